Background: an optimization exercise with open tools, aiming at small area, a short achievable clock period and few clock cycles. Do not read the settings as production practice.
Where RTL was checked, it was by simulation tests only, not by an equivalence proof against the original.
Order is by start time. A run may have started before the one above it ended, and the first run may already hold edits.
Not every run is shown, and edits may drop behaviour that the tests do not exercise.
No functional check of the RTL was part of runs 2 and 3.

==> design.v <==
`timescale 1ns/10ps
package mips_pkg;
  typedef logic [31:0] word_t;
  typedef logic [4:0]  regbits_t;
  typedef logic [15:0] imm16_t;
  typedef enum logic [5:0] {
    RTYPE = 6'b000000,
    ADDIU = 6'b001001,
    SLTI  = 6'b001010,
    SLTIU = 6'b001011,
    ANDI  = 6'b001100,
    ORI   = 6'b001101,
    XORI  = 6'b001110,
    LUI   = 6'b001111,
    HALT  = 6'b111111
  } opcode_t;
  typedef enum logic [5:0] {
    SLL  = 6'b000000,
    SRL  = 6'b000010,
    ADDU = 6'b100001,
    SUBU = 6'b100011,
    AND  = 6'b100100,
    OR   = 6'b100101,
    XOR  = 6'b100110,
    NOR  = 6'b100111,
    SLT  = 6'b101010,
    SLTU = 6'b101011
  } funct_t;
  typedef enum logic [3:0] {
    ALU_SLL,
    ALU_SRL,
    ALU_ADD,
    ALU_SUB,
    ALU_AND,
    ALU_OR,
    ALU_XOR,
    ALU_NOR,
    ALU_SLT,
    ALU_SLTU
  } aluop_t;
  typedef struct packed {
    logic  cyc;
    logic  stb;
    logic  we;
    word_t adr;
  } wb_req_t;
  typedef struct packed {
    logic  ack;
    word_t dat;
  } wb_rsp_t;
  typedef struct packed {
    word_t pc;
    word_t instr;
  } fetch_item_t;
  typedef struct packed {
    logic     valid;
    regbits_t wsel;
    word_t    wdata;
  } retire_t;
endpackage
`timescale 1ns/10ps
module fetch_unit #(
  parameter mips_pkg::word_t PC_INIT = '0
) (
  input  logic                  CLK,
  input  logic                  nRST,
  input  logic                  halt_i,
  input  logic                  full_i,
  output mips_pkg::wb_req_t     wb_req_o,
  input  mips_pkg::wb_rsp_t     wb_rsp_i,
  output logic                  push_o,
  output mips_pkg::fetch_item_t push_item_o
);
  typedef enum logic {
    IDLE,
    REQ
  } state_t;
  state_t state, nxt_state;
  mips_pkg::word_t  pc;
  logic   accept;
  assign accept = (state == REQ) && wb_rsp_i.ack;
  always_comb begin
    nxt_state = state;
    case (state)
      IDLE: if (!full_i && !halt_i) nxt_state = REQ;
      REQ:  if (wb_rsp_i.ack) nxt_state = IDLE;
      default: nxt_state = IDLE;
    endcase
  end
  always_ff @(posedge CLK, negedge nRST) begin
    if (!nRST) begin
      state <= IDLE;
    end else begin
      state <= nxt_state;
    end
  end
  always_ff @(posedge CLK, negedge nRST) begin
    if (!nRST) begin
      pc <= PC_INIT;
    end else if (accept) begin
      pc <= pc + 32'd4;
    end
  end
  assign wb_req_o.cyc = (state == REQ);
  assign wb_req_o.stb = (state == REQ);
  assign wb_req_o.we  = 1'b0;
  assign wb_req_o.adr = pc;
  assign push_o            = accept;
  assign push_item_o.pc    = pc;
  assign push_item_o.instr = wb_rsp_i.dat;
endmodule
`timescale 1ns/10ps
module instr_queue #(
  parameter int QUEUE_DEPTH = 4
) (
  input  logic                  CLK,
  input  logic                  nRST,
  input  logic                  push_i,
  input  mips_pkg::fetch_item_t push_item_i,
  input  logic                  pop_i,
  output mips_pkg::fetch_item_t head_o,
  output logic                  full_o,
  output logic                  empty_o
);
  localparam int PTR_W = $clog2(QUEUE_DEPTH);
  localparam logic [PTR_W:0] FULL_CNT = (PTR_W + 1)'(QUEUE_DEPTH);
  logic [63:0]          mem [0:QUEUE_DEPTH-1];
  logic [PTR_W-1:0]     rd_ptr;
  logic [PTR_W-1:0]     wr_ptr;
  logic [PTR_W:0]       count;
  always_ff @(posedge CLK) begin
    if (push_i) begin
      mem[wr_ptr] <= push_item_i;
    end
  end
  always_ff @(posedge CLK, negedge nRST) begin
    if (!nRST) begin
      rd_ptr <= '0;
      wr_ptr <= '0;
      count  <= '0;
    end else begin
      if (push_i) wr_ptr <= wr_ptr + 1'b1;
      if (pop_i)  rd_ptr <= rd_ptr + 1'b1;
      case ({push_i, pop_i})
        2'b10:   count <= count + 1'b1;
        2'b01:   count <= count - 1'b1;
        default: count <= count;
      endcase
    end
  end
  assign head_o  = mem[rd_ptr];
  assign full_o  = (count == FULL_CNT);
  assign empty_o = (count == '0);
endmodule
`timescale 1ns/10ps
module register_file (
  input  logic               CLK,
  input  logic               nRST,
  input  logic               wen_i,
  input  mips_pkg::regbits_t wsel_i,
  input  mips_pkg::regbits_t rsel1_i,
  input  mips_pkg::regbits_t rsel2_i,
  input  mips_pkg::word_t    wdat_i,
  output mips_pkg::word_t    rdat1_o,
  output mips_pkg::word_t    rdat2_o
);
  mips_pkg::word_t regs [32];
  always_ff @(posedge CLK, negedge nRST) begin
    if (!nRST) begin
      for (int i = 0; i < 32; i++) begin
        regs[i] <= '0;
      end
    end else if (wen_i && (wsel_i != '0)) begin
      regs[wsel_i] <= wdat_i;
    end
  end
  assign rdat1_o = (rsel1_i == '0) ? '0 : regs[rsel1_i];
  assign rdat2_o = (rsel2_i == '0) ? '0 : regs[rsel2_i];
endmodule
`timescale 1ns/10ps
module alu (
  input  mips_pkg::aluop_t aluop_i,
  input  mips_pkg::word_t  port_a_i,
  input  mips_pkg::word_t  port_b_i,
  input  logic [4:0]       shamt_i,
  output mips_pkg::word_t  out_o
);
  always_comb begin
    case (aluop_i)
      mips_pkg::ALU_SLL:  out_o = port_b_i << shamt_i;
      mips_pkg::ALU_SRL:  out_o = port_b_i >> shamt_i;
      mips_pkg::ALU_ADD:  out_o = port_a_i + port_b_i;
      mips_pkg::ALU_SUB:  out_o = port_a_i - port_b_i;
      mips_pkg::ALU_AND:  out_o = port_a_i & port_b_i;
      mips_pkg::ALU_OR:   out_o = port_a_i | port_b_i;
      mips_pkg::ALU_XOR:  out_o = port_a_i ^ port_b_i;
      mips_pkg::ALU_NOR:  out_o = ~(port_a_i | port_b_i);
      mips_pkg::ALU_SLT:  out_o = {31'b0, ($signed(port_a_i) < $signed(port_b_i))};
      mips_pkg::ALU_SLTU: out_o = {31'b0, (port_a_i < port_b_i)};
      default:  out_o = '0;
    endcase
  end
endmodule
`timescale 1ns/10ps
module execute_unit (
  input  logic                  CLK,
  input  logic                  nRST,
  input  mips_pkg::fetch_item_t head_i,
  input  logic                  empty_i,
  output logic                  pop_o,
  output mips_pkg::retire_t     retire_o,
  output logic                  halt_o
);
  mips_pkg::word_t    instr;
  mips_pkg::opcode_t  opcode;
  mips_pkg::funct_t   funct;
  mips_pkg::regbits_t rs, rt, rd;
  logic [4:0] shamt;
  mips_pkg::imm16_t   imm16;
  mips_pkg::aluop_t   aluop;
  logic     reg_dst;    
  logic     alu_src;    
  logic     sign_ext;
  logic     wb_upper;   
  logic     reg_wr;
  logic     is_halt;
  mips_pkg::word_t    ext_imm, rdat1, rdat2, port_b, alu_out, wdata;
  mips_pkg::regbits_t wsel;
  logic     halt_q;
  logic     retire_valid_q;
  mips_pkg::regbits_t retire_wsel_q;
  mips_pkg::word_t    retire_wdata_q;
  assign instr  = head_i.instr;
  assign opcode = mips_pkg::opcode_t'(instr[31:26]);
  assign funct  = mips_pkg::funct_t'(instr[5:0]);
  assign rs     = instr[25:21];
  assign rt     = instr[20:16];
  assign rd     = instr[15:11];
  assign shamt  = instr[10:6];
  assign imm16  = instr[15:0];
  assign pop_o = !empty_i && !halt_q;
  always_comb begin
    aluop    = mips_pkg::ALU_ADD;
    reg_dst  = 1'b0;
    alu_src  = 1'b1;
    sign_ext = 1'b1;
    wb_upper = 1'b0;
    reg_wr   = 1'b0;
    is_halt  = 1'b0;
    case (opcode)
      mips_pkg::RTYPE: begin
        reg_dst = 1'b1;
        alu_src = 1'b0;
        reg_wr  = 1'b1;
        case (funct)
          mips_pkg::SLL:     aluop = mips_pkg::ALU_SLL;
          mips_pkg::SRL:     aluop = mips_pkg::ALU_SRL;
          mips_pkg::ADDU:    aluop = mips_pkg::ALU_ADD;
          mips_pkg::SUBU:    aluop = mips_pkg::ALU_SUB;
          mips_pkg::AND:     aluop = mips_pkg::ALU_AND;
          mips_pkg::OR:      aluop = mips_pkg::ALU_OR;
          mips_pkg::XOR:     aluop = mips_pkg::ALU_XOR;
          mips_pkg::NOR:     aluop = mips_pkg::ALU_NOR;
          mips_pkg::SLT:     aluop = mips_pkg::ALU_SLT;
          mips_pkg::SLTU:    aluop = mips_pkg::ALU_SLTU;
          default: reg_wr = 1'b0;
        endcase
      end
      mips_pkg::ADDIU: reg_wr = 1'b1;
      mips_pkg::SLTI: begin
        aluop  = mips_pkg::ALU_SLT;
        reg_wr = 1'b1;
      end
      mips_pkg::SLTIU: begin
        aluop  = mips_pkg::ALU_SLTU;
        reg_wr = 1'b1;
      end
      mips_pkg::ANDI: begin
        aluop    = mips_pkg::ALU_AND;
        sign_ext = 1'b0;
        reg_wr   = 1'b1;
      end
      mips_pkg::ORI: begin
        aluop    = mips_pkg::ALU_OR;
        sign_ext = 1'b0;
        reg_wr   = 1'b1;
      end
      mips_pkg::XORI: begin
        aluop    = mips_pkg::ALU_XOR;
        sign_ext = 1'b0;
        reg_wr   = 1'b1;
      end
      mips_pkg::LUI: begin
        wb_upper = 1'b1;
        reg_wr   = 1'b1;
      end
      mips_pkg::HALT:    is_halt = 1'b1;
      default: reg_wr = 1'b0;
    endcase
  end
  assign ext_imm = sign_ext ? {{16{imm16[15]}}, imm16} : {16'h0000, imm16};
  assign port_b  = alu_src ? ext_imm : rdat2;
  assign wsel    = reg_dst ? rd : rt;
  assign wdata   = wb_upper ? {imm16, 16'h0000} : alu_out;
  register_file i_register_file (
    .CLK     (CLK),
    .nRST    (nRST),
    .wen_i   (pop_o && reg_wr),
    .wsel_i  (wsel),
    .rsel1_i (rs),
    .rsel2_i (rt),
    .wdat_i  (wdata),
    .rdat1_o (rdat1),
    .rdat2_o (rdat2)
  );
  alu i_alu (
    .aluop_i  (aluop),
    .port_a_i (rdat1),
    .port_b_i (port_b),
    .shamt_i  (shamt),
    .out_o    (alu_out)
  );
  always_ff @(posedge CLK, negedge nRST) begin
    if (!nRST) begin
      retire_valid_q <= 1'b0;
      halt_q         <= 1'b0;
    end else begin
      retire_valid_q <= pop_o && reg_wr && (wsel != '0);
      if (pop_o && is_halt) halt_q <= 1'b1;
    end
  end
  always_ff @(posedge CLK) begin
    retire_wsel_q  <= wsel;
    retire_wdata_q <= wdata;
  end
  assign retire_o.valid = retire_valid_q;
  assign retire_o.wsel  = retire_wsel_q;
  assign retire_o.wdata = retire_wdata_q;
  assign halt_o         = halt_q;
endmodule
`timescale 1ns/10ps
module mips_core #(
  parameter mips_pkg::word_t PC_INIT     = '0,
  parameter int              QUEUE_DEPTH = 4
) (
  input  logic              CLK,
  input  logic              nRST,
  output logic [34:0]       wb_req_o,
  input  logic [32:0]       wb_rsp_i,
  output logic [37:0]       retire_o,
  output logic              halt_o
);
  mips_pkg::wb_req_t wb_req;
  mips_pkg::wb_rsp_t wb_rsp;
  mips_pkg::retire_t retire;
  assign wb_req_o = wb_req;
  assign wb_rsp   = wb_rsp_i;
  assign retire_o = retire;
  logic        push;
  mips_pkg::fetch_item_t push_item;
  logic        full;
  mips_pkg::fetch_item_t head;
  logic        empty;
  logic        pop;
  fetch_unit #(
    .PC_INIT (PC_INIT)
  ) i_fetch_unit (
    .CLK         (CLK),
    .nRST        (nRST),
    .halt_i      (halt_o),
    .full_i      (full),
    .wb_req_o    (wb_req),
    .wb_rsp_i    (wb_rsp),
    .push_o      (push),
    .push_item_o (push_item)
  );
  instr_queue #(
    .QUEUE_DEPTH (QUEUE_DEPTH)
  ) i_instr_queue (
    .CLK         (CLK),
    .nRST        (nRST),
    .push_i      (push),
    .push_item_i (push_item),
    .pop_i       (pop),
    .head_o      (head),
    .full_o      (full),
    .empty_o     (empty)
  );
  execute_unit i_execute_unit (
    .CLK      (CLK),
    .nRST     (nRST),
    .head_i   (head),
    .empty_i  (empty),
    .pop_o    (pop),
    .retire_o (retire),
    .halt_o   (halt_o)
  );
endmodule
==> run.sh <==
#!/bin/bash
# synth_recipe.tcl (not shown) runs the flow's synth.tcl, then flattens the netlist and writes it again
# the make line also repeats each setting of config.mk as NAME=value (left out here)
make -C /OpenROAD-flow-scripts/flow DESIGN_CONFIG=/design/flow/config.mk WORK_HOME=/design/flow/orfs CLKGATE_MAP_FILE= SYNTH_SCRIPT=/design/flow/synth_recipe.tcl finish
==> config.mk <==
export PLATFORM = sky130hd
export DESIGN_NAME = mips_core
export DESIGN_NICKNAME = mips_core
export VERILOG_FILES = /design/flow/design.v
export SDC_FILE = /design/flow/constraint.sdc
export NUM_CORES = 4
export LEC_CHECK = 0
export CAP_MARGIN = 20
export CORE_MARGIN = 2
export CORE_UTILIZATION = 25
export PLACE_DENSITY = 0.4
export SLEW_MARGIN = 20
==> constraint.sdc <==
create_clock -name core_clock -period 10.0 [get_ports {CLK}]
set_input_delay 2.0000 -clock core_clock [delete_from_list [all_inputs] [get_ports {CLK}]]
set_output_delay 2.0000 -clock core_clock [all_outputs]
set_load 0.01 [all_outputs]
==> metrics.csv, run 1 <==
metric,value,unit
r2r_start,i_instr_queue.rd_ptr[0],
syn_area_per_cell,9.69,µm²
vias,65600,
cts_root_buf,clkbuf_16,
cts_hold_buf,0,
regToRegSetupSlack,0.63,ns
worst_slack,0.633,ns
multi_input_area,34700,µm²
cts_inserted_buffers,146,
clock_skew,0.0940,ns
async_flop_share,0.862,
cp-end-kind,flop,
yosysUniqueCellTypes,117,
dp_hpwl,292,mm
seqCellArea,30400,µm²
antenna_left,0,
startpoint,i_instr_queue.rd_ptr[0],
synth_warnings,6,
synth_top_area_frac,0.384,
globalplace.congestion,0.996,
dp.cells,10300,
synthFlopType,dfrtp_1,
relSlewSlack,0.129,
grt_pass1_vias,62300,
ys_ff_latch,1197,
tns,0,ns
cp_slowest_cell,nor2_4,
ys_top_cells_by_area,"dfrtp_1 (38%), mux2_2 (7.7%), a22oi_1 (5.7%)",
post-cts-setup-buffer-count,0,
top_level_ports,109,
grtUsageTotal,0.304,
grt-ovfl-total,0,
wl_per_cell,40.2,µm
critPathRequiredTime,10.76,ns
vias_per_cell,6.17,
final_layout_size_suffix_gt1_frac,0.196,
synth_top_area_cell,dfrtp_1,
grt_max_degree,157,
tritoncts,done,
nets,7080,
hp-class,reg2reg,
dp_slack,0.935,ns
crit_type,reg2reg,
crit_end,i_execute_unit.i_register_file.regs[25][31],
yosysSeqAreaShare,0.452,
first_iter_violations,10300,
firstDrtPassIters,7,
crit_fanout,32,
r2r_cells,25,
htree_levels,4,
instances_no_fill,10600,
core_region_area,268000,µm²
max_stage_delay,0.98,ns
cts-resized-gates,0,
worst-slew-pin-transition,1.30,ns
routed_wl,427,mm
portBuffers,105,
dpl_cell_area,74200,µm²
max-cap-violations,0,
synthTopCellsByCount,"dfrtp_1 (1032), nand2_1 (799), o21ai_0 (533)",
syn-cell-area,67200,µm²
path_clk_slew,0.06,ns
status,no timing/DRC/antenna violations,
syn_to_final_growth,17.9,%
fmax,107,MHz
cts_sinks,1197,
fin_crit,9.37,ns
slew_violations,0,
cts.path.max_buffers,3,
start_kind,flop,
drc_errors,0,
hold_viol,0,
antenna_found_initial,46,
die_y,523,µm
cp_common_cell,buf_4,
setup_viol,0,
netlist_instances,6934,
r2r-end,i_execute_unit.i_register_file.regs[25][31],
die_w,523,µm
start_util,0.251,
final_area,79200,µm²
dieArea,273000,µm²
synth_edf_count,128,
grt_pass1_wl,570,mm
yosysMostFrequentCell,dfrtp_1,
cp.arrival,10.13,ns
nFillCells,28200,
post-route-period-util,0.937,
rsz0062_at_grt,no,
rows,190,
insertion_delay,0.89,ns
-- flip-flops by register name, indices dropped and copies added (netlist names) --
name and flops:
i_fetch_unit.state 1, i_instr_queue.rd_ptr 2, i_execute_unit.retire_wsel_q 5, i_execute_unit.halt_q 1, i_instr_queue.count 3, i_execute_unit.retire_valid_q 1
i_fetch_unit.pc 30, i_instr_queue.mem 128, i_execute_unit.retire_wdata_q 32, i_execute_unit.i_register_file.regs 992, i_instr_queue.wr_ptr 2
-- cells in the final DEF, fill, tap and decap left out, types with 117 or more instances in the layout --
cell type  Yosys  layout
dfrtp_1     1032    1030
nand2_1      799     766
o21ai_0      533     529
a22oi_1      512     509
mux2_2       460     460
buf_4         14     345
and3_1       289     285
nor2_1       332     275
a21oi_1      232     218
nand3_1      176     174
clkbuf_16      0     147
inv_1        136     136
edfxtp_1     128     128
o21ai_1      130     126
nand4_1      121     121
ha_1         117     117
-- critical path, delay by kind of cell, from the launching register on --
kind | cells | cell delay (ns)
adders and majority gates | 1 | 0.40
buffers and inverters | 4 | 1.13
and+or+nand+nor | 7 | 2.50
muxes | 2 | 1.17
AOI/OAI and AO/OA | 11 | 3.29
DFF | 1 | 0.67
-- through the flow --
step,util,hold WS (ns)
global placement,0.277,0.463
floorplan,-,0.449
finish,0.296,0.477
CTS,0.296,0.481
global route,0.296,0.488
detailed placement,0.277,0.469
-- layer usage --
layer	part of all wire	global-route usage
met5	0.00048	0
met4	0.072	0.188
met3	0.11	0.0889
met2	0.41	0.433
met1	0.41	0.401
-- kinds of logic (layout without fill, tap and decap cells) --
kind of cell / count (synthesis) / in the layout / synth area share
AO/OA/AOI/OAI: 2201 / 2201 / 0.225
AND/OR/NAND/NOR: 2013 / 2013 / 0.145
flip-flops: 1197 / 1197 / 0.452
buffers and inverters: 775 / 880 / 0.0483
multiplexers: 553 / 553 / 0.0973
adder cells (fa/ha/maj): 120 / 120 / 0.0227
XOR/XNOR: 74 / 74 / 0.00964
other: 1 / 37 / 0.0000558
-- worst min-delay path by stage --
stage | cells past startpoint | slack, ns | from | end
floorplan | 2 | 0.45 | i_execute_unit.i_register_file.regs[9][2] | i_execute_unit.i_register_file.regs[9][2]
global placement | 2 | 0.46 | i_execute_unit.i_register_file.regs[9][2] | i_execute_unit.i_register_file.regs[9][2]
detailed placement | 1 | 0.47 | i_fetch_unit.pc[31] | i_fetch_unit.pc[31]
CTS | 1 | 0.48 | i_fetch_unit.pc[31] | i_fetch_unit.pc[31]
global route | 1 | 0.49 | i_fetch_unit.pc[31] | i_fetch_unit.pc[31]
finish | 1 | 0.48 | i_fetch_unit.pc[31] | i_fetch_unit.pc[31]
-- area by class of cell --
type | instances | share of cell area
multi-input cells | 4964 | 0.437
flip-flops and latches | 1197 | 0.384
well taps | 3552 | 0.0561
repair buffers | 476 | 0.0525
clock buffers | 206 | 0.0523
clock inverters | 58 | 0.0101
inverters | 140 | 0.00663
diodes | 34 | 0.00107
Testbench counts, summed over its fixed seeds: cycles 72,036.
Power of run 1 is not shown: the default activity estimate is doubtful for this run.
==> run 2: changes to the inputs <==
==> design.v (replaced) <==
`timescale 1ns/10ps
package mips_pkg;
  typedef logic [31:0] word_t;
  typedef logic [4:0]  regbits_t;
  typedef logic [15:0] imm16_t;
  typedef enum logic [5:0] {
    RTYPE = 6'b000000,
    ADDIU = 6'b001001,
    SLTI  = 6'b001010,
    SLTIU = 6'b001011,
    ANDI  = 6'b001100,
    ORI   = 6'b001101,
    XORI  = 6'b001110,
    LUI   = 6'b001111,
    HALT  = 6'b111111
  } opcode_t;
  typedef enum logic [5:0] {
    SLL  = 6'b000000,
    SRL  = 6'b000010,
    ADDU = 6'b100001,
    SUBU = 6'b100011,
    AND  = 6'b100100,
    OR   = 6'b100101,
    XOR  = 6'b100110,
    NOR  = 6'b100111,
    SLT  = 6'b101010,
    SLTU = 6'b101011
  } funct_t;
  typedef enum logic [3:0] {
    ALU_SLL,
    ALU_SRL,
    ALU_ADD,
    ALU_SUB,
    ALU_AND,
    ALU_OR,
    ALU_XOR,
    ALU_NOR,
    ALU_SLT,
    ALU_SLTU
  } aluop_t;
  typedef struct packed {
    logic  cyc;
    logic  stb;
    logic  we;
    word_t adr;
  } wb_req_t;
  typedef struct packed {
    logic  ack;
    word_t dat;
  } wb_rsp_t;
  typedef struct packed {
    word_t pc;
    word_t instr;
  } fetch_item_t;
  typedef struct packed {
    logic     valid;
    regbits_t wsel;
    word_t    wdata;
  } retire_t;
endpackage
`timescale 1ns/10ps
`timescale 1ns/10ps
`timescale 1ns/10ps
module register_file (
  input  logic        CLK,
  input  logic        nRST,
  input  logic        wen_i,
  input  logic [4:0]  wsel_i,
  input  logic [31:0] wdat_i,
  input  logic [4:0]  rsel1_i,
  input  logic [4:0]  rsel2_i,
  output logic [31:0] rdat1_o,
  output logic [31:0] rdat2_o
);
  logic [31:0] regs [1:31];
  logic [31:1] valid;
  always_ff @(posedge CLK, negedge nRST) begin
    if (!nRST) begin
      valid <= '0;
    end else if (wen_i) begin
      valid[wsel_i] <= 1'b1;
    end
  end
  always_ff @(posedge CLK) begin
    if (wen_i) begin
      regs[wsel_i] <= wdat_i;
    end
  end
  always_comb begin
    rdat1_o = '0;
    rdat2_o = '0;
    for (int i = 1; i < 32; i++) begin
      rdat1_o = rdat1_o | ({32{(rsel1_i == 5'(i)) && valid[i]}} & regs[i]);
      rdat2_o = rdat2_o | ({32{(rsel2_i == 5'(i)) && valid[i]}} & regs[i]);
    end
  end
endmodule
`timescale 1ns/10ps
module alu (
  input  logic [31:0] a_i,
  input  logic [31:0] b_i,
  input  logic [4:0]  sh_i,
  input  logic        add_i,
  input  logic        sub_i,
  input  logic        and_i,
  input  logic        or_i,
  input  logic        xor_i,
  input  logic        nor_i,
  input  logic        slt_i,
  input  logic        sltu_i,
  input  logic        sll_i,
  input  logic        srl_i,
  output logic [31:0] out_o
);
  logic        inv;
  logic [32:0] sum;
  logic        lt, ltu;
  assign inv = sub_i | slt_i | sltu_i;
  assign sum = {1'b0, a_i} + {1'b0, b_i ^ {32{inv}}} + {32'b0, inv};
  assign ltu = !sum[32];
  assign lt  = (a_i[31] ^ b_i[31]) ? a_i[31] : sum[31];
  assign out_o = ({32{add_i | sub_i}} & sum[31:0])
               | ({32{and_i}} & (a_i & b_i))
               | ({32{or_i}}  & (a_i | b_i))
               | ({32{xor_i}} & (a_i ^ b_i))
               | ({32{nor_i}} & ~(a_i | b_i))
               | ({32{sll_i}} & (b_i << sh_i))
               | ({32{srl_i}} & (b_i >> sh_i))
               | {31'b0, (slt_i & lt) | (sltu_i & ltu)};
endmodule
`timescale 1ns/10ps
`timescale 1ns/10ps
module mips_core (
  input  logic              CLK,
  input  logic              nRST,
  output logic [34:0]       wb_req_o,
  input  logic [32:0]       wb_rsp_i,
  output logic [37:0]       retire_o,
  output logic              halt_o
);
  logic        ack;
  logic [31:0] dat;
  assign ack = wb_rsp_i[32];
  assign dat = wb_rsp_i[31:0];
  logic        run_q, done_q;
  logic [29:0] pc_q;
  logic        accept, halt_word;
  assign accept    = run_q && ack;
  assign halt_word = (dat[31:26] == 6'b111111);
  always_ff @(posedge CLK, negedge nRST) begin
    if (!nRST) begin
      run_q  <= 1'b0;
      done_q <= 1'b0;
      pc_q   <= '0;
    end else begin
      if (accept && halt_word) done_q <= 1'b1;
      run_q <= !(done_q || (accept && halt_word));
      if (accept) pc_q <= pc_q + 30'd1;
    end
  end
  assign wb_req_o = {run_q, run_q, 1'b0, pc_q, 2'b00};
  logic        ir_v_q;
  logic [31:0] ir_q;
  always_ff @(posedge CLK, negedge nRST) begin
    if (!nRST) ir_v_q <= 1'b0;
    else       ir_v_q <= accept;
  end
  always_ff @(posedge CLK) begin
    ir_q <= dat;
  end
  logic [5:0]  op, fn;
  logic [4:0]  rs, rt, rd, dst;
  logic [15:0] imm;
  logic        is_r, wr, use_imm, sext, is_lui, is_halt;
  logic        d_add, d_sub, d_and, d_or, d_xor, d_nor, d_slt, d_sltu, d_sll, d_srl;
  assign op  = ir_q[31:26];
  assign fn  = ir_q[5:0];
  assign rs  = ir_q[25:21];
  assign rt  = ir_q[20:16];
  assign rd  = ir_q[15:11];
  assign imm = ir_q[15:0];
  always_comb begin
    is_r    = (op == 6'b000000);
    use_imm = 1'b1;
    sext    = 1'b0;
    is_lui  = 1'b0;
    is_halt = (op == 6'b111111);
    wr      = 1'b1;
    {d_add, d_sub, d_and, d_or, d_xor, d_nor, d_slt, d_sltu, d_sll, d_srl} = '0;
    case (op)
      6'b000000: begin
        use_imm = 1'b0;
        case (fn)
          6'b000000: d_sll  = 1'b1;
          6'b000010: d_srl  = 1'b1;
          6'b100001: d_add  = 1'b1;
          6'b100011: d_sub  = 1'b1;
          6'b100100: d_and  = 1'b1;
          6'b100101: d_or   = 1'b1;
          6'b100110: d_xor  = 1'b1;
          6'b100111: d_nor  = 1'b1;
          6'b101010: d_slt  = 1'b1;
          6'b101011: d_sltu = 1'b1;
          default:   wr     = 1'b0;
        endcase
      end
      6'b001001: begin d_add  = 1'b1; sext = 1'b1; end
      6'b001010: begin d_slt  = 1'b1; sext = 1'b1; end
      6'b001011: begin d_sltu = 1'b1; sext = 1'b1; end
      6'b001100: d_and = 1'b1;
      6'b001101: d_or  = 1'b1;
      6'b001110: d_xor = 1'b1;
      6'b001111: begin d_or = 1'b1; is_lui = 1'b1; end
      default:   wr = 1'b0;
    endcase
  end
  assign dst = is_r ? rd : rt;
  logic        ex_wr_q, ex_halt_q;
  logic [4:0]  ex_dst_q, ex_sh_q;
  logic [31:0] ex_a_q, ex_b_q;
  logic        ex_add_q, ex_sub_q, ex_and_q, ex_or_q, ex_xor_q, ex_nor_q;
  logic        ex_slt_q, ex_sltu_q, ex_sll_q, ex_srl_q;
  logic        wb_v_q;
  logic [4:0]  wb_dst_q;
  logic [31:0] wb_dat_q;
  logic [31:0] ex_res;
  logic [31:0] rf_a, rf_b;
  register_file i_register_file (
    .CLK     (CLK),
    .nRST    (nRST),
    .wen_i   (wb_v_q),
    .wsel_i  (wb_dst_q),
    .wdat_i  (wb_dat_q),
    .rsel1_i (rs),
    .rsel2_i (rt),
    .rdat1_o (rf_a),
    .rdat2_o (rf_b)
  );
  logic        fa_ex, fa_wb, fb_ex, fb_wb;
  logic [31:0] opa, opb, imm_ext;
  assign fa_ex = ex_wr_q && (ex_dst_q == rs);
  assign fa_wb = wb_v_q  && (wb_dst_q == rs);
  assign fb_ex = ex_wr_q && (ex_dst_q == rt);
  assign fb_wb = wb_v_q  && (wb_dst_q == rt);
  always_comb begin
    if (is_lui)      opa = '0;
    else if (fa_ex)  opa = ex_res;
    else if (fa_wb)  opa = wb_dat_q;
    else             opa = rf_a;
  end
  assign imm_ext = is_lui ? {imm, 16'h0000} : {{16{sext & imm[15]}}, imm};
  always_comb begin
    if (use_imm)     opb = imm_ext;
    else if (fb_ex)  opb = ex_res;
    else if (fb_wb)  opb = wb_dat_q;
    else             opb = rf_b;
  end
  always_ff @(posedge CLK, negedge nRST) begin
    if (!nRST) begin
      ex_wr_q   <= 1'b0;
      ex_halt_q <= 1'b0;
    end else begin
      ex_wr_q   <= ir_v_q && wr && (dst != 5'd0);
      ex_halt_q <= (ir_v_q && is_halt) || ex_halt_q;
    end
  end
  always_ff @(posedge CLK) begin
    ex_dst_q  <= dst;
    ex_sh_q   <= ir_q[10:6];
    ex_a_q    <= opa;
    ex_b_q    <= opb;
    ex_add_q  <= d_add;
    ex_sub_q  <= d_sub;
    ex_and_q  <= d_and;
    ex_or_q   <= d_or;
    ex_xor_q  <= d_xor;
    ex_nor_q  <= d_nor;
    ex_slt_q  <= d_slt;
    ex_sltu_q <= d_sltu;
    ex_sll_q  <= d_sll;
    ex_srl_q  <= d_srl;
  end
  alu i_alu (
    .a_i    (ex_a_q),
    .b_i    (ex_b_q),
    .sh_i   (ex_sh_q),
    .add_i  (ex_add_q),
    .sub_i  (ex_sub_q),
    .and_i  (ex_and_q),
    .or_i   (ex_or_q),
    .xor_i  (ex_xor_q),
    .nor_i  (ex_nor_q),
    .slt_i  (ex_slt_q),
    .sltu_i (ex_sltu_q),
    .sll_i  (ex_sll_q),
    .srl_i  (ex_srl_q),
    .out_o  (ex_res)
  );
  logic halt_q;
  always_ff @(posedge CLK, negedge nRST) begin
    if (!nRST) begin
      wb_v_q <= 1'b0;
      halt_q <= 1'b0;
    end else begin
      wb_v_q <= ex_wr_q;
      if (ex_halt_q) halt_q <= 1'b1;
    end
  end
  always_ff @(posedge CLK) begin
    wb_dst_q <= ex_dst_q;
    wb_dat_q <= ex_res;
  end
  assign retire_o = {wb_v_q, wb_dst_q, wb_dat_q};
  assign halt_o   = halt_q;
endmodule
--- a/config.mk
+++ b/config.mk
@@ -8,5 +8,6 @@
 export CAP_MARGIN = 20
 export CORE_MARGIN = 2
-export CORE_UTILIZATION = 25
-export PLACE_DENSITY = 0.4
+export CORE_UTILIZATION = 50
+export PLACE_DENSITY = 0.6
+export SETUP_SLACK_MARGIN = 5
 export SLEW_MARGIN = 20
==> run 2 against run 1 <==
- global-route usage grew 16 points
- routed wire length decreased by 35%
- hold slack got worse by 0.079 ns
- die area shrank 57%
- first-iteration DRC count up 0.80%
- flip-flop and latch count grew 16
==> metrics.csv, run 2 <==
metric,value,unit
yosysMostFrequentCell,edfxtp_1,
vias_per_cell,8.02,
worst_slack,5.29,ns
hold_path_startpoint,ex_dst_q[0],
cp_cell_sequence,clkdlybuf4s50_1,
drc_errors,0,
synthFlopType,edfxtp_1,
vias,48700,
status,no timing/DRC/antenna violations,
dieArea,117000,µm²
rows,123,
cts_root_buf,clkbuf_16,
cp_slowest_cell,dfxtp_1,
multi_input_area,20800,µm²
top_register,i_register_file.regs,
final_cell_mix,"edfxtp_1 (992), a22oi_1 (404), a221oi_1 (287), a22o_1 (273), nand2_1 (187)",
netlist_instances,4464,
ys_top_cells_by_area,"edfxtp_1 (52%), dfxtp_1 (5.4%), a22oi_1 (5.3%)",
startpoint,wb_dat_q[24],
synth_top_area_cell,edfxtp_1,
die_w,342,µm
fin_crit,4.71,ns
cp-end-kind,primary output,
dpl_cell_area,59900,µm²
grt_pass1_vias,45800,
top_level_ports,109,
syn_to_final_growth,12.7,%
routed_wl,278,mm
critical_path_buf_inv_count,1,
final_area,64300,µm²
syn-cell-area,57000,µm²
cts_inserted_buffers,130,
antenna_left,0,
die_y,342,µm
worst-slew-pin-transition,1.36,ns
final_layout_size_suffix_gt1_frac,0.122,
wl_per_cell,45.8,µm
final_core_util,0.570,
cts_sinks,1213,
dp_slack,5.31,ns
crit_type,reg2out,
first_iter_violations,10400,
syn_area_per_cell,12.8,µm²
grt_max_degree,71,
dp_hpwl,160,mm
cp.arrival,2.71,ns
htree_levels,4,
synth_top_area_frac,0.522,
clock_skew,0.0320,ns
path_clk_slew,0.06,ns
fmax,212,MHz
tns,0,ns
max-cap-violations,0,
critical-path-top-delay-family,flip-flops,
globalplace.congestion,1.00,
antenna_found_initial,15,
tritoncts,done,
ys_ff_latch,1213,
post-cts-setup-buffer-count,0,
synthTopCellsByCount,"edfxtp_1 (992), a22oi_1 (404), a221oi_1 (287)",
portBuffers,105,
crit_fanout,34,
async_flop_share,0.0561,
post-route-period-util,0.471,
relSlewSlack,0.0875,
seqCellArea,34600,µm²
rsz0062_at_grt,no,
nets,4610,
start_util,0.506,
core_region_area,113000,µm²
grt_pass1_wl,375,mm
grt-ovfl-total,0,
nFillCells,9159,
yosysUniqueCellTypes,87,
slew_violations,0,
critPathRequiredTime,8.00,ns
setup_viol,0,
max_stage_delay,1.09,ns
firstDrtPassIters,12,
synth_warnings,2,
grtUsageTotal,0.468,
final_common_cell,edfxtp_1,
start_kind,flop,
synth_edf_count,992,
cts.path.max_buffers,3,
insertion_delay,0.79,ns
hold_viol,0,
largest_register_ffs,992,
r2r_start,ir_q[17],
yosysSeqAreaShare,0.606,
hp-class,reg2reg,
[run 2: changes by cell type after synthesis, sizes merged, moves of 88 or more]
cell and delta:
dfrtp -964, edfxtp +864, nand2 -614, o21ai -599
mux2 -438, and3 -219, a221oi +194, a22o +191
clkbuf -178, nor2 -161, a21oi -125, dfxtp +116
a22oi -108, a2111oi -88
[run 2: path summary, 6_finish.rpt]
path                       slack [ns]  depth (start not counted)                        to
max reg2reg                      5.54                          9                ex_b_q[30]
max                              5.29                          1              retire_o[24]
min                              0.40                          0               wb_dst_q[0]
min reg2reg                      0.40                          0               wb_dst_q[0]
min in group asynchronous        1.33                          1  i_register_file.valid[2]
max in group asynchronous        8.08                          1                   pc_q[3]
[run 2: layout make-up]
| type | count | area share |
|---|---|---|
| well taps | 1500 | 0.0292 |
| diodes | 10 | 0.000389 |
| repair buffers | 273 | 0.0359 |
| clock buffers | 176 | 0.0562 |
| clock inverters | 55 | 0.0106 |
| inverters | 107 | 0.00625 |
| multi-input cells | 2741 | 0.324 |
| flip-flops and latches | 1213 | 0.538 |
[run 2: what timing repair did]
action / in CTS / in global routing
hold buffers: 0 / 0
setup endpoints to repair: 0 / 7
hold endpoints to repair: 0 / 0
resized for setup: 0 / 1
[run 2: cell families (layout without fill, tap and decap cells)]
family,count (synthesis),in the layout,synth area share
compound gates,1487,1487,0.204
flops,1213,1213,0.606
simple gates,906,906,0.0808
buf+inv,512,611,0.0354
mux,136,136,0.0343
fa+ha+maj,109,109,0.0240
xor+xnor,100,100,0.0154
other cells,1,13,0.0000658
[run 2: through the flow]
| stage | hold WS (ns) | cells |
|---|---|---|
| after detailed placement | 0.385 | 5834 |
| final | 0.398 | 6075 |
| after global routing | 0.394 | 6066 |
| after floorplan | 0.344 | 4466 |
| after global placement | 0.389 | 5834 |
| after CTS | 0.399 | 6065 |
[run 2: routing by layer]
metal	track usage	wire length, µm
met5	0.0204	639
met4	0.329	25600
met3	0.232	49200
met2	0.656	113000
met1	0.558	90400
Power of run 2 is not shown: the default activity estimate is doubtful for this run.
==> run 3: changes to the inputs <==
--- a/config.mk
+++ b/config.mk
@@ -8,6 +8,5 @@
 export CAP_MARGIN = 20
 export CORE_MARGIN = 2
-export CORE_UTILIZATION = 50
-export PLACE_DENSITY = 0.6
-export SETUP_SLACK_MARGIN = 5
+export CORE_UTILIZATION = 25
+export PLACE_DENSITY = 0.4
 export SLEW_MARGIN = 20
==> run 3 against run 2 <==
- final cell count up 26%
- global-route usage is 20 points lower
- count of clock-buffer cells in the layout grew 3
- setup slack lost 0.18 ns
- die area is 99% higher
- non-clock buffer count grew 27
- via count is 0.26% higher
- core utilization down 27 points
- area after synthesis did not move
- synthesized cell count is the same
- flip-flop and latch count stayed put
- design area rose by 4.4%
- highest routed layer unchanged
==> metrics.csv, run 3 <==
metric,value,unit
crit_type,reg2reg,
setup_viol,0,
status,no timing/DRC/antenna violations,
cts_hold_buf,0,
wl_per_cell,42.5,µm
async_flop_share,0.0561,
ys_ff_latch,1213,
syn_area_per_cell,12.8,µm²
post-cts-setup-buffer-count,0,
cts.path.max_buffers,3,
grt_max_degree,70,
top_register,i_register_file.regs,
core_region_area,227000,µm²
fmax,204,MHz
die_w,482,µm
startpoint,wb_dst_q[0],
critical-path-top-delay-family,simple AND/OR/NAND/NOR gates,
dp_slack,5.21,ns
tritoncts,done,
routed_wl,325,mm
nets,4649,
cp_cell_sequence,"inv_1, ha_1, nor2_1, o21ai_0, a21oi_1, a31oi_1, nor2_1, nand3_1, ha_1, or4b_2, nor3_1, nand4_1, nor2b_1, nor3b_1, a21o_1",
die_y,482,µm
yosysMostFrequentCell,edfxtp_1,
cp_slowest_cell,dfxtp_1,
cp-end-kind,flop,
hold_slack,0.386,ns
dieArea,232000,µm²
cts-resized-gates,0,
final_layout_size_suffix_gt1_frac,0.133,
crit_fanout,19,
clock_skew,0.0767,ns
insertion_delay,0.84,ns
path_clk_slew,0.06,ns
yosysSeqAreaShare,0.606,
cts_root_buf,clkbuf_16,
r2r_start,wb_dst_q[0],
top_level_ports,109,
max-cap-violations,0,
worst-slew-pin-transition,1.30,ns
tns,0,ns
htree_levels,4,
nFillCells,22800,
antenna_left,0,
relSlewSlack,0.130,
hp-class,reg2reg,
vias_per_cell,6.39,
critical_path_buf_inv_count,1,
synthFlopType,edfxtp_1,
hold_viol,0,
ys_top_cells_by_area,"edfxtp_1 (52%), dfxtp_1 (5.4%), a22oi_1 (5.3%)",
yosysUniqueCellTypes,87,
synth_top_area_frac,0.522,
cts_inserted_buffers,142,
grt_pass1_vias,45800,
fin_crit,4.89,ns
rows,175,
cts_sinks,1213,
max_stage_delay,0.78,ns
syn-cell-area,57000,µm²
synth_edf_count,992,
largest_register_ffs,992,
synth_warnings,2,
slew_violations,0,
synth_top_area_cell,edfxtp_1,
critPathRequiredTime,10.73,ns
syn_to_final_growth,17.7,%
vias,48800,
globalplace.congestion,0.942,
dp_hpwl,191,mm
start_util,0.251,
final_common_cell,edfxtp_1,
drc_errors,0,
firstDrtPassIters,10,
portBuffers,105,
netlist_instances,4464,
final_cell_mix,"edfxtp_1 (992), a22oi_1 (404), a221oi_1 (287), a22o_1 (273), buf_4 (194)",
grt-ovfl-total,0,
hold_path_startpoint,ex_dst_q[0],
first_iter_violations,9341,
grtUsageTotal,0.271,
start_kind,flop,
rsz0062_at_grt,no,
grt_pass1_wl,428,mm
cp.arrival,5.62,ns
synthTopCellsByCount,"edfxtp_1 (992), a22oi_1 (404), a221oi_1 (287)",
post-route-period-util,0.489,
antenna_found_initial,21,
worst_slack,5.11,ns
-- run 3: cells by family (layout without fill, tap and decap cells) --
kind of cell               count (synthesis)  count (layout)  share of synthesized area
AOI/OAI and AO/OA                       1487            1487                      0.204
xor gates and xnor gates                 100             100                     0.0154
adders and majority gates                109             109                     0.0240
buffers and inverters                    512             668                     0.0354
DFF                                     1213            1213                      0.606
muxes                                    136             136                     0.0343
other                                      1              12                  0.0000658
and+or+nand+nor                          906             906                     0.0808
-- run 3: path summary, 6_finish.rpt --
kind | end | slack (ns) | cells past startpoint
worst max register to register | i_register_file.valid[23] | 5.11 | 15
worst max-delay path | i_register_file.valid[23] | 5.11 | 15
worst min register to register | wb_dst_q[0] | 0.39 | 0
worst min-delay path | wb_dst_q[0] | 0.39 | 0
min in group asynchronous | i_register_file.valid[10] | 1.13 | 1
max in group asynchronous | pc_q[25] | 8.25 | 2
-- run 3: layout make-up --
| type | instances | area, µm² | share of cell area |
|---|---|---|---|
| sequential | 1213 | 34600 | 0.515 |
| antenna | 9 | 22.5 | 0.000335 |
| tap | 3009 | 3760 | 0.0561 |
| multi-input combinational | 2741 | 20900 | 0.311 |
| timing repair buffer | 300 | 2540 | 0.0379 |
| clock inverter | 82 | 1220 | 0.0182 |
| inverter | 107 | 402 | 0.00598 |
| clock buffer | 179 | 3770 | 0.0562 |
-- run 3: metrics by stage --
stage / utilization / instances / instance area [µm²]
2_1_floorplan: - / 4466 / 57000
3_3_place_gp: 0.273 / 7369 / 62100
3_5_place_dp: 0.273 / 7369 / 62100
4_1_cts: 0.295 / 7630 / 67100
5_1_grt: 0.296 / 7633 / 67100
6_report: 0.296 / 7640 / 67100
-- run 3: metal layers --
metal / up-vias / wire length, µm / global-route usage
met5: - / 156 / 0.00228
met4: 14 / 19400 / 0.136
met3: 1008 / 38700 / 0.0804
met2: 4151 / 139000 / 0.403
met1: 25300 / 127000 / 0.357
li1: 18400 / - / -
Power of run 3 is not shown: the default activity estimate is doubtful for this run.
==> run 4: changes to the inputs <==
--- a/design.v
+++ b/design.v
@@ -64,25 +64,15 @@
 module register_file (
   input  logic        CLK,
-  input  logic        nRST,
-  input  logic        wen_i,
-  input  logic [4:0]  wsel_i,
+  input  logic [31:1] we_i,
   input  logic [31:0] wdat_i,
-  input  logic [4:0]  rsel1_i,
-  input  logic [4:0]  rsel2_i,
+  input  logic [31:1] sel1_i,
+  input  logic [31:1] sel2_i,
   output logic [31:0] rdat1_o,
   output logic [31:0] rdat2_o
 );
   logic [31:0] regs [1:31];
-  logic [31:1] valid;
-  always_ff @(posedge CLK, negedge nRST) begin
-    if (!nRST) begin
-      valid <= '0;
-    end else if (wen_i) begin
-      valid[wsel_i] <= 1'b1;
-    end
-  end
   always_ff @(posedge CLK) begin
-    if (wen_i) begin
-      regs[wsel_i] <= wdat_i;
+    for (int i = 1; i < 32; i++) begin
+      if (we_i[i]) regs[i] <= wdat_i;
     end
   end
@@ -91,6 +81,6 @@
     rdat2_o = '0;
     for (int i = 1; i < 32; i++) begin
-      rdat1_o = rdat1_o | ({32{(rsel1_i == 5'(i)) && valid[i]}} & regs[i]);
-      rdat2_o = rdat2_o | ({32{(rsel2_i == 5'(i)) && valid[i]}} & regs[i]);
+      rdat1_o = rdat1_o | ({32{sel1_i[i]}} & regs[i]);
+      rdat2_o = rdat2_o | ({32{sel2_i[i]}} & regs[i]);
     end
   end
@@ -99,8 +89,9 @@
 module alu (
   input  logic [31:0] a_i,
-  input  logic [31:0] b_i,
+  input  logic [31:0] b_i,    
   input  logic [4:0]  sh_i,
   input  logic        add_i,
   input  logic        sub_i,
+  input  logic        inv_i,
   input  logic        and_i,
   input  logic        or_i,
@@ -114,17 +105,47 @@
 );
   logic        inv;
-  logic [32:0] sum;
-  logic        lt, ltu;
-  assign inv = sub_i | slt_i | sltu_i;
-  assign sum = {1'b0, a_i} + {1'b0, b_i ^ {32{inv}}} + {32'b0, inv};
-  assign ltu = !sum[32];
-  assign lt  = (a_i[31] ^ b_i[31]) ? a_i[31] : sum[31];
-  assign out_o = ({32{add_i | sub_i}} & sum[31:0])
-               | ({32{and_i}} & (a_i & b_i))
-               | ({32{or_i}}  & (a_i | b_i))
-               | ({32{xor_i}} & (a_i ^ b_i))
-               | ({32{nor_i}} & ~(a_i | b_i))
-               | ({32{sll_i}} & (b_i << sh_i))
-               | ({32{srl_i}} & (b_i >> sh_i))
+  logic [31:0] bx, g, p, c, sum;
+  logic [31:0] gg [0:5];
+  logic [31:0] pp [0:5];
+  logic        cout, lt, ltu;
+  assign inv = inv_i;
+  assign bx  = b_i;
+  assign g   = a_i & bx;
+  assign p   = a_i ^ bx;
+  assign gg[0] = {g[31:1], g[0] | (p[0] & inv)};
+  assign pp[0] = p;
+  for (genvar l = 0; l < 5; l++) begin : g_lvl
+    for (genvar i = 0; i < 32; i++) begin : g_bit
+      if (((i >> l) & 1) == 1) begin : g_merge
+        localparam int J = ((i >> l) << l) - 1;
+        assign gg[l+1][i] = gg[l][i] | (pp[l][i] & gg[l][J]);
+        assign pp[l+1][i] = pp[l][i] & pp[l][J];
+      end else begin : g_pass
+        assign gg[l+1][i] = gg[l][i];
+        assign pp[l+1][i] = pp[l][i];
+      end
+    end
+  end
+  assign c    = {gg[5][30:0], inv};
+  assign sum  = p ^ c;
+  assign cout = gg[5][31];
+  assign ltu  = !cout;
+  assign lt   = p[31] ? sum[31] : a_i[31];
+  logic [31:0] bs, shl;
+  for (genvar i = 0; i < 32; i++) begin : g_rev
+    assign bs[i] = srl_i ? b_i[31-i] : b_i[i];
+  end
+  assign shl = bs << sh_i;
+  logic [31:0] shr;
+  for (genvar i = 0; i < 32; i++) begin : g_rev_out
+    assign shr[i] = shl[31-i];
+  end
+  assign out_o = ({32{add_i | sub_i}} & sum)
+               | ({32{and_i}} & g)
+               | ({32{or_i}}  & (g | p))
+               | ({32{xor_i}} & p)
+               | ({32{nor_i}} & ~(g | p))
+               | ({32{sll_i}} & shl)
+               | ({32{srl_i}} & shr)
                | {31'b0, (slt_i & lt) | (sltu_i & ltu)};
 endmodule
@@ -162,24 +183,26 @@
   logic        ir_v_q;
   logic [31:0] ir_q;
-  always_ff @(posedge CLK, negedge nRST) begin
-    if (!nRST) ir_v_q <= 1'b0;
-    else       ir_v_q <= accept;
-  end
-  always_ff @(posedge CLK) begin
-    ir_q <= dat;
-  end
+  logic [31:1] sel_a_q, sel_b_q;
+  logic        fa_ex_q, fa_wb_q, fb_ex_q, fb_wb_q;
+  logic        ex_wr_q, ex_halt_q;
+  logic [4:0]  ex_dst_q, ex_sh_q;
+  logic [31:0] ex_a_q, ex_b_q;
+  logic        ex_inv_q;
+  logic        ex_add_q, ex_sub_q, ex_and_q, ex_or_q, ex_xor_q, ex_nor_q;
+  logic        ex_slt_q, ex_sltu_q, ex_sll_q, ex_srl_q;
+  logic [31:0] ex_res;
+  logic        wb_v_q;
+  logic [4:0]  wb_dst_q;
+  logic [31:0] wb_dat_q;
+  logic [31:1] valid_q, valid_d;
   logic [5:0]  op, fn;
-  logic [4:0]  rs, rt, rd, dst;
+  logic [4:0]  rd_dst;
   logic [15:0] imm;
-  logic        is_r, wr, use_imm, sext, is_lui, is_halt;
+  logic        wr, use_imm, sext, is_lui, is_halt, rd_wr;
   logic        d_add, d_sub, d_and, d_or, d_xor, d_nor, d_slt, d_sltu, d_sll, d_srl;
   assign op  = ir_q[31:26];
   assign fn  = ir_q[5:0];
-  assign rs  = ir_q[25:21];
-  assign rt  = ir_q[20:16];
-  assign rd  = ir_q[15:11];
   assign imm = ir_q[15:0];
   always_comb begin
-    is_r    = (op == 6'b000000);
     use_imm = 1'b1;
     sext    = 1'b0;
@@ -215,45 +238,63 @@
     endcase
   end
-  assign dst = is_r ? rd : rt;
-  logic        ex_wr_q, ex_halt_q;
-  logic [4:0]  ex_dst_q, ex_sh_q;
-  logic [31:0] ex_a_q, ex_b_q;
-  logic        ex_add_q, ex_sub_q, ex_and_q, ex_or_q, ex_xor_q, ex_nor_q;
-  logic        ex_slt_q, ex_sltu_q, ex_sll_q, ex_srl_q;
-  logic        wb_v_q;
-  logic [4:0]  wb_dst_q;
-  logic [31:0] wb_dat_q;
-  logic [31:0] ex_res;
-  logic [31:0] rf_a, rf_b;
+  assign rd_dst = (op == 6'b000000) ? ir_q[15:11] : ir_q[20:16];
+  assign rd_wr  = ir_v_q && wr && (rd_dst != 5'd0);
+  logic [4:0] f_rs, f_rt;
+  logic [5:0] f_op;
+  logic       f_no_a, f_no_b;
+  assign f_op   = dat[31:26];
+  assign f_rs   = dat[25:21];
+  assign f_rt   = dat[20:16];
+  assign f_no_a = (f_op == 6'b001111);
+  assign f_no_b = (f_op != 6'b000000);
+  logic [31:1] wb_we;
+  for (genvar i = 1; i < 32; i++) begin : g_we
+    assign wb_we[i] = wb_v_q && (wb_dst_q == 5'(i));
+  end
+  assign valid_d = valid_q | wb_we;
+  always_ff @(posedge CLK, negedge nRST) begin
+    if (!nRST) begin
+      ir_v_q  <= 1'b0;
+      valid_q <= '0;
+    end else begin
+      ir_v_q  <= accept;
+      valid_q <= valid_d;
+    end
+  end
+  always_ff @(posedge CLK) begin
+    ir_q <= dat;
+    for (int i = 1; i < 32; i++) begin
+      sel_a_q[i] <= !f_no_a && (f_rs == 5'(i)) && valid_d[i];
+      sel_b_q[i] <= !f_no_b && (f_rt == 5'(i)) && valid_d[i];
+    end
+    fa_ex_q <= !f_no_a && rd_wr   && (rd_dst   == f_rs);
+    fa_wb_q <= !f_no_a && ex_wr_q && (ex_dst_q == f_rs);
+    fb_ex_q <= !f_no_b && rd_wr   && (rd_dst   == f_rt);
+    fb_wb_q <= !f_no_b && ex_wr_q && (ex_dst_q == f_rt);
+  end
+  logic [31:0] rf_a, rf_b, opa, opb, imm_ext;
   register_file i_register_file (
     .CLK     (CLK),
-    .nRST    (nRST),
-    .wen_i   (wb_v_q),
-    .wsel_i  (wb_dst_q),
+    .we_i    (wb_we),
     .wdat_i  (wb_dat_q),
-    .rsel1_i (rs),
-    .rsel2_i (rt),
+    .sel1_i  (sel_a_q),
+    .sel2_i  (sel_b_q),
     .rdat1_o (rf_a),
     .rdat2_o (rf_b)
   );
-  logic        fa_ex, fa_wb, fb_ex, fb_wb;
-  logic [31:0] opa, opb, imm_ext;
-  assign fa_ex = ex_wr_q && (ex_dst_q == rs);
-  assign fa_wb = wb_v_q  && (wb_dst_q == rs);
-  assign fb_ex = ex_wr_q && (ex_dst_q == rt);
-  assign fb_wb = wb_v_q  && (wb_dst_q == rt);
+  assign imm_ext = is_lui ? {imm, 16'h0000} : {{16{sext & imm[15]}}, imm};
   always_comb begin
-    if (is_lui)      opa = '0;
-    else if (fa_ex)  opa = ex_res;
-    else if (fa_wb)  opa = wb_dat_q;
-    else             opa = rf_a;
+    if (fa_ex_q)      opa = ex_res;
+    else if (fa_wb_q) opa = wb_dat_q;
+    else              opa = rf_a;
   end
-  assign imm_ext = is_lui ? {imm, 16'h0000} : {{16{sext & imm[15]}}, imm};
   always_comb begin
-    if (use_imm)     opb = imm_ext;
-    else if (fb_ex)  opb = ex_res;
-    else if (fb_wb)  opb = wb_dat_q;
-    else             opb = rf_b;
+    if (use_imm)      opb = imm_ext;
+    else if (fb_ex_q) opb = ex_res;
+    else if (fb_wb_q) opb = wb_dat_q;
+    else              opb = rf_b;
   end
+  logic d_inv;
+  assign d_inv = d_sub | d_slt | d_sltu;
   always_ff @(posedge CLK, negedge nRST) begin
     if (!nRST) begin
@@ -261,13 +302,14 @@
       ex_halt_q <= 1'b0;
     end else begin
-      ex_wr_q   <= ir_v_q && wr && (dst != 5'd0);
+      ex_wr_q   <= rd_wr;
       ex_halt_q <= (ir_v_q && is_halt) || ex_halt_q;
     end
   end
   always_ff @(posedge CLK) begin
-    ex_dst_q  <= dst;
+    ex_dst_q  <= rd_dst;
     ex_sh_q   <= ir_q[10:6];
     ex_a_q    <= opa;
-    ex_b_q    <= opb;
+    ex_b_q    <= opb ^ {32{d_inv}};
+    ex_inv_q  <= d_inv;
     ex_add_q  <= d_add;
     ex_sub_q  <= d_sub;
@@ -287,4 +329,5 @@
     .add_i  (ex_add_q),
     .sub_i  (ex_sub_q),
+    .inv_i  (ex_inv_q),
     .and_i  (ex_and_q),
     .or_i   (ex_or_q),
--- a/config.mk
+++ b/config.mk
@@ -8,5 +8,6 @@
 export CAP_MARGIN = 20
 export CORE_MARGIN = 2
-export CORE_UTILIZATION = 25
-export PLACE_DENSITY = 0.4
+export CORE_UTILIZATION = 50
+export PLACE_DENSITY = 0.6
+export SETUP_SLACK_MARGIN = 5
 export SLEW_MARGIN = 20
==> run 4 against run 3 <==
- critical path type is now reg2out
- hold slack improved by 0.019 ns
- non-clock buffer count shrank 36
- die area shrank 51%
- design area fell by 5.4%
==> metrics.csv, run 4 <==
metric,value,unit
core_region_area,111000,µm²
crit_type,reg2out,
tns,0,ns
cts_hold_buf,0,
hold_viol,0,
largest_register_ffs,992,
synth_edf_count,992,
dp_hpwl,142,mm
worst_slack,5.30,ns
post-cts-setup-buffer-count,0,
firstDrtPassIters,8,
grt_max_degree,69,
worst-slew-pin-transition,1.37,ns
final_layout_size_suffix_gt1_frac,0.129,
max_stage_delay,1.09,ns
start_util,0.505,
dieArea,115000,µm²
yosysUniqueCellTypes,78,
regToRegSetupSlack,5.94,ns
dp_slack,5.69,ns
setup_viol,0,
die_w,338,µm
cp.arrival,2.70,ns
post-route-period-util,0.470,
antenna_found_initial,14,
antenna_left,0,
ys_top_cells_by_area,"edfxtp_1 (53%), dfxtp_1 (7.7%), a22oi_1 (5.7%)",
htree_levels,4,
final_area,63500,µm²
max-cap-violations,0,
netlist_instances,4158,
grt_pass1_vias,43900,
grt_pass1_wl,359,mm
seqCellArea,35900,µm²
slew_violations,0,
final_common_cell,edfxtp_1,
cts_inserted_buffers,133,
rsz0062_at_grt,no,
synth_top_area_frac,0.533,
grt-ovfl-total,0,
worstHoldPathCells,0,
portBuffers,105,
synth_top_area_cell,edfxtp_1,
wl_per_cell,45.4,µm
rows,122,
grtUsageTotal,0.453,
synth_warnings,6,
cts.path.max_buffers,3,
syn-cell-area,55900,µm²
cts_sinks,1275,
die_y,338,µm
startpoint,wb_dat_q[29],
top_level_ports,109,
hold_path_startpoint,ir_q[6],
relSlewSlack,0.0824,
async_flop_share,0.0533,
final_cell_mix,"edfxtp_1 (992), a22oi_1 (428), a221oi_1 (294), a22o_1 (276), buf_4 (156)",
critical_path_buf_inv_count,1,
multi_input_area,18800,µm²
dpl_cell_area,59200,µm²
cts_root_buf,clkbuf_16,
cts-resized-gates,0,
top_register,i_register_file.regs,
nFillCells,9013,
synthTopCellsByCount,"edfxtp_1 (992), a22oi_1 (428), a221oi_1 (294)",
hp-class,reg2reg,
path_clk_slew,0.06,ns
first_iter_violations,10100,
r2r_start,ex_b_q[0],
syn_to_final_growth,13.6,%
cp-end-kind,primary output,
r2r-end,ex_b_q[16],
cp_slowest_cell,dfxtp_1,
clock_skew,0.0321,ns
vias,46600,
syn_area_per_cell,13.4,µm²
cp_cell_sequence,clkdlybuf4s50_1,
fmax,213,MHz
insertion_delay,0.78,ns
r2r_cells,16,
final_core_util,0.573,
nets,4363,
vias_per_cell,7.95,
yosysSeqAreaShare,0.640,
routed_wl,266,mm
tritoncts,done,
min_to,ex_sh_q[0],
synthFlopType,edfxtp_1,
status,no timing/DRC/antenna violations,
crit_fanout,34,
yosysMostFrequentCell,edfxtp_1,
fin_crit,4.70,ns
critical-path-top-delay-family,flip-flops,
ys_ff_latch,1275,
globalplace.congestion,0.977,
start_kind,flop,
drc_errors,0,
critPathRequiredTime,8.00,ns
run 4: how the worst max path moves through the flow:
stage               cells after the start           end  slack [ns]
CTS                                     1  retire_o[29]        5.41
global route                            1  retire_o[29]        5.32
detailed placement                      9      pc_q[29]        5.69
floorplan                               9      pc_q[29]        6.35
global placement                        9      pc_q[29]        5.67
finish                                  1  retire_o[29]        5.30
run 4: metal layers:
metal / vias to the layer above / routed length (µm) / track usage
li1: 17300 / - / -
met1: 22700 / 88600 / 0.577
met2: 5166 / 105000 / 0.619
met3: 1501 / 47700 / 0.201
met4: 20 / 24300 / 0.304
met5: - / 377 / 0.00333
run 4: per-stage QoR:
step | hold WS, ns | instances
after detailed placement | 0.386 | 5610
after global placement | 0.387 | 5607
after global routing | 0.404 | 5856
final | 0.405 | 5863
after CTS | 0.401 | 5856
after floorplan | 0.346 | 4160
run 4: area by class of cell:
cell class | count | area share
diodes | 7 | 0.000276
clock buffers | 180 | 0.0590
clock inverters | 66 | 0.00857
inverters | 117 | 0.00691
multi-input cells | 2466 | 0.296
flip-flops and latches | 1275 | 0.565
well taps | 1488 | 0.0293
repair buffers | 264 | 0.0355
run 4: cell families (layout without fill, tap and decap cells):
logic type	count (synthesis)	count (layout)	share of synthesized area
xor gates and xnor gates	95	95	0.0149
buffers and inverters	419	627	0.0294
other	1	10	0.0000671
AOI/OAI and AO/OA	1406	1406	0.194
DFF	1275	1275	0.640
and+or+nand+nor	746	746	0.0668
adders and majority gates	71	71	0.0167
muxes	145	145	0.0379
Testbench counts for the RTL of run 4, summed over its fixed seeds: cycles 36,402.
Power of run 4 is not shown: the default activity estimate is doubtful for this run.
==> run 5: changes to the inputs <==
--- a/design.v
+++ b/design.v
@@ -113,21 +113,8 @@
   assign g   = a_i & bx;
   assign p   = a_i ^ bx;
-  assign gg[0] = {g[31:1], g[0] | (p[0] & inv)};
-  assign pp[0] = p;
-  for (genvar l = 0; l < 5; l++) begin : g_lvl
-    for (genvar i = 0; i < 32; i++) begin : g_bit
-      if (((i >> l) & 1) == 1) begin : g_merge
-        localparam int J = ((i >> l) << l) - 1;
-        assign gg[l+1][i] = gg[l][i] | (pp[l][i] & gg[l][J]);
-        assign pp[l+1][i] = pp[l][i] & pp[l][J];
-      end else begin : g_pass
-        assign gg[l+1][i] = gg[l][i];
-        assign pp[l+1][i] = pp[l][i];
-      end
-    end
-  end
-  assign c    = {gg[5][30:0], inv};
-  assign sum  = p ^ c;
-  assign cout = gg[5][31];
+  logic [32:0] full;
+  assign full = {1'b0, a_i} + {1'b0, bx} + {32'b0, inv};
+  assign sum  = full[31:0];
+  assign cout = full[32];
   assign ltu  = !cout;
   assign lt   = p[31] ? sum[31] : a_i[31];
==> flow/run.sh (new file) <==
#!/bin/bash
# The standard layout (standard synthesis unchanged) with two changes:
# repair_timing aims at a larger setup margin so that it optimises the design
# below the 10 ns period, and clock tree synthesis uses clkbuf_8 clusters
# without dummy loads. Make's full output goes to standard_make.log here.
set -euo pipefail
bash standard.sh \
  SETUP_SLACK_MARGIN=7.0 \
  CTS_ARGS="-sink_clustering_enable -repair_clock_nets -dont_use_dummy_load -sink_clustering_size 18 -sink_clustering_max_diameter 60 -buf_list sky130_fd_sc_hd__clkbuf_16" \
  finish > standard_make.log 2>&1
==> standard.sh (new file) <==
#!/bin/bash
# synth_recipe.tcl (not shown) runs the flow's synth.tcl, then flattens the netlist and writes it again
# the make line also repeats each setting of config.mk as NAME=value (left out here)
make -C /OpenROAD-flow-scripts/flow DESIGN_CONFIG=/design/flow/config.mk WORK_HOME=/design/flow/orfs CLKGATE_MAP_FILE= SYNTH_SCRIPT=/design/flow/synth_recipe.tcl "${@:-finish}"
--- a/config.mk
+++ b/config.mk
@@ -10,4 +10,3 @@
 export CORE_UTILIZATION = 50
 export PLACE_DENSITY = 0.6
-export SETUP_SLACK_MARGIN = 5
 export SLEW_MARGIN = 20
removed: run.sh
==> run 5 against run 4 <==
- flip-flop and latch count unchanged
- die area increased by 2.1%
- area after synthesis increased by 2.1%
- setup slack improved by 1.3 ns
- count of clock-buffer cells in the layout decreased by 75
- hold slack got worse by 0.0044 ns
- first-iteration DRC count increased by 8.8%
- final cell count increased by 5.1%
- global-route usage increased by 3.4 points
- routed wire length increased by 9.5%
- critical path type unchanged
- highest routed layer unchanged
==> metrics.csv, run 5 <==
metric,value,unit
status,no timing/DRC/antenna violations,
hp-class,reg2reg,
firstDrtPassIters,10,
cp-end-kind,primary output,
final_core_util,0.606,
synth_top_area_frac,0.522,
vias,50400,
max-cap-violations,0,
rows,123,
ys_top_cells_by_area,"edfxtp_1 (52%), dfxtp_1 (7.5%), a22oi_1 (5.7%)",
netlist_instances,4316,
path_clk_slew,0.08,ns
insertion_delay,0.75,ns
yosysMostFrequentCell,edfxtp_1,
wl_per_cell,47.3,µm
post-route-period-util,0.338,
critPathRequiredTime,8.00,ns
start_util,0.506,
setup_viol,0,
core_region_area,113000,µm²
synthFlopType,edfxtp_1,
synth_warnings,3,
synthTopCellsByCount,"edfxtp_1 (992), a22oi_1 (433), a221oi_1 (293)",
tns,0,ns
cts_inserted_buffers,105,
grt.met1_usage,0.604,
top_register,i_register_file.regs,
syn-cell-area,57100,µm²
crit_fanout,2,
top_level_ports,109,
fin_crit,3.38,ns
cts_sinks,1275,
grt_pass1_vias,46400,
final_cell_mix,"edfxtp_1 (992), a22oi_1 (430), buf_4 (325), a221oi_1 (289), a22o_1 (273)",
final_common_cell,edfxtp_1,
first_iter_violations,11000,
syn_area_per_cell,13.2,µm²
rsz0062_at_grt,yes,
r2r_cells,9,
nFillCells,8755,
cts_root_buf,clkbuf_16,
async_flop_share,0.0533,
met2_usage,0.672,
slew_violations,0,
portBuffers,105,
hold_viol,0,
grt_max_degree,69,
htree_levels,3,
nets,4743,
yosysSeqAreaShare,0.627,
relSlewSlack,0.0981,
routed_wl,291,mm
antenna_found_initial,17,
worstHoldPathCells,0,
tritoncts,done,
vias_per_cell,8.18,
antenna_left,0,
clock_skew,0.0784,ns
fmax,296,MHz
final_layout_size_suffix_gt1_frac,0.244,
cp.arrival,1.38,ns
globalplace.congestion,1.02,
dieArea,117000,µm²
die_y,342,µm
start_kind,flop,
synth_edf_count,992,
syn_to_final_growth,19.8,%
largest_register_ffs,992,
grt_pass1_wl,388,mm
grt-ovfl-total,0,
crit_type,reg2out,
dp_hpwl,154,mm
cts.path.max_buffers,3,
worst-slew-pin-transition,1.35,ns
grtUsageTotal,0.486,
synth_top_area_cell,edfxtp_1,
drc_errors,0,
grt.busiest_layer,met2,
met3_usage,0.218,
die_w,342,µm
ys_ff_latch,1275,
yosysUniqueCellTypes,81,
==> run 5: changes by cell type in the layout (fill, tap and decap cells not counted), moves of 32 or more <==
| cell | previous run | this run |
|---|---|---|
| dfxtp_4 | 0 | 57 |
| clkbuf_1 | 33 | 0 |
| dfxtp_1 | 145 | 77 |
| buf_6 | 1 | 63 |
| buf_12 | 1 | 40 |
| clkdlybuf4s50_1 | 104 | 27 |
| clkbuf_16 | 142 | 109 |
| bufbuf_16 | 0 | 32 |
| buf_4 | 156 | 325 |
==> run 5: cell type report <==
type	instances	area [µm²]	share of cell area
flip-flops and latches	1275	36100	0.528
inverters	133	539	0.00788
repair buffers	535	5760	0.0842
clock buffers	105	2630	0.0384
well taps	1500	1880	0.0274
multi-input cells	2590	21400	0.313
repair inverters	1	7.51	0.000110
diodes	23	57.6	0.000841
==> run 5: timing repair <==
action / CTS / global route
hold buffers: 0 / 0
setup buffers: 146 / 72
pin swaps: 39 / 91
gates cloned: 33 / 4
endpoints found under the setup margin: 186 / 154
resized for setup: 722 / 219
==> run 5: kinds of logic after synthesis <==
group / after synthesis / synth area share
flops: 1275 / 0.627
buf+inv: 453 / 0.0315
compound gates: 1462 / 0.197
simple gates: 791 / 0.0690
xor+xnor: 90 / 0.0138
mux: 177 / 0.0473
other cells: 1 / 0.0000657
fa+ha+maj: 67 / 0.0149
==> run 5: stage by stage <==
step | setup WS, ns | cell area [µm²] | instances | hold slack [ns]
after global routing | 6.61 | 68400 | 6139 | 0.411
final | 6.62 | 68400 | 6162 | 0.400
after global placement | 5.83 | 60500 | 5778 | 0.389
after floorplan | 6.67 | 57200 | 4318 | 0.346
after detailed placement | 5.81 | 60500 | 5778 | 0.395
after CTS | 6.62 | 66600 | 6062 | 0.397
==> run 5: path summary, 6_finish.rpt <==
check | from | end | slack [ns]
max reg2reg | sel_b_q[20] | ex_b_q[29] | 6.65
max | wb_dat_q[18] | retire_o[18] | 6.62
min | ex_dst_q[0] | wb_dst_q[0] | 0.40
max in group asynchronous | nRST | wb_v_q | 7.84
min reg2reg | ex_dst_q[0] | wb_dst_q[0] | 0.40
min in group asynchronous | nRST | halt_q | 1.47
==> run 5: per-layer routing <==
metal	up-vias	share of wire
li1	18300	-
met1	24300	0.32
met2	5963	0.40
met3	1785	0.18
met4	8	0.10
met5	-	0.00019
==> run 5: critical path, stage by stage (launching register included) <==
cell	delay, ns
dfxtp_4	0.36
buf_12	0.14
buf_8	0.13
Testbench counts for the RTL of run 5, summed over its fixed seeds: cycles 36,402.
Power of run 5 is not shown: the default activity estimate is doubtful for this run.
==> run 6: changes to the inputs <==
--- a/design.v
+++ b/design.v
@@ -113,8 +113,21 @@
   assign g   = a_i & bx;
   assign p   = a_i ^ bx;
-  logic [32:0] full;
-  assign full = {1'b0, a_i} + {1'b0, bx} + {32'b0, inv};
-  assign sum  = full[31:0];
-  assign cout = full[32];
+  assign gg[0] = {g[31:1], g[0] | (p[0] & inv)};
+  assign pp[0] = p;
+  for (genvar l = 0; l < 5; l++) begin : g_lvl
+    for (genvar i = 0; i < 32; i++) begin : g_bit
+      if (((i >> l) & 1) == 1) begin : g_merge
+        localparam int J = ((i >> l) << l) - 1;
+        assign gg[l+1][i] = gg[l][i] | (pp[l][i] & gg[l][J]);
+        assign pp[l+1][i] = pp[l][i] & pp[l][J];
+      end else begin : g_pass
+        assign gg[l+1][i] = gg[l][i];
+        assign pp[l+1][i] = pp[l][i];
+      end
+    end
+  end
+  assign c    = {gg[5][30:0], inv};
+  assign sum  = p ^ c;
+  assign cout = gg[5][31];
   assign ltu  = !cout;
   assign lt   = p[31] ? sum[31] : a_i[31];
==> flow/run.sh (replaced) <==
#!/bin/bash
set -euo pipefail
MARGIN=$(cat flow/margin.txt)
bash standard.sh \
  SETUP_SLACK_MARGIN="$MARGIN" \
  CTS_ARGS="-sink_clustering_enable -repair_clock_nets -dont_use_dummy_load" \
  finish > standard_make.log 2>&1
==> flow/margin.txt (new file) <==
6.5
==> run 6 against run 5 <==
- global-route usage fell by 1.5 points
- setup slack got worse by 0.23 ns
- count of clock-buffer cells in the layout rose by 32
- sequential share of layout area rose by 3.2 points
- fmax fell by 6.4%
- design area fell by 6.0%
- still clean
- core utilization fell by 2.5 points
- routed wire length fell by 5.1%
- clock skew fell by 0.025 ns
==> metrics.csv, run 6 <==
metric,value,unit
final_cell_mix,"edfxtp_1 (992), a22oi_1 (428), a221oi_1 (293), a22o_1 (276), buf_4 (216)",
tritoncts,done,
start_kind,flop,
synth_edf_count,992,
hold_viol,0,
routed_wl,277,mm
largest_register_ffs,992,
hold_slack,0.431,ns
die_w,338,µm
cp_slowest_cell,clkinv_1,
regToRegSetupSlack,6.39,ns
htree_levels,4,
relSlewSlack,0.147,
vias_per_cell,8.15,
yosysUniqueCellTypes,78,
min_to,wb_dst_q[0],
worst-slew-pin-transition,1.28,ns
synth_top_area_cell,edfxtp_1,
syn-cell-area,55900,µm²
insertion_delay,0.77,ns
hold_path_startpoint,ex_dst_q[0],
r2r-end,ex_b_q[26],
r2r_start,fb_wb_q,
cp_cell_sequence,"buf_4, clkinv_1, buf_4, o32ai_1, nor2_1, a21oi_1, o21ai_1, xnor2_1",
yosysMostFrequentCell,edfxtp_1,
top_register,i_register_file.regs,
max-cap-violations,0,
async_flop_share,0.0533,
antenna_found_initial,27,
nets,4469,
grt-ovfl-total,0,
rows,122,
cp-end-kind,flop,
cts_sinks,1275,
grt_pass1_wl,370,mm
start_util,0.505,
ys_top_cells_by_area,"edfxtp_1 (53%), dfxtp_1 (7.7%), a22oi_1 (5.7%)",
synthFlopType,edfxtp_1,
worstHoldPathCells,0,
synthTopCellsByCount,"edfxtp_1 (992), a22oi_1 (428), a221oi_1 (294)",
drc_errors,0,
synth_top_area_frac,0.533,
portBuffers,105,
synth_warnings,6,
cts_inserted_buffers,137,
vias,47800,
setup_viol,0,
fmax,277,MHz
rsz0062_at_grt,yes,
dp_hpwl,145,mm
grt_pass1_vias,44400,
cts.path.max_buffers,3,
yosysSeqAreaShare,0.640,
crit_fanout,25,
r2r_cells,8,
syn_area_per_cell,13.4,µm²
syn_to_final_growth,15.1,%
wl_per_cell,47.2,µm
antenna_left,0,
dieArea,115000,µm²
cts_root_buf,clkbuf_16,
first_iter_violations,11000,
path_clk_slew,0.06,ns
slew_violations,0,
post-route-period-util,0.361,
netlist_instances,4158,
final_core_util,0.581,
firstDrtPassIters,12,
grt_max_degree,69,
core_region_area,111000,µm²
die_y,338,µm
status,no timing/DRC/antenna violations,
tns,0,ns
startpoint,fb_wb_q,
hp-class,reg2reg,
globalplace.congestion,1.03,
ys_ff_latch,1275,
grtUsageTotal,0.471,
max_stage_delay,0.82,ns
cp_common_cell,buf_4,
cp.arrival,4.24,ns
clock_skew,0.0538,ns
final_layout_size_suffix_gt1_frac,0.163,
fin_crit,3.61,ns
crit_type,reg2reg,
critPathRequiredTime,10.63,ns
top_level_ports,109,
final_common_cell,edfxtp_1,
run 6: metrics by stage:
step	worst slack [ns]	cell area, µm²	std cells
global route	6.32	64300	5852
CTS	6.28	64000	5833
floorplan	6.51	55900	4160
detailed placement	5.83	59300	5622
global placement	5.79	59300	5622
finish	6.39	64300	5867
run 6: cells by family (layout without fill, tap and decap cells):
kind of cell               after synthesis  count (layout)  synth area share
buffers and inverters                  419             620            0.0294
muxes                                  145             145            0.0379
and+or+nand+nor                        746             746            0.0668
other                                    1              21         0.0000671
adders and majority gates               71              71            0.0167
AOI/OAI and AO/OA                     1406            1406             0.194
DFF                                   1275            1275             0.640
xor gates and xnor gates                95              95            0.0149
run 6: critical path, delay by kind of cell, from the launching register on:
family                 cells  cell delay [ns]
XOR/XNOR                   1             0.13
AND/OR/NAND/NOR            1             0.14
flip-flops                 1             0.31
buffers and inverters      3             1.92
AO/OA/AOI/OAI              3             0.95
run 6: how the worst max path moves through the flow:
stage / cells past startpoint / to
6_report: 8 / ex_b_q[26]
5_1_grt: 16 / ex_b_q[17]
4_1_cts: 1 / retire_o[18]
3_5_place_dp: 9 / pc_q[29]
3_3_place_gp: 9 / pc_q[29]
2_1_floorplan: 9 / pc_q[29]
run 6: layout make-up:
cell class	instances	area (µm²)
fillers	8886	46500
flip-flops and latches	1275	36000
multi-input cells	2466	18900
repair buffers	365	3620
clock buffers	137	3430
well taps	1488	1860
inverters	117	443
diodes	18	45.0
repair inverters	1	5.00
run 6: routing by layer:
metal	track usage	wire, µm
met4	0.346	29000
met3	0.218	50400
met1	0.579	88100
met5	0.0100	439
met2	0.646	109000
run 6: timing repair:
item	in CTS	in global routing
pin swaps	14	17
resized for setup	276	46
hold buffers	0	0
setup buffers	58	11
cloned	16	3
setup endpoints to repair	110	58
Testbench counts for the RTL of run 6, summed over its fixed seeds: cycles 36,402.
Power of run 6 is not shown: the default activity estimate is doubtful for this run.
==> run 7: changes to the inputs <==
--- a/design.v
+++ b/design.v
@@ -113,21 +113,8 @@
   assign g   = a_i & bx;
   assign p   = a_i ^ bx;
-  assign gg[0] = {g[31:1], g[0] | (p[0] & inv)};
-  assign pp[0] = p;
-  for (genvar l = 0; l < 5; l++) begin : g_lvl
-    for (genvar i = 0; i < 32; i++) begin : g_bit
-      if (((i >> l) & 1) == 1) begin : g_merge
-        localparam int J = ((i >> l) << l) - 1;
-        assign gg[l+1][i] = gg[l][i] | (pp[l][i] & gg[l][J]);
-        assign pp[l+1][i] = pp[l][i] & pp[l][J];
-      end else begin : g_pass
-        assign gg[l+1][i] = gg[l][i];
-        assign pp[l+1][i] = pp[l][i];
-      end
-    end
-  end
-  assign c    = {gg[5][30:0], inv};
-  assign sum  = p ^ c;
-  assign cout = gg[5][31];
+  logic [32:0] full;
+  assign full = {1'b0, a_i} + {1'b0, bx} + {32'b0, inv};
+  assign sum  = full[31:0];
+  assign cout = full[32];
   assign ltu  = !cout;
   assign lt   = p[31] ? sum[31] : a_i[31];
==> flow/run.sh (replaced) <==
#!/bin/bash
# The standard layout (standard synthesis unchanged) with two changes:
# repair_timing aims at a larger setup margin so that it optimises the design
# below the 10 ns period, and clock tree synthesis uses clkbuf_8 clusters
# without dummy loads. Make's full output goes to standard_make.log here.
set -euo pipefail
bash standard.sh \
  SETUP_SLACK_MARGIN=6.6 \
  CTS_ARGS="-sink_clustering_enable -repair_clock_nets -dont_use_dummy_load -sink_clustering_size 18 -sink_clustering_max_diameter 60 -buf_list sky130_fd_sc_hd__clkbuf_16" \
  finish > standard_make.log 2>&1
removed: flow/margin.txt
==> run 7 against run 6 <==
- non-clock buffer count grew 43
- clock skew grew 0.044 ns
- design area is 1.8% higher
- critical path depth up 1
- synthesized cell count up 3.8%
- register-to-register slack got worse by 0.02 ns
- flip-flop and latch count stayed put
- via count grew 3.0%
- sequential share of layout area down 0.90 points
- setup slack worse by 0.021 ns
- area after synthesis is 2.1% higher
==> metrics.csv, run 7 <==
metric,value,unit
die_y,342,µm
vias_per_cell,8.18,
synth_warnings,3,
dpl_cell_area,60400,µm²
grt_pass1_vias,45800,
max_stage_delay,1.01,ns
status,no timing/DRC/antenna violations,
syn-cell-area,57100,µm²
startpoint,sel_b_q[5],
cp_slowest_cell,o32ai_1,
cp_common_cell,a21oi_1,
ys_ff_latch,1275,
nets,4617,
antenna_left,0,
start_kind,flop,
crit_fanout,25,
cts_inserted_buffers,107,
start_util,0.506,
final_common_cell,edfxtp_1,
ys_top_cells_by_area,"edfxtp_1 (52%), dfxtp_1 (7.5%), a22oi_1 (5.7%)",
relSlewSlack,0.0893,
cts.path.max_buffers,3,
hold_viol,0,
portBuffers,105,
synth_edf_count,992,
insertion_delay,0.78,ns
synth_top_area_frac,0.522,
synthTopCellsByCount,"edfxtp_1 (992), a22oi_1 (433), a221oi_1 (293)",
yosysMostFrequentCell,edfxtp_1,
dp_slack,5.87,ns
grtUsageTotal,0.481,
r2r_start,sel_b_q[5],
antenna_found_initial,21,
wl_per_cell,47.7,µm
instances_no_fill,6019,
r2r-end,ex_b_q[4],
r2r_cells,9,
synth_compound_area_frac,0.197,
synthFlopType,edfxtp_1,
final_cell_mix,"edfxtp_1 (992), a22oi_1 (431), a221oi_1 (292), a22o_1 (273), buf_4 (244)",
htree_levels,3,
top_register,i_register_file.regs,
path_clk_slew,0.08,ns
max-cap-violations,0,
synth-xor-area-share,0.0138,
tns,0,ns
fmax,276,MHz
yosysSeqAreaShare,0.627,
worst-slew-pin-transition,1.36,ns
syn_area_per_cell,13.2,µm²
yosysUniqueCellTypes,81,
post-route-period-util,0.363,
final_area,65500,µm²
first_iter_violations,11400,
regToRegSetupSlack,6.37,ns
drc_errors,0,
synthSimpleGateAreaFrac,0.0690,
largest_register_ffs,992,
cp.arrival,4.26,ns
netlist_instances,4316,
rows,123,
worst_slack,6.37,ns
crit_end,ex_b_q[4],
grt_max_degree,69,
cts_sinks,1275,
grt-ovfl-total,0,
cp-end-kind,flop,
final_layout_size_suffix_gt1_frac,0.182,
crit_type,reg2reg,
critPathRequiredTime,10.63,ns
rsz0062_at_grt,yes,
clock_skew,0.0980,ns
die_w,342,µm
grt_pass1_wl,383,mm
cts_root_buf,clkbuf_16,
nFillCells,9108,
vias,49300,
slew_violations,0,
async_flop_share,0.0533,
firstDrtPassIters,12,
setup_viol,0,
hp-class,reg2reg,
dieArea,117000,µm²
synthMuxAreaShare,0.0473,
routed_wl,287,mm
syn_to_final_growth,14.6,%
synthAdderAreaFrac,0.0149,
top_level_ports,109,
globalplace.congestion,1.04,
cp_cell_sequence,"buf_4, a22o_1, a221oi_1, nand4_1, o32ai_1, nor2_1, a21oi_1, a21oi_1, xnor2_1",
dp_hpwl,154,mm
fin_crit,3.63,ns
dp.cells,5775,
synth_comb_area_leader,compound AO/OA/AOI/OAI gates,
tritoncts,done,
cts_hold_buf,0,
core_region_area,113000,µm²
synth_top_area_cell,edfxtp_1,
-- run 7: cell types whose count changed in the layout (fill, tap and decap cells not counted), sizes merged, moves of 18 or more --
cell	delta
nand2	+23
dlygate4sd2	-46
clkbuf	-28
inv	+18
a21oi	+20
buf	+70
mux4	+19
-- run 7: logic make-up (layout without fill, tap and decap cells) --
| family | Yosys count | in the layout |
|---|---|---|
| compound gates | 1462 | 1462 |
| xor+xnor | 90 | 90 |
| fa+ha+maj | 67 | 67 |
| buf+inv | 453 | 648 |
| flops | 1275 | 1275 |
| mux | 177 | 177 |
| other cells | 1 | 9 |
| simple gates | 791 | 791 |
-- run 7: repair_timing --
action	4_1_cts	5_1_grt
gates resized for setup	446	73
pin swaps	2	8
setup buffers	83	22
cloned	26	0
endpoints found under the setup margin	136	87
-- run 7: layout make-up --
cell class	instances	area, µm²	area share
timing repair buffer	408	4230	0.0646
inverter	133	502	0.00766
multi-input combinational	2590	20100	0.307
antenna	6	15.0	0.000229
tap	1500	1880	0.0287
sequential	1275	36000	0.550
clock buffer	107	2680	0.0409
-- run 7: through the flow --
step | util | hold slack [ns]
6_report | 0.580 | 0.433
5_1_grt | 0.579 | 0.444
4_1_cts | 0.576 | 0.433
3_5_place_dp | 0.535 | 0.406
3_3_place_gp | 0.535 | 0.417
2_1_floorplan | - | 0.346
-- run 7: how the worst min path moves through the flow --
stage	start	endpoint	slack, ns	cells after the start
after floorplan	ir_q[8]	ex_sh_q[2]	0.35	0
after global placement	ex_wr_q	wb_v_q	0.42	0
after detailed placement	ex_wr_q	wb_v_q	0.41	0
after CTS	ex_wr_q	wb_v_q	0.43	0
after global routing	ex_dst_q[2]	wb_dst_q[2]	0.44	0
final	ex_wr_q	wb_v_q	0.43	0
-- run 7: worst max-delay path: cells and delay by family, from the launching register on --
family / cells / cell delay, ns
simple gates: 2 / 0.40
compound gates: 5 / 1.98
xor+xnor: 1 / 0.15
flops: 1 / 0.48
buf+inv: 1 / 0.46
-- run 7: per-layer routing --
metal / vias to the layer above / global-route usage / share of wire / wire length, µm
met5: - / 0.0184 / 0.0025 / 704
met4: 44 / 0.346 / 0.10 / 29100
met3: 1796 / 0.224 / 0.18 / 51900
met2: 5754 / 0.660 / 0.39 / 113000
met1: 23600 / 0.592 / 0.32 / 92500
li1: 18000 / - / - / -
Testbench counts for the RTL of run 7, summed over its fixed seeds: cycles 36,402.
Power of run 7 is not shown: the default activity estimate is doubtful for this run.
==> run 8: changes to the inputs <==
--- a/flow/run.sh
+++ b/flow/run.sh
@@ -7,4 +7,4 @@
 bash standard.sh \
   SETUP_SLACK_MARGIN=6.6 \
-  CTS_ARGS="-sink_clustering_enable -repair_clock_nets -dont_use_dummy_load -sink_clustering_size 18 -sink_clustering_max_diameter 60 -buf_list sky130_fd_sc_hd__clkbuf_16" \
+  CTS_ARGS="-sink_clustering_enable -repair_clock_nets -dont_use_dummy_load -sink_clustering_size 25 -sink_clustering_max_diameter 70 -buf_list sky130_fd_sc_hd__clkbuf_16" \
   finish > standard_make.log 2>&1
--- a/config.mk
+++ b/config.mk
@@ -8,5 +8,5 @@
 export CAP_MARGIN = 20
 export CORE_MARGIN = 2
-export CORE_UTILIZATION = 50
-export PLACE_DENSITY = 0.6
+export CORE_UTILIZATION = 65
+export PLACE_DENSITY = 0.75
 export SLEW_MARGIN = 20
==> run 8 against run 7 <==
- count of clock-buffer cells in the layout down 41
- core utilization increased by 15 points
- synthesized cell count stayed put
- clock skew is 0.013 ns higher
- die area fell by 23%
==> metrics.csv, run 8 <==
metric,value,unit
status,no timing/DRC/antenna violations,
worstHoldPathCells,0,
synthFlopType,edfxtp_1,
slew_violations,0,
ys_ff_latch,1275,
top_register,i_register_file.regs,
max-cap-violations,0,
final_cell_mix,"edfxtp_1 (992), a22oi_1 (432), a221oi_1 (292), a22o_1 (273), buf_4 (217)",
synth_warnings,3,
die_w,300,µm
start_util,0.657,
r2r-end,ex_a_q[8],
min_to,wb_dst_q[2],
dp_slack,5.86,ns
hold_path_startpoint,ex_dst_q[2],
worst-slew-pin-transition,1.32,ns
largest_register_ffs,992,
vias_per_cell,8.97,
path_clk_slew,0.09,ns
nFillCells,5676,
yosysMostFrequentCell,edfxtp_1,
firstDrtPassIters,13,
syn-cell-area,57100,µm²
fin_crit,3.65,ns
core_region_area,86900,µm²
grt_pass1_wl,357,mm
first_iter_violations,12700,
clock_skew,0.111,ns
wl_per_cell,47.0,µm
dp_hpwl,138,mm
final_layout_size_suffix_gt1_frac,0.162,
relSlewSlack,0.119,
hold_viol,0,
ys_top_cells_by_area,"edfxtp_1 (52%), dfxtp_1 (7.5%), a22oi_1 (5.7%)",
routed_wl,264,mm
seqCellArea,36000,µm²
htree_levels,3,
regToRegSetupSlack,6.35,ns
grt_pass1_vias,46400,
nets,4548,
critPathRequiredTime,10.37,ns
crit_fanout,23,
globalplace.congestion,1.05,
insertion_delay,0.71,ns
grtUsageTotal,0.578,
tns,0,ns
top_level_ports,109,
start_kind,flop,
dieArea,90200,µm²
syn_to_final_growth,11.8,%
cts_sinks,1275,
multi_input_area,20200,µm²
synth_top_area_frac,0.522,
synth_edf_count,992,
antenna_found_initial,28,
yosysUniqueCellTypes,81,
portBuffers,105,
antenna_left,0,
setup_viol,0,
cts_root_buf,clkbuf_16,
yosysSeqAreaShare,0.627,
netlist_instances,4316,
rows,108,
r2r_start,fa_wb_q,
grt_max_degree,69,
cts_inserted_buffers,66,
grt-ovfl-total,0,
drc_errors,0,
vias,50500,
cp-end-kind,flop,
cp.arrival,4.02,ns
synthTopCellsByCount,"edfxtp_1 (992), a22oi_1 (433), a221oi_1 (293)",
die_y,300,µm
post-route-period-util,0.365,
r2r_cells,5,
fmax,274,MHz
synth_top_area_cell,edfxtp_1,
cts.path.max_buffers,3,
crit_type,reg2reg,
tritoncts,done,
syn_area_per_cell,13.2,µm²
async_flop_share,0.0533,
final_common_cell,edfxtp_1,
rsz0062_at_grt,yes,
hp-class,reg2reg,
worst_slack,6.35,ns
## run 8: cell counts after synthesis
Identical to the previous run, type by type.
## run 8: layout make-up
| class | count | share of cell area |
|---|---|---|
| clock buffers | 66 | 0.0259 |
| well taps | 1155 | 0.0226 |
| inverters | 133 | 0.00796 |
| diodes | 26 | 0.00102 |
| multi-input cells | 2590 | 0.316 |
| flip-flops and latches | 1275 | 0.564 |
| repair buffers | 380 | 0.0619 |
## run 8: cell families after synthesis
| family | count (synthesis) | synth area share |
|---|---|---|
| other cells | 1 | 0.0000657 |
| xor+xnor | 90 | 0.0138 |
| fa+ha+maj | 67 | 0.0149 |
| mux | 177 | 0.0473 |
| compound gates | 1462 | 0.197 |
| flops | 1275 | 0.627 |
| buf+inv | 453 | 0.0315 |
| simple gates | 791 | 0.0690 |
## run 8: layer usage
metal  GRT usage  share of wire
met1       0.684           0.29
met3       0.350           0.21
met5      0.0434         0.0024
met4       0.447           0.12
met2       0.753           0.38
## run 8: repair_timing
| action | 4_1_cts | 5_1_grt |
|---|---|---|
| pin swaps | 2 | 10 |
| setup buffers | 79 | 14 |
| resized for setup | 300 | 94 |
| setup endpoints to repair | 142 | 85 |
| cloned | 20 | 4 |
| hold buffers | 0 | 0 |
## run 8: worst max-delay path by stage
| stage | slack (ns) | to | start |
|---|---|---|---|
| after global placement | 5.91 | ex_b_q[4] | ex_sh_q[0] |
| after global routing | 6.42 | ex_b_q[23] | ex_b_q[8] |
| final | 6.35 | ex_a_q[8] | fa_wb_q |
| after floorplan | 6.63 | pc_q[27] | wb_rsp_i[32] |
| after CTS | 6.42 | retire_o[31] | wb_dat_q[31] |
| after detailed placement | 5.86 | pc_q[29] | wb_rsp_i[32] |
## run 8: per-stage QoR
step                      hold WS (ns)  area (µm²)  cells  utilization
after floorplan                  0.346       57100   4318            -
after global placement           0.402       59800   5410        0.689
after detailed placement         0.407       59900   5411        0.689
after CTS                        0.418       63300   5576        0.728
after global routing             0.422       63800   5607        0.734
final                            0.415       63800   5625        0.735
## run 8: critical path: stages, from the launching register on
cell	delay, ns
dfxtp_4	0.78
buf_4	0.52
inv_2	0.31
buf_4	0.45
o32ai_2	0.65
o21ai_0	0.55
Power of run 8 is not shown: the default activity estimate is doubtful for this run.
==> run 9: changes to the inputs <==
--- a/design.v
+++ b/design.v
@@ -182,4 +182,7 @@
   logic [4:0]  wb_dst_q;
   logic [31:0] wb_dat_q;
+  logic        ret_v_q;
+  logic [4:0]  ret_dst_q;
+  logic [31:0] ret_dat_q;
   logic [31:1] valid_q, valid_d;
   logic [5:0]  op, fn;
@@ -249,14 +252,19 @@
     end
   end
+  logic f_a_ex, f_a_wb, f_b_ex, f_b_wb;
+  assign f_a_ex = !f_no_a && rd_wr   && (rd_dst   == f_rs);
+  assign f_a_wb = !f_no_a && ex_wr_q && (ex_dst_q == f_rs) && !f_a_ex;
+  assign f_b_ex = !f_no_b && rd_wr   && (rd_dst   == f_rt);
+  assign f_b_wb = !f_no_b && ex_wr_q && (ex_dst_q == f_rt) && !f_b_ex;
   always_ff @(posedge CLK) begin
     ir_q <= dat;
     for (int i = 1; i < 32; i++) begin
-      sel_a_q[i] <= !f_no_a && (f_rs == 5'(i)) && valid_d[i];
-      sel_b_q[i] <= !f_no_b && (f_rt == 5'(i)) && valid_d[i];
+      sel_a_q[i] <= !f_no_a && (f_rs == 5'(i)) && valid_d[i] && !f_a_ex && !f_a_wb;
+      sel_b_q[i] <= !f_no_b && (f_rt == 5'(i)) && valid_d[i] && !f_b_ex && !f_b_wb;
     end
-    fa_ex_q <= !f_no_a && rd_wr   && (rd_dst   == f_rs);
-    fa_wb_q <= !f_no_a && ex_wr_q && (ex_dst_q == f_rs);
-    fb_ex_q <= !f_no_b && rd_wr   && (rd_dst   == f_rt);
-    fb_wb_q <= !f_no_b && ex_wr_q && (ex_dst_q == f_rt);
+    fa_ex_q <= f_a_ex;
+    fa_wb_q <= f_a_wb;
+    fb_ex_q <= f_b_ex;
+    fb_wb_q <= f_b_wb;
   end
   logic [31:0] rf_a, rf_b, opa, opb, imm_ext;
@@ -271,15 +279,7 @@
   );
   assign imm_ext = is_lui ? {imm, 16'h0000} : {{16{sext & imm[15]}}, imm};
-  always_comb begin
-    if (fa_ex_q)      opa = ex_res;
-    else if (fa_wb_q) opa = wb_dat_q;
-    else              opa = rf_a;
-  end
-  always_comb begin
-    if (use_imm)      opb = imm_ext;
-    else if (fb_ex_q) opb = ex_res;
-    else if (fb_wb_q) opb = wb_dat_q;
-    else              opb = rf_b;
-  end
+  assign opa = ({32{fa_ex_q}} & ex_res) | ({32{fa_wb_q}} & wb_dat_q) | rf_a;
+  assign opb = ({32{fb_ex_q}} & ex_res) | ({32{fb_wb_q}} & wb_dat_q) | rf_b
+             | ({32{use_imm}} & imm_ext);
   logic d_inv;
   assign d_inv = d_sub | d_slt | d_sltu;
@@ -327,19 +327,25 @@
     .out_o  (ex_res)
   );
-  logic halt_q;
+  logic wb_halt_q, halt_q;
   always_ff @(posedge CLK, negedge nRST) begin
     if (!nRST) begin
-      wb_v_q <= 1'b0;
-      halt_q <= 1'b0;
+      wb_v_q    <= 1'b0;
+      wb_halt_q <= 1'b0;
+      ret_v_q   <= 1'b0;
+      halt_q    <= 1'b0;
     end else begin
-      wb_v_q <= ex_wr_q;
-      if (ex_halt_q) halt_q <= 1'b1;
+      wb_v_q    <= ex_wr_q;
+      ret_v_q   <= wb_v_q;
+      if (ex_halt_q) wb_halt_q <= 1'b1;
+      if (wb_halt_q) halt_q    <= 1'b1;
     end
   end
   always_ff @(posedge CLK) begin
-    wb_dst_q <= ex_dst_q;
-    wb_dat_q <= ex_res;
+    wb_dst_q  <= ex_dst_q;
+    wb_dat_q  <= ex_res;
+    ret_dst_q <= wb_dst_q;
+    ret_dat_q <= wb_dat_q;
   end
-  assign retire_o = {wb_v_q, wb_dst_q, wb_dat_q};
+  assign retire_o = {ret_v_q, ret_dst_q, ret_dat_q};
   assign halt_o   = halt_q;
 endmodule
--- a/flow/run.sh
+++ b/flow/run.sh
@@ -6,5 +6,5 @@
 set -euo pipefail
 bash standard.sh \
-  SETUP_SLACK_MARGIN=6.6 \
+  SETUP_SLACK_MARGIN=6.8 \
   CTS_ARGS="-sink_clustering_enable -repair_clock_nets -dont_use_dummy_load -sink_clustering_size 25 -sink_clustering_max_diameter 70 -buf_list sky130_fd_sc_hd__clkbuf_16" \
   finish > standard_make.log 2>&1
==> run 9 against run 8 <==
- via count decreased by 0.52%
- setup slack improved by 0.21 ns
- global-route usage decreased by 0.11 points
- critical path depth increased by 3
- critical path type unchanged
- largest cell class unchanged
==> metrics.csv, run 9 <==
metric,value,unit
status,no timing/DRC/antenna violations,
tritoncts,done,
globalplace.congestion,1.11,
first_iter_violations,12800,
fin_crit,3.45,ns
hold_viol,0,
regToRegSetupSlack,6.55,ns
path_clk_slew,0.10,ns
rows,108,
final_layout_size_suffix_gt1_frac,0.206,
r2r_cells,8,
crit_end,ex_a_q[1],
worst-slew-pin-transition,1.38,ns
slew_violations,0,
portBuffers,105,
grt-ovfl-total,0,
yosysUniqueCellTypes,88,
cts_inserted_buffers,66,
synth_top_area_cell,edfxtp_1,
vias_per_cell,9.05,
syn_to_final_growth,12.3,%
drc_errors,0,
htree_levels,3,
top_level_ports,109,
top_register,i_register_file.regs,
cp-end-kind,flop,
clock_skew,0.0986,ns
vias,50200,
critPathRequiredTime,10.51,ns
dieArea,90500,µm²
die_y,301,µm
rsz0062_at_grt,yes,
start_kind,flop,
post-route-period-util,0.345,
routed_wl,268,mm
relSlewSlack,0.0821,
grt_pass1_wl,357,mm
cts.path.max_buffers,3,
r2r-end,ex_a_q[1],
ys_ff_latch,1314,
grt_pass1_vias,45800,
start_util,0.658,
core_region_area,87000,µm²
insertion_delay,0.72,ns
synth_warnings,3,
cp.arrival,3.96,ns
hp-class,reg2reg,
synthFlopType,edfxtp_1,
crit_type,reg2reg,
yosysMostFrequentCell,edfxtp_1,
wl_per_cell,48.2,µm
max-cap-violations,0,
nets,4474,
crit_fanout,8,
async_flop_share,0.0533,
largest_register_ffs,992,
fmax,290,MHz
final_cell_mix,"edfxtp_1 (992), a22oi_1 (642), buf_4 (269), a221oi_1 (215), a22o_1 (201)",
synth_edf_count,992,
syn_area_per_cell,13.6,µm²
setup_viol,0,
grt_max_degree,55,
yosysSeqAreaShare,0.639,
antenna_left,0,
ys_top_cells_by_area,"edfxtp_1 (52%), dfxtp_1 (8.8%), a22oi_1 (8.4%)",
die_w,301,µm
synthTopCellsByCount,"edfxtp_1 (992), a22oi_1 (643), dfxtp_1 (252)",
cts_sinks,1314,
syn-cell-area,57300,µm²
cts_root_buf,clkbuf_16,
final_common_cell,edfxtp_1,
firstDrtPassIters,22,
antenna_found_initial,22,
startpoint,ex_sh_q[0],
tns,0,ns
dp_hpwl,145,mm
netlist_instances,4203,
r2r_start,ex_sh_q[0],
cts_hold_buf,0,
grtUsageTotal,0.577,
synth_top_area_frac,0.520,
[run 9: layout make-up]
cell class / count / area, µm²
diodes: 21 / 52.6
clock buffers: 66 / 1650
fillers: 5558 / 22700
inverters: 118 / 462
multi-input cells: 2471 / 20600
flip-flops and latches: 1314 / 36800
well taps: 1155 / 1450
repair buffers: 400 / 3300
repair inverters: 1 / 7.51
[run 9: per-layer routing]
layer,part of all wire,track usage,vias to the layer above
met1,0.30,0.703,23500
met5,0.0036,0.0476,-
met4,0.11,0.410,42
met3,0.22,0.377,2441
met2,0.36,0.725,6693
li1,-,-,17600
[run 9: cell families (layout without fill, tap and decap cells)]
logic type / Yosys count / after routing / synth area share
AOI/OAI and AO/OA: 1371 / 1371 / 0.188
DFF: 1314 / 1314 / 0.639
and+or+nand+nor: 762 / 762 / 0.0706
buffers and inverters: 420 / 585 / 0.0293
muxes: 173 / 173 / 0.0443
xor gates and xnor gates: 95 / 95 / 0.0145
adders and majority gates: 67 / 67 / 0.0149
other: 1 / 24 / 0.0000655
[run 9: stage by stage]
stage,instance area (µm²),setup slack (ns),utilization,hold slack (ns),std cells
global route,64300,6.59,0.739,0.431,5531
finish,64300,6.55,0.739,0.423,5546
detailed placement,60100,5.29,0.690,0.398,5311
floorplan,57500,6.56,-,0.351,4205
CTS,63200,6.69,0.726,0.424,5470
global placement,60100,5.21,0.690,0.387,5310
[run 9: critical path: stages (launching register included)]
cell,delay [ns]
dfxtp_4,0.40
buf_12,0.15
buf_16,0.14
mux4_2,0.52
mux4_2,0.49
mux4_2,0.55
nand2_2,0.12
o2111ai_4,0.27
a2111o_2,0.67
[run 9: worst min-delay path by stage]
stage,to,slack (ns),cells after the start,startpoint
floorplan,ex_sh_q[1],0.35,0,ir_q[7]
global placement,ret_dst_q[2],0.39,0,wb_dst_q[2]
detailed placement,ret_dst_q[2],0.40,0,wb_dst_q[2]
CTS,ret_dst_q[3],0.42,0,wb_dst_q[3]
global route,ret_dst_q[3],0.43,0,wb_dst_q[3]
finish,ret_dst_q[2],0.42,0,wb_dst_q[2]
[run 9: repair_timing]
action | 4_1_cts | 5_1_grt
cloned | 8 | 2
gates resized for setup | 502 | 171
pin swaps | 53 | 66
setup buffers | 85 | 53
endpoints found under the setup margin | 241 | 156
Testbench counts for the RTL of run 9, summed over its fixed seeds: cycles 36,530.
Power of run 9 is not shown: the default activity estimate is doubtful for this run.
==> run 10: changes to the inputs <==
--- a/flow/run.sh
+++ b/flow/run.sh
@@ -6,5 +6,5 @@
 set -euo pipefail
 bash standard.sh \
-  SETUP_SLACK_MARGIN=6.8 \
+  SETUP_SLACK_MARGIN=7.0 \
   CTS_ARGS="-sink_clustering_enable -repair_clock_nets -dont_use_dummy_load -sink_clustering_size 25 -sink_clustering_max_diameter 70 -buf_list sky130_fd_sc_hd__clkbuf_16" \
   finish > standard_make.log 2>&1
==> run 10 against run 9 <==
- area after synthesis stayed put
- count of clock-buffer cells in the layout stayed put
- still clean
- non-clock buffer count is 36 higher
- highest routed layer unchanged
- first-iteration DRC count decreased by 0.17%
==> metrics.csv, run 10 <==
metric,value,unit
hold_path_startpoint,wb_dst_q[2],
top_level_ports,109,
firstDrtPassIters,17,
routed_wl,269,mm
die_w,301,µm
grt_pass1_vias,45700,
synth_top_area_frac,0.520,
hp-class,reg2reg,
rows,108,
dp_hpwl,149,mm
first_iter_violations,12800,
final_layout_size_suffix_gt1_frac,0.227,
post-route-period-util,0.348,
antenna_left,0,
yosysSeqAreaShare,0.639,
clock_skew,0.119,ns
nets,4510,
grtUsageTotal,0.581,
antenna_found_initial,15,
worst-slew-pin-transition,1.28,ns
cp_cell_sequence,"mux2_4, mux4_2, mux2i_4, buf_4, o311ai_2, a21oi_4, o221ai_4, a2111o_1",
final_cell_mix,"edfxtp_1 (992), a22oi_1 (643), buf_4 (293), a221oi_1 (214), a22o_1 (201)",
hold_viol,0,
async_flop_share,0.0533,
cts_hold_buf,0,
startpoint,ex_b_q[27],
start_util,0.658,
ys_ff_latch,1314,
vias_per_cell,9.06,
cts.path.max_buffers,3,
cts_inserted_buffers,66,
synthTopCellsByCount,"edfxtp_1 (992), a22oi_1 (643), dfxtp_1 (252)",
die_y,301,µm
critPathRequiredTime,10.48,ns
drc_errors,0,
htree_levels,3,
portBuffers,105,
final_core_util,0.750,
grt_pass1_wl,359,mm
slew_violations,0,
syn_to_final_growth,14.0,%
max_stage_delay,0.69,ns
globalplace.congestion,1.17,
final_common_cell,edfxtp_1,
tritoncts,done,
nFillCells,5472,
dieArea,90500,µm²
cp.arrival,3.96,ns
regToRegSetupSlack,6.52,ns
top_register,i_register_file.regs,
max-cap-violations,0,
fmax,287,MHz
synth_warnings,3,
core_region_area,87000,µm²
synth_top_area_cell,edfxtp_1,
r2r_start,ex_b_q[27],
cts_root_buf,clkbuf_16,
grt_max_degree,54,
insertion_delay,0.68,ns
path_clk_slew,0.10,ns
fin_crit,3.48,ns
synthFlopType,edfxtp_1,
crit_fanout,8,
cp-end-kind,flop,
largest_register_ffs,992,
yosysMostFrequentCell,edfxtp_1,
rsz0062_at_grt,yes,
netlist_instances,4203,
cts_sinks,1314,
cp_slowest_cell,a2111o_1,
vias,50700,
tns,0,ns
setup_viol,0,
yosysUniqueCellTypes,88,
start_kind,flop,
status,no timing/DRC/antenna violations,
ys_top_cells_by_area,"edfxtp_1 (52%), dfxtp_1 (8.8%), a22oi_1 (8.4%)",
wl_per_cell,48.0,µm
synth_edf_count,992,
syn_area_per_cell,13.6,µm²
relSlewSlack,0.149,
syn-cell-area,57300,µm²
crit_type,reg2reg,
grt-ovfl-total,0,
## run 10: cell types whose count changed in the layout (fill, tap and decap cells not counted), sizes merged
cell	before	now
dlygate4sd2	5	2
clkdlybuf4s15	2	1
buf	357	413
clkinvlp	4	3
clkinv	1	0
clkbuf	83	68
diode	21	34
inv	114	116
clkdlybuf4s50	17	16
## run 10: layout make-up
| type | count | area [µm²] | share of cell area |
|---|---|---|---|
| tap | 1155 | 1450 | 0.0221 |
| multi-input combinational | 2471 | 21000 | 0.322 |
| timing repair inverter | 1 | 7.51 | 0.000115 |
| clock buffer | 66 | 1650 | 0.0253 |
| timing repair buffer | 436 | 3800 | 0.0582 |
| inverter | 118 | 474 | 0.00726 |
| sequential | 1314 | 36800 | 0.564 |
| antenna | 34 | 85.1 | 0.00130 |
## run 10: per-layer routing
metal,GRT usage,wire length [µm]
met1,0.704,81400
met2,0.736,97700
met3,0.380,58200
met4,0.397,30300
met5,0.0741,1070
## run 10: through the flow
step                cells  area (µm²)  setup slack [ns]  hold slack (ns)
finish               5595       65300              6.52            0.394
global route         5562       65200              6.58            0.400
CTS                  5497       64000              6.73            0.395
detailed placement   5314       60200              5.64            0.390
global placement     5314       60200              5.61            0.374
floorplan            4205       57500              6.56            0.351
## run 10: kinds of logic after synthesis
logic type	after synthesis	synth area share
xor gates and xnor gates	95	0.0145
and+or+nand+nor	762	0.0706
buffers and inverters	420	0.0293
muxes	173	0.0443
AOI/OAI and AO/OA	1371	0.188
other	1	0.0000655
adders and majority gates	67	0.0149
DFF	1314	0.639
## run 10: critical path: cells and delay by family, from the launching register on
kind,cells,cell delay [ns]
multiplexers,3,1.24
AO/OA/AOI/OAI,4,1.39
buffers and inverters,1,0.19
flip-flops,1,0.49
## run 10: timing repair
item                                    4_1_cts  5_1_grt
endpoints found under the setup margin      249      190
pin swaps                                    95       80
resized for setup                           675      153
cloned                                        8        0
setup buffers                               109       63
## run 10: worst paths after layout
check,depth (start not counted),endpoint
hold / removal,0,ret_dst_q[2]
max in group asynchronous,2,valid_q[8]
setup reg to reg,8,ex_a_q[11]
setup / recovery,8,ex_a_q[11]
hold reg to reg,0,ret_dst_q[2]
min in group asynchronous,1,pc_q[24]
Power of run 10 is not shown: the default activity estimate is doubtful for this run.
==> run 11: changes to the inputs <==
--- a/config.mk
+++ b/config.mk
@@ -8,5 +8,5 @@
 export CAP_MARGIN = 20
 export CORE_MARGIN = 2
-export CORE_UTILIZATION = 65
-export PLACE_DENSITY = 0.75
+export CORE_UTILIZATION = 50
+export PLACE_DENSITY = 0.6
 export SLEW_MARGIN = 20
==> run 11 against run 10 <==
- clock skew shrank 0.023 ns
- critical path depth increased by 3
- setup slack got worse by 0.098 ns
- flip-flop and latch count unchanged
- via count down 3.5%
- synthesized cell count did not move
- area after synthesis did not move
- non-clock buffer count up 30
- sequential share of layout area down 1.3 points
- critical endpoint is now ex_a_q[20]
- largest cell class unchanged
==> metrics.csv, run 11 <==
metric,value,unit
status,no timing/DRC/antenna violations,
path_clk_slew,0.08,ns
dpl_cell_area,60700,µm²
dieArea,117000,µm²
ys_top_cells_by_area,"edfxtp_1 (52%), dfxtp_1 (8.8%), a22oi_1 (8.4%)",
antenna_left,0,
final_common_cell,edfxtp_1,
fmax,279,MHz
worstHoldPathCells,0,
synth_edf_count,992,
die_y,342,µm
tns,0,ns
critPathRequiredTime,10.49,ns
synth_warnings,3,
cp.arrival,4.07,ns
dp_hpwl,153,mm
syn_to_final_growth,16.6,%
globalplace.congestion,0.995,
max_stage_delay,0.66,ns
r2r-end,ex_a_q[20],
top_level_ports,109,
first_iter_violations,10300,
ys_ff_latch,1314,
cp_cell_sequence,"inv_1, ha_1, a21oi_1, o21ai_0, a211o_2, a21oi_4, a2bb2oi_4, buf_4, nor4b_1, or3_4, a2111o_2",
startpoint,ex_b_q[7],
cts_sinks,1314,
rsz0062_at_grt,yes,
cp-end-kind,flop,
clock_skew,0.0957,ns
final_cell_mix,"edfxtp_1 (992), a22oi_1 (642), buf_4 (294), a221oi_1 (214), a22o_1 (201)",
async_flop_share,0.0533,
crit_end,ex_a_q[20],
crit_fanout,10,
nets,4557,
worst-slew-pin-transition,1.26,ns
yosysUniqueCellTypes,88,
cp_slowest_cell,a2111o_2,
cts.path.max_buffers,3,
syn-cell-area,57300,µm²
synth_top_area_frac,0.520,
final_layout_size_suffix_gt1_frac,0.243,
r2r_start,ex_b_q[7],
regToRegSetupSlack,6.42,ns
relSlewSlack,0.150,
tritoncts,done,
wl_per_cell,47.2,µm
htree_levels,3,
insertion_delay,0.75,ns
grt_pass1_vias,44900,
grt-ovfl-total,0,
cts_hold_buf,0,
antenna_found_initial,31,
portBuffers,105,
grtUsageTotal,0.470,
critical-path-top-delay-family,compound AO/OA/AOI/OAI gates,
final_area,66800,µm²
routed_wl,283,mm
firstDrtPassIters,10,
netlist_instances,4203,
hold_viol,0,
synth_top_area_cell,edfxtp_1,
top_register,i_register_file.regs,
vias,48900,
grt_pass1_wl,376,mm
fin_crit,3.58,ns
core_region_area,114000,µm²
start_kind,flop,
largest_register_ffs,992,
cts_inserted_buffers,83,
cp_num_cells,11,
synthTopCellsByCount,"edfxtp_1 (992), a22oi_1 (643), dfxtp_1 (252)",
slew_violations,0,
cts_root_buf,clkbuf_16,
hold_slack,0.373,ns
start_util,0.502,
yosysMostFrequentCell,edfxtp_1,
max-cap-violations,0,
die_w,342,µm
yosysSeqAreaShare,0.639,
r2r_cells,11,
rows,124,
grt_max_degree,59,
post-route-period-util,0.358,
drc_errors,0,
critical_path_buf_inv_count,2,
synthFlopType,edfxtp_1,
hp-class,reg2reg,
crit_type,reg2reg,
syn_area_per_cell,13.6,µm²
vias_per_cell,8.17,
setup_viol,0,
==> run 11: repair_timing <==
item / in CTS / in global routing
pin swaps: 145 / 98
setup buffers: 133 / 60
cloned: 10 / 3
resized for setup: 765 / 129
endpoints found under the setup margin: 251 / 187
==> run 11: worst min path at each step <==
stage	from	slack, ns	endpoint
2_1_floorplan	ir_q[7]	0.35	ex_sh_q[1]
3_3_place_gp	ex_dst_q[2]	0.39	wb_dst_q[2]
3_5_place_dp	wb_dst_q[3]	0.40	ret_dst_q[3]
4_1_cts	wb_dst_q[1]	0.37	ret_dst_q[1]
5_1_grt	wb_dst_q[1]	0.38	ret_dst_q[1]
6_report	wb_dst_q[1]	0.37	ret_dst_q[1]
==> run 11: worst reg2reg max path: cells and delay by family (launching register included) <==
kind                     cells  cell delay (ns)
AO/OA/AOI/OAI                6             1.86
AND/OR/NAND/NOR              2             0.56
flip-flops                   1             0.42
adder cells (fa/ha/maj)      1             0.38
buffers and inverters        2             0.19
==> run 11: layout make-up <==
cell class / count / area (µm²)
antenna: 22 / 55.1
clock buffer: 83 / 2080
fill: 9000 / 47300
inverter: 118 / 465
multi-input combinational: 2471 / 21300
sequential: 1314 / 36800
tap: 1512 / 1890
timing repair buffer: 466 / 4160
timing repair inverter: 1 / 7.51
==> run 11: cell families after synthesis <==
family                   count (synthesis)  share of synthesized area
flip-flops                            1314                      0.639
AND/OR/NAND/NOR                        762                     0.0706
multiplexers                           173                     0.0443
AO/OA/AOI/OAI                         1371                      0.188
XOR/XNOR                                95                     0.0145
adder cells (fa/ha/maj)                 67                     0.0149
other                                    1                  0.0000655
buffers and inverters                  420                     0.0293
==> run 11: stage by stage <==
step	setup slack, ns	cells	util
after detailed placement	5.51	5676	0.532
after CTS	6.56	5902	0.576
final	6.42	5987	0.586
after floorplan	6.56	4205	-
after global placement	5.54	5676	0.532
after global routing	6.39	5967	0.585
==> run 11: metal layers <==
metal	vias up	share of wire	GRT usage
li1	17800	-	-
met1	23600	0.32	0.572
met2	5659	0.40	0.656
met3	1819	0.18	0.222
met4	46	0.097	0.328
met5	-	0.0023	0.0184
Power of run 11 is not shown: the default activity estimate is doubtful for this run.

port drivers added, routing unchanged:
How much do the figures lean on ideal ports? The routed layouts below were timed once more, with nothing changed but the port constraints.
Step 1, drivers: a clkbuf_16 drives CLK and a buf_2 each remaining input, both assumed.
Step 2 adds t to the input delays and takes it off the output delays; t is the mean of the earliest and latest rising clock arrival at the registers after step 1. Input paths then give back, and output paths get back, about the clock's delay inside the block.
Slacks: ideal / step 1 / step 2; pairs: ideal / step 1.
run | shift t [ns] | slack for setup (ns) | hold slack, ns | cell pins on the clock port's net
run 1 | 0.927 | 0.633 / 0.633 / 0.633 | 0.477 / 0.477 / 0.477 | 1
run 2 | 0.860 | 5.293 / 5.212 / 5.537 | 0.398 / 0.398 / 0.398 | 1
run 3 | 0.893 | 5.109 / 5.109 / 5.109 | 0.386 / 0.386 / 0.386 | 1
run 4 | 0.838 | 5.297 / 5.223 / 5.715 | 0.405 / 0.405 / 0.405 | 1
run 5 | 0.786 | 6.624 / 6.544 / 6.336 | 0.400 / 0.400 / 0.400 | 1
run 6 | 0.825 | 6.395 / 6.395 / 5.944 | 0.431 / 0.431 / 0.431 | 1
run 7 | 0.818 | 6.374 / 6.374 / 5.981 | 0.433 / 0.433 / 0.433 | 1
run 8 | 0.742 | 6.348 / 6.348 / 5.994 | 0.415 / 0.415 / 0.415 | 1
run 9 | 0.747 | 6.554 / 6.554 / 6.153 | 0.423 / 0.423 / 0.423 | 1
run 10 | 0.698 | 6.520 / 6.520 / 6.362 | 0.394 / 0.394 / 0.394 | 1
run 11 | 0.788 | 6.422 / 6.422 / 6.277 | 0.373 / 0.373 / 0.373 | 1
After both steps setup and hold are still met in every run listed. The setup slack of run 6, which loses most, moves by 0.000 ns with the drivers and by -0.451 ns with both steps.
